This is an optimization exercise on Yosys and OpenROAD, whose aim is small area, a short achievable clock period and few clock cycles per item, not a production implementation.
The RTL was checked by simulation tests, not by an equivalence proof against the original design.
Order is by start time. A run may have started before the one above it ended, and the first run may already hold edits.
The series may have gaps, and a smaller design here may also do less where the tests do not look.

$ cat flow/run.sh
#!/bin/bash
# synth_recipe.tcl (not shown) runs the flow's synth.tcl, then flattens the netlist and writes it again
# the make line also repeats each setting of config.mk as NAME=value (left out here)
make -C /OpenROAD-flow-scripts/flow DESIGN_CONFIG=/design/flow/config.mk WORK_HOME=/design/flow/orfs CLKGATE_MAP_FILE= SYNTH_SCRIPT=/design/flow/synth_recipe.tcl finish
$ cat flow/config.mk
export PLATFORM = sky130hd
export DESIGN_NAME = cache_wb_buffer
export DESIGN_NICKNAME = cache_wb_buffer
export VERILOG_FILES = /design/flow/design.v
export SDC_FILE = /design/flow/constraint.sdc
export NUM_CORES = 4
export LEC_CHECK = 0
export CAP_MARGIN = 20
export CORE_MARGIN = 2
export CORE_UTILIZATION = 40
export SLEW_MARGIN = 20
$ cat flow/constraint.sdc
create_clock -name core_clock -period 4.0 [get_ports {clk}]
set_input_delay 0.8000 -clock core_clock [delete_from_list [all_inputs] [get_ports {clk}]]
set_output_delay 0.8000 -clock core_clock [all_outputs]
set_load 0.01 [all_outputs]
$ cat flow/design.v
package cache_pkg;
    localparam int unsigned BLOCK_WIDTH = 128;
    localparam int unsigned BADDR_WIDTH = 28;
    typedef enum logic [1:0] {
        IDLE   = 2'd0,
        RD_MEM = 2'd1,
        WR_MEM = 2'd2,
        RESP   = 2'd3
    } wb_state_e;
    typedef struct packed {
        logic [BADDR_WIDTH-1:0] addr;
        logic [BLOCK_WIDTH-1:0] data;
    } wb_entry_t;
endpackage
module wb_fifo
#(
    parameter  int unsigned DEPTH = 4,
    localparam int unsigned IW    = $clog2(DEPTH)
) (
    input  logic                   clk,
    input  logic                   rst,
    input  logic                   push,
    input  cache_pkg::wb_entry_t              push_entry,
    input  logic                   pop,
    input  logic                   cw_en,
    input  logic [IW-1:0]          cw_idx,
    input  logic [cache_pkg::BLOCK_WIDTH-1:0] cw_data,
    input  logic [cache_pkg::BADDR_WIDTH-1:0] lookup_addr,
    output logic                   hit_c,
    output logic [IW-1:0]          hit_idx_c,
    output logic [cache_pkg::BLOCK_WIDTH-1:0] hit_data_c,
    output cache_pkg::wb_entry_t              head_c,
    output logic                   full_c,
    output logic                   empty
);
    localparam int unsigned CW = IW + 1;
    logic [DEPTH-1:0][cache_pkg::BADDR_WIDTH-1:0] addr_q, addr_d;
    logic [DEPTH-1:0][cache_pkg::BLOCK_WIDTH-1:0] data_q, data_d;
    logic [DEPTH-1:0] valid_q, valid_d;
    logic [IW-1:0]    head_q, head_d;
    logic [IW-1:0]    tail_q, tail_d;
    logic [CW-1:0]    count_q, count_d;
    logic             empty_q, empty_d;
    always_comb begin
        hit_c     = 1'b0;
        hit_idx_c = '0;
        for (int unsigned i = 0; i < DEPTH; i++) begin
            if (valid_q[i] && (addr_q[i] == lookup_addr)) begin
                hit_c     = 1'b1;
                hit_idx_c = IW'(i);
            end
        end
    end
    always_comb begin
        hit_data_c = '0;
        head_c     = '0;
        for (int unsigned i = 0; i < DEPTH; i++) begin
            if (hit_idx_c == IW'(i)) hit_data_c = data_q[i];
            if (head_q == IW'(i))    head_c     = {addr_q[i], data_q[i]};
        end
    end
    assign full_c     = (count_q == CW'(DEPTH));
    assign empty      = empty_q;
    always_comb begin
        addr_d  = addr_q;
        data_d  = data_q;
        valid_d = valid_q;
        head_d  = head_q;
        tail_d  = tail_q;
        count_d = count_q;
        for (int unsigned i = 0; i < DEPTH; i++) begin
            if (cw_en && cw_idx == IW'(i)) begin
                data_d[i] = cw_data;
            end
            if (push && tail_q == IW'(i)) begin
                addr_d[i]  = push_entry[cache_pkg::BLOCK_WIDTH +: cache_pkg::BADDR_WIDTH];
                data_d[i]  = push_entry[0 +: cache_pkg::BLOCK_WIDTH];
                valid_d[i] = 1'b1;
            end
            if (pop && head_q == IW'(i)) begin
                valid_d[i] = 1'b0;
            end
        end
        if (push) begin
            tail_d          = tail_q + IW'(1);
            count_d         = count_d + CW'(1);
        end
        if (pop) begin
            head_d          = head_q + IW'(1);
            count_d         = count_d - CW'(1);
        end
        empty_d = (count_d == '0);
    end
    always_ff @(posedge clk) begin
        if (rst) begin
            valid_q <= '0;
            head_q  <= '0;
            tail_q  <= '0;
            count_q <= '0;
            empty_q <= 1'b1;
        end else begin
            valid_q <= valid_d;
            head_q  <= head_d;
            tail_q  <= tail_d;
            count_q <= count_d;
            empty_q <= empty_d;
        end
    end
    always_ff @(posedge clk) begin
        addr_q <= addr_d;
        data_q <= data_d;
    end
endmodule
module cache_wb_buffer
#(
    parameter int unsigned DEPTH = 4
) (
    input  logic                   clk,
    input  logic                   rst,
    input  logic                   c_read,
    input  logic                   c_write,
    input  logic [cache_pkg::BADDR_WIDTH-1:0] c_addr,
    input  logic [cache_pkg::BLOCK_WIDTH-1:0] c_wdata,
    output logic [cache_pkg::BLOCK_WIDTH-1:0] c_rdata,
    output logic                   c_ready,
    output logic                   mem_read,
    output logic                   mem_write,
    output logic [cache_pkg::BADDR_WIDTH-1:0] mem_addr,
    output logic [cache_pkg::BLOCK_WIDTH-1:0] mem_wdata,
    input  logic [cache_pkg::BLOCK_WIDTH-1:0] mem_rdata,
    input  logic                   mem_ready,
    output logic                   wb_empty
);
    localparam int unsigned IW = $clog2(DEPTH);
    cache_pkg::wb_state_e              state_q, state_d;
    logic                   c_ready_q, c_ready_d;
    logic [cache_pkg::BLOCK_WIDTH-1:0] c_rdata_q, c_rdata_d;
    logic                   mem_read_q, mem_read_d;
    logic                   mem_write_q, mem_write_d;
    logic [cache_pkg::BADDR_WIDTH-1:0] mem_addr_q, mem_addr_d;
    logic [cache_pkg::BLOCK_WIDTH-1:0] mem_wdata_q, mem_wdata_d;
    logic                   push, pop, cw_en;
    logic                   hit_c, full_c, fifo_empty;
    logic [IW-1:0]          hit_idx_c;
    logic [cache_pkg::BLOCK_WIDTH-1:0] hit_data_c;
    cache_pkg::wb_entry_t              head_c;
    logic [cache_pkg::BADDR_WIDTH-1:0] head_addr_c;
    logic [cache_pkg::BLOCK_WIDTH-1:0] head_data_c;
    cache_pkg::wb_entry_t              push_entry;
    assign push_entry = {c_addr, c_wdata};
    assign {head_addr_c, head_data_c} = head_c;
    wb_fifo #(.DEPTH(DEPTH)) u_fifo (
        .clk        (clk),
        .rst        (rst),
        .push       (push),
        .push_entry (push_entry),
        .pop        (pop),
        .cw_en      (cw_en),
        .cw_idx     (hit_idx_c),
        .cw_data    (c_wdata),
        .lookup_addr(c_addr),
        .hit_c      (hit_c),
        .hit_idx_c  (hit_idx_c),
        .hit_data_c (hit_data_c),
        .head_c     (head_c),
        .full_c     (full_c),
        .empty      (fifo_empty)
    );
    always_comb begin
        state_d     = state_q;
        c_ready_d   = 1'b0;
        c_rdata_d   = c_rdata_q;
        mem_read_d  = mem_read_q;
        mem_write_d = mem_write_q;
        mem_addr_d  = mem_addr_q;
        mem_wdata_d = mem_wdata_q;
        push        = 1'b0;
        pop         = 1'b0;
        cw_en       = 1'b0;
        unique case (state_q)
            cache_pkg::IDLE: begin
                if (c_read) begin
                    if (hit_c) begin
                        c_rdata_d = hit_data_c;
                        c_ready_d = 1'b1;
                        state_d   = cache_pkg::RESP;
                    end else begin
                        mem_read_d = 1'b1;
                        mem_addr_d = c_addr;
                        state_d    = cache_pkg::RD_MEM;
                    end
                end else if (c_write && hit_c) begin
                    cw_en     = 1'b1;
                    c_ready_d = 1'b1;
                    state_d   = cache_pkg::RESP;
                end else if (c_write && !full_c) begin
                    push      = 1'b1;
                    c_ready_d = 1'b1;
                    state_d   = cache_pkg::RESP;
                end else if (c_write || !fifo_empty) begin
                    mem_write_d = 1'b1;
                    mem_addr_d  = head_addr_c;
                    mem_wdata_d = head_data_c;
                    state_d     = cache_pkg::WR_MEM;
                end
            end
            cache_pkg::RD_MEM: begin
                if (mem_ready) begin
                    c_rdata_d  = mem_rdata;
                    mem_read_d = 1'b0;
                    c_ready_d  = 1'b1;
                    state_d    = cache_pkg::RESP;
                end
            end
            cache_pkg::WR_MEM: begin
                if (mem_ready) begin
                    pop         = 1'b1;
                    mem_write_d = 1'b0;
                    state_d     = cache_pkg::IDLE;
                end
            end
            cache_pkg::RESP: begin
                state_d = cache_pkg::IDLE;
            end
            default: begin
                state_d = cache_pkg::IDLE;
            end
        endcase
    end
    always_ff @(posedge clk) begin
        if (rst) begin
            state_q     <= cache_pkg::IDLE;
            c_ready_q   <= 1'b0;
            c_rdata_q   <= '0;
            mem_read_q  <= 1'b0;
            mem_write_q <= 1'b0;
            mem_addr_q  <= '0;
            mem_wdata_q <= '0;
        end else begin
            state_q     <= state_d;
            c_ready_q   <= c_ready_d;
            c_rdata_q   <= c_rdata_d;
            mem_read_q  <= mem_read_d;
            mem_write_q <= mem_write_d;
            mem_addr_q  <= mem_addr_d;
            mem_wdata_q <= mem_wdata_d;
        end
    end
    assign c_ready   = c_ready_q;
    assign c_rdata   = c_rdata_q;
    assign mem_read  = mem_read_q;
    assign mem_write = mem_write_q;
    assign mem_addr  = mem_addr_q;
    assign mem_wdata = mem_wdata_q;
    assign wb_empty  = fifo_empty;
endmodule
==> results of run 1 <==
[synthesized netlist by cell type, types with 2 or more instances]
master / count / area, um2
a211oi_1: 151 / 1130
a211oi_2: 110 / 1380
a21oi_1: 451 / 2260
a22oi_1: 128 / 961
a31oi_1: 130 / 813
and2_1: 133 / 832
buf_1: 49 / 184
buf_12: 2 / 40.0
buf_2: 62 / 310
buf_4: 2 / 15.0
buf_6: 22 / 248
clkbuf_1: 259 / 972
dfxtp_1: 301 / 6030
edfxtp_1: 624 / 18700
ha_1: 11 / 138
inv_1: 12 / 45.0
mux2i_1: 30 / 300
nand2_1: 100 / 375
nand2b_1: 30 / 188
nand3_1: 132 / 661
nand3b_1: 29 / 218
nand4_1: 22 / 138
nor2_1: 399 / 1500
nor2b_1: 3 / 18.8
nor3_1: 133 / 666
nor4_1: 21 / 131
nor4b_1: 2 / 17.5
o211ai_1: 28 / 210
o21a_1: 3 / 22.5
o21ai_0: 33 / 165
o2bb2ai_1: 128 / 1120
o31a_1: 128 / 1120
o31ai_1: 2 / 15.0
or2_2: 3 / 18.8
or4_4: 2 / 22.5
xnor2_1: 46 / 403
xor2_1: 70 / 613
[through the flow]
step,instances,cell area (um2)
2_1_floorplan,3811,42600
3_3_place_gp,5583,50800
3_5_place_dp,5583,50800
4_1_cts,5774,54300
5_1_grt,5778,54300
6_report,5782,54300
[cells by family (layout without fill, tap and decap cells)]
group                      count (synthesis)  after routing  synth area share (%)
adders and majority gates                 11             11                 0.326
other                                      0              8                     0
xor gates and xnor gates                 117            117                  2.46
buffers and inverters                    409            981                  4.30
and+or+nand+nor                         1014           1014                  11.4
DFF                                      925            925                  58.6
AOI/OAI and AO/OA                       1305           1305                  22.1
muxes                                     30             30                 0.711
[state kept, by name (all words and copies together), names as in the netlist, 3 cells and up]
signal and flops:
u_fifo.valid_q 4, mem_addr_q 28, u_fifo.addr_q 112, u_fifo.data_q 512, c_rdata_q 128, mem_wdata_q 128
u_fifo.count_q 3
[final cells by class]
class | instances | area, um2 | area share (%)
Tap cell | 1391 | 1740 | 3.21
Clock buffer | 149 | 3030 | 5.57
Timing Repair Buffer | 777 | 8190 | 15.1
Inverter | 13 | 48.8 | 0.0899
Clock inverter | 42 | 410 | 0.756
Multi-Input combinational cell | 2477 | 16100 | 29.7
Sequential cell | 925 | 24800 | 45.6
Antenna cell | 8 | 20.0 | 0.0369
[metal layers]
| metal | track usage, % | wire length, um | vias to the layer above |
|---|---|---|---|
| met4 | 8.57 | 4250 | 16 |
| met2 | 44.0 | 73000 | 1671 |
| met1 | 38.2 | 64300 | 17200 |
| met3 | 5.06 | 13000 | 266 |
| met5 | 0 | 104 | - |
| li1 | - | - | 15400 |
[worst max-delay path, stage by stage]
cell and delay, ns:
clkdlybuf4s50_1 0.65, buf_4 0.17, xor2_1 0.24, nor4_1 0.10, nand4_1 0.21, o22ai_4 0.11
buf_4 0.18, o41ai_4 0.58, and2_4 0.35, buf_12 0.31, a211oi_2 0.13
[final timing paths]
path,to,slack [ns],cells after the start,from
worst max-delay path,mem_wdata_q[47],0.60,11,c_addr[10]
worst min-delay path,mem_addr_q[9],0.46,2,mem_addr_q[9]
worst max register to register,mem_wdata_q[47],0.92,9,u_fifo.addr_q[98]
worst min register to register,mem_addr_q[9],0.46,2,mem_addr_q[9]
==> reports/results.ini, run 1 <==
[grt]
grt_pass1_vias = 33500
grt_max_degree = 129
grt_pass1_wl_um = 225000
grt_antenna_before_repair = 13
track_usage_pct = 27.6
grt-ovfl-total = 0

[sta]
layout_setup_ws_ns = 0.601
timing.final.max_slew_violations = 0
min_period_over_period_pct = 85.0
fin_hold_ws_ns = 0.460
period_minus_slack_ns = 3.40
relSlewSlack_pct = 24.5
clock.fmax_mhz = 294
max_slew.worst_pin.slew_ns = 1.13
setup-violations-final = 0
hold_viol = 0
skew_ns = 0.0295
grt_setup_unrepaired = no
tns_ns = 0

[detailed_routing]
first_pass_iters = 5
first_iter_violations = 3892
wl_per_cell_um = 26.7
remaining_drc_errors = 0
routed_via_density = 5.98
vias = 34600
detail-route-antenna-nets = 0
totalWireLength_um = 155000

[die]
coreArea_um2 = 105000
fp-row-count = 119
initial_core_util_pct = 40.2
ios = 577
die_x_um = 329
die_y_um = 329
fp.dieArea_um2 = 108000

[synth]
synth_area_um2 = 42200
synth.avg_cell_area_um2 = 11.1
synth-seq-cells = 925
ys_seq_area_share_pct = 58.6
ys.flop_type = edfxtp_1
async_reset_ff_share_pct = 0
syn_nets = 4111
syn_inst = 3811
synth-edff-count = 624
synth_warnings = 2
ys_types = 57

[placed_design]
place_ws_ns = -0.0894
dp_hpwl_um = 96700
place.gp.congestion = 0.882
numPortBuffers = 576

[status]
outcome = finished clean

[final_layout]
final_common_cell = edfxtp_1
area_growth_pct = 28.5
post-route-util_pct = 51.7
final_cell_mix = edfxtp_1, clkdlybuf4s50_1, a21oi_1
layout-drive-gt1-share_pct = 12.1
fillCellCount = 9243
final_nets = 4596

[run]
drv_cap = 0

[clock_network]
cts_tree = done
clock-sinks = 925
cts_root_buf = clkbuf_16
htree_levels = 3
holdBufCountCts = 0
cts_resized = 0
clock_path_buffers = 3
clk_latency_ns = 0.69
cts_buffers = 102
post-cts-setup-buffer-count = 0
clk_transition_reported_paths_ns = 0.06

[setup_path]
cp-end-kind = flop
required_ns = 4.54
criticalPathCategory = in -> reg
start_kind = primary input
crit_fanout = 48
cp.arrival_ns = 3.94

[worst_hold_path]
min_path_type = reg -> reg

Testbench counts, summed over its fixed seeds: cycles 43,739, requests 8,000.
Power of run 1 is not shown: the default activity estimate is doubtful for this run.
==> inputs of run 2 (changes only) <==
==> flow/design.v (replaced) <==
package cache_pkg;
    localparam int unsigned BLOCK_WIDTH = 128;
    localparam int unsigned BADDR_WIDTH = 28;
    typedef enum logic [1:0] {
        IDLE   = 2'd0,
        RD_MEM = 2'd1,
        WR_MEM = 2'd2,
        RESP   = 2'd3
    } wb_state_e;
    typedef struct packed {
        logic [BADDR_WIDTH-1:0] addr;
        logic [BLOCK_WIDTH-1:0] data;
    } wb_entry_t;
endpackage
module wb_store
#(
    parameter  int unsigned DEPTH = 4
) (
    input  logic                                   clk,
    input  logic [DEPTH-1:0]                       we,
    input  logic [cache_pkg::BADDR_WIDTH-1:0]      waddr,
    input  logic [cache_pkg::BLOCK_WIDTH-1:0]      wdata,
    output logic [DEPTH-1:0][cache_pkg::BADDR_WIDTH-1:0] addr_q,
    output logic [DEPTH-1:0][cache_pkg::BLOCK_WIDTH-1:0] data_q
);
    always_ff @(posedge clk) begin
        for (int unsigned i = 0; i < DEPTH; i++) begin
            if (we[i]) begin
                addr_q[i] <= waddr;
                data_q[i] <= wdata;
            end
        end
    end
endmodule
module cache_wb_buffer
#(
    parameter int unsigned DEPTH    = 4,
    parameter int unsigned DRAIN_TH = 1
) (
    input  logic                   clk,
    input  logic                   rst,
    input  logic                   c_read,
    input  logic                   c_write,
    input  logic [cache_pkg::BADDR_WIDTH-1:0] c_addr,
    input  logic [cache_pkg::BLOCK_WIDTH-1:0] c_wdata,
    output logic [cache_pkg::BLOCK_WIDTH-1:0] c_rdata,
    output logic                   c_ready,
    output logic                   mem_read,
    output logic                   mem_write,
    output logic [cache_pkg::BADDR_WIDTH-1:0] mem_addr,
    output logic [cache_pkg::BLOCK_WIDTH-1:0] mem_wdata,
    input  logic [cache_pkg::BLOCK_WIDTH-1:0] mem_rdata,
    input  logic                   mem_ready,
    output logic                   wb_empty
);
    localparam int unsigned IW = $clog2(DEPTH);
    logic [DEPTH-1:0][cache_pkg::BADDR_WIDTH-1:0] addr_q;
    logic [DEPTH-1:0][cache_pkg::BLOCK_WIDTH-1:0] data_q;
    logic [DEPTH-1:0] vld_q, vld_d;      
    logic [DEPTH-1:0] dty_q, dty_d;      
    logic [DEPTH-1:0][DEPTH-1:0] mru_q, mru_d;   
    logic             rdy_q, rdy_d;
    logic [cache_pkg::BLOCK_WIDTH-1:0] rdata_q, rdata_d;
    logic             mrd_q, mrd_d;      
    logic             rdone_q, rdone_d;  
    logic [cache_pkg::BADDR_WIDTH-1:0] ra_q, ra_d;
    logic             mwr_q, mwr_d;      
    logic [IW-1:0]    dq_q, dq_d;        
    logic [DEPTH-1:0] hit_v, we, touch, dq_oh, dcand, alloc_oh, victim_oh;
    logic             hit, req, vis, ra_hit, port_free, rd_miss, rd_go, rd_hit;
    logic             rd_ans, mrd_done, wr_ok, dr_go, alloc_ok;
    logic [cache_pkg::BLOCK_WIDTH-1:0] hit_data;
    logic [IW-1:0]    victim_idx;
    int unsigned      ndty;
    function automatic logic [DEPTH-1:0] first1(input logic [DEPTH-1:0] v);
        first1 = '0;
        for (int i = DEPTH-1; i >= 0; i--)
            if (v[i]) first1 = DEPTH'(1) << i;
    endfunction
    function automatic logic [DEPTH-1:0] lru_of(input logic [DEPTH-1:0] cand,
                                                input logic [DEPTH-1:0][DEPTH-1:0] mru);
        logic [DEPTH-1:0] r;
        for (int unsigned i = 0; i < DEPTH; i++) begin
            r[i] = cand[i];
            for (int unsigned j = 0; j < DEPTH; j++)
                if (j != i && cand[j] && !mru[j][i]) r[i] = 1'b0;
        end
        lru_of = first1(r != '0 ? r : cand);
    endfunction
    wb_store #(.DEPTH(DEPTH)) u_store (
        .clk   (clk),
        .we    (we),
        .waddr (c_addr),
        .wdata (c_wdata),
        .addr_q(addr_q),
        .data_q(data_q)
    );
    always_comb begin
        for (int unsigned i = 0; i < DEPTH; i++) begin
            hit_v[i] = vld_q[i] && (addr_q[i] == c_addr);
            dq_oh[i] = (dq_q == IW'(i));
        end
    end
    assign hit = |hit_v;
    always_comb begin
        hit_data = '0;
        for (int unsigned i = 0; i < DEPTH; i++)
            if (hit_v[i]) hit_data = hit_data | data_q[i];
    end
    always_comb begin
        alloc_oh  = lru_of((~vld_q != '0) ? ~vld_q : ~dty_q, mru_q);
        alloc_ok  = |(~dty_q);
        dcand     = dty_q & ~(mwr_q ? dq_oh : '0);
        victim_oh = lru_of(dcand, mru_q);
        victim_idx = '0;
        for (int unsigned i = 0; i < DEPTH; i++)
            if (victim_oh[i]) victim_idx = IW'(i);
        ndty = 0;
        for (int unsigned i = 0; i < DEPTH; i++) ndty = ndty + dcand[i];
    end
    assign vis       = c_read || c_write;
    assign req       = vis && !rdy_q;
    assign ra_hit    = (ra_q == c_addr) && (mrd_q || rdone_q);
    assign mrd_done  = mrd_q && mem_ready;
    assign port_free = (!mrd_q || mem_ready) && (!mwr_q || mem_ready);
    assign rd_miss   = c_read && !hit && !ra_hit;
    assign rd_go     = vis && rd_miss && port_free;
    assign rd_hit    = req && c_read && hit;
    assign rd_ans    = req && c_read && !hit && (ra_q == c_addr) && (rdone_q || mrd_done);
    assign mem_read  = mrd_q;
    always_comb begin
        we    = '0;
        wr_ok = 1'b0;
        if (req && c_write) begin
            if (hit) begin
                if (!(mwr_q && !mem_ready && |(hit_v & dq_oh))) begin
                    we    = hit_v;
                    wr_ok = 1'b1;
                end
            end else if (alloc_ok) begin
                we    = alloc_oh;
                wr_ok = 1'b1;
            end
        end
    end
    assign dr_go = port_free && !(vis && rd_miss) && ndty != 0 &&
                   (ndty >= DRAIN_TH || (req && c_write && !hit && !alloc_ok) || !vis);
    always_comb begin
        touch = we | (rd_hit ? hit_v : '0);
        mru_d = mru_q;
        for (int unsigned i = 0; i < DEPTH; i++)
            for (int unsigned j = 0; j < DEPTH; j++) begin
                if (touch[i]) mru_d[i][j] = 1'b1;
                if (touch[j]) mru_d[i][j] = 1'b0;
            end
        vld_d = vld_q | we;
        dty_d = dty_q;
        if (mwr_q && mem_ready) dty_d = dty_d & ~dq_oh;
        dty_d = dty_d | we;
        rdy_d = rd_hit || wr_ok || rd_ans;
        rdone_d = (rdone_q || mrd_done) && !rdy_q && !wr_ok && !rd_go;
        rdata_d = rd_hit ? hit_data : (mrd_done ? mem_rdata : rdata_q);
        mrd_d = rd_go || (mrd_q && !mem_ready);
        ra_d  = rd_go ? c_addr : ra_q;
        mwr_d = dr_go || (mwr_q && !mem_ready);
        dq_d  = dr_go ? victim_idx : dq_q;
    end
    always_ff @(posedge clk) begin
        if (rst) begin
            vld_q   <= '0;
            dty_q   <= '0;
            rdy_q   <= 1'b0;
            mrd_q   <= 1'b0;
            rdone_q <= 1'b0;
            mwr_q   <= 1'b0;
        end else begin
            vld_q   <= vld_d;
            dty_q   <= dty_d;
            rdy_q   <= rdy_d;
            mrd_q   <= mrd_d;
            rdone_q <= rdone_d;
            mwr_q   <= mwr_d;
        end
    end
    always_ff @(posedge clk) begin
        mru_q   <= mru_d;
        rdata_q <= rdata_d;
        ra_q    <= ra_d;
        dq_q    <= dq_d;
    end
    assign c_ready   = rdy_q;
    assign c_rdata   = rdata_q;
    assign mem_write = mwr_q;
    assign mem_addr  = mwr_q ? addr_q[dq_q] : ra_q;
    assign mem_wdata = data_q[dq_q];
    assign wb_empty  = (dty_q == '0) && !mwr_q;
endmodule
==> run 2 against run 1 <==
Effect of this change:
- still clean on timing, DRC and antenna
- global-route usage is 3.3 points lower
- via count fell by 35%
- design area down 15%
- die area down 18%
- worst hold slack better by 0.020 ns
- area after synthesis is 18% lower
- non-clock buffer count fell by 14
- register-to-register slack lost 0.35 ns
- utilization grew 2.3 points
- worst setup slack worse by 0.40 ns
- cell count fell by 32%
- first-iteration DRC count decreased by 45%
- critical path type is now reg -> out
- highest routed layer unchanged
==> reports/results.ini, run 2 <==
[synth]
async_reset_ff_share_pct = 0
synth.avg_cell_area_um2 = 17.0
syn_nets = 2322
ys_seq_area_share_pct = 69.3
synth.area.top_cells = edfxtp_1, mux4_2, a22o_1, a221oi_1, xnor2_1
yosysTopAreaCell = edfxtp_1
syn_inst = 2030
synth_top_area_share_pct = 67.9
yosysMostFrequentCell = edfxtp_1
synth-edff-count = 782
ys.flop_type = edfxtp_1
synth_area_um2 = 34600
ys_top_cells_by_count = edfxtp_1, mux4_2, nand2_1
synth_warnings = 2
synth-seq-cells = 806
ys_types = 65

[clock_network]
post-cts-setup-buffer-count = 0
clock_path_buffers = 3
clock-sinks = 806
cts_root_buf = clkbuf_16
clk_latency_ns = 0.65
holdBufCountCts = 0
clk_transition_reported_paths_ns = 0.06
cts_buffers = 88
cts_tree = done
htree_levels = 3
cts_resized = 0

[detailed_routing]
detail-route-antenna-nets = 0
totalWireLength_um = 110000
first_iter_violations = 2144
wl_per_cell_um = 27.9
remaining_drc_errors = 0
routed_via_density = 5.70
first_pass_iters = 5
vias = 22500

[setup_path]
cp.arrival_ns = 3.00
r2r_start = vld_q[3]
r2r_cells = 8
r2r_slack_ns = 0.57
r2r-end = u_store.data_q[87]
crit_fanout = 77
cp-end-kind = primary output
start_kind = flop
required_ns = 3.20
criticalPathCategory = reg -> out

[die]
coreArea_um2 = 85400
fp-row-count = 107
die_x_um = 298
ios = 577
initial_core_util_pct = 40.5
die_y_um = 298
fp.dieArea_um2 = 88800

[sta]
skew_ns = 0.0338
timing.final.max_slew_violations = 0
grt_setup_unrepaired = no
clock.fmax_mhz = 263
hold_viol = 0
relSlewSlack_pct = 40.5
fin_hold_ws_ns = 0.480
min_period_over_period_pct = 94.9
period_minus_slack_ns = 3.80
max_slew.worst_pin.slew_ns = 0.892
setup-violations-final = 0

[grt]
grt_pass1_wl_um = 159000
grt_max_degree = 119
grt_antenna_before_repair = 12
grt-ovfl-total = 0
grt_pass1_vias = 23100
track_usage_pct = 24.3

[worst_hold_path]
min_from = mru_q[8]
hold-path-endpoint = mru_q[8]
min_path_type = reg -> reg
holdPathStages = 2

[final_layout]
final_nets = 3017
final_common_cell = edfxtp_1
post-route-util_pct = 54.0
final_cell_mix = edfxtp_1, clkdlybuf4s50_1, mux4_2
top_regs = u_store.data_q: 512 flops, rdata_q: 128 flops, u_store.addr_q: 112 flops
top_register = u_store.data_q
layout-drive-gt1-share_pct = 18.5
largest_reg_flops = 512
final_cells = 3947
area_growth_pct = 33.3

[status]
outcome = finished clean

[placed_design]
dpl.cell_count = 3779
place.gp.congestion = 0.896
numPortBuffers = 576
dp_hpwl_um = 77100

[run]
drv_cap = 0

## run 2: area by class of cell
cell class | instances | area (um2)
Multi-Input combinational cell | 1046 | 9820
Tap cell | 1144 | 1430
Inverter | 20 | 91.3
Fill cell | 6921 | 39300
Antenna cell | 7 | 17.5
Clock inverter | 51 | 571
Timing Repair Buffer | 763 | 7910
Sequential cell | 806 | 24000
Clock buffer | 110 | 2310
## run 2: logic make-up after synthesis
kind of cell,share of synthesized area (%)
adders and majority gates,0.130
xor gates and xnor gates,3.24
muxes,11.1
AOI/OAI and AO/OA,9.97
buffers and inverters,2.44
and+or+nand+nor,3.86
DFF,69.3
## run 2: worst max-delay path: stages (launching register included)
cell and delay (ns):
edfxtp_1 0.43, buf_12 0.48, mux4_2 0.68, clkdlybuf4s50_1 0.62
## run 2: worst max path at each step
stage | startpoint | end | cells past startpoint
floorplan | c_addr[3] | u_store.addr_q[56] | 9
global placement | c_addr[4] | mru_q[6] | 12
detailed placement | c_addr[4] | mru_q[6] | 12
CTS | dq_q[0] | mem_wdata[118] | 4
global route | dq_q[0] | mem_wdata[47] | 3
finish | dq_q[0] | mem_wdata[47] | 3
## run 2: metrics by stage
step	area, um2	setup TNS, ns	setup WS (ns)
floorplan	34700	-463.48	-1.04
global placement	43200	-23.05	-0.127
detailed placement	43200	-0.0629	-0.0536
CTS	46100	0	0.0854
global route	46100	0	0.0472
finish	46100	0	0.204
## run 2: routing by layer
metal	vias up	wire (um)	track usage, %
met5	-	78	0
met3	148	8460	4.86
met4	12	3160	7.65
met2	1003	54800	40.6
met1	11600	43600	32.0
li1	9756	-	-
Testbench counts for the RTL of run 2, summed over its fixed seeds: cycles 27,185, requests 8,000.
Power of run 2 is not shown: the default activity estimate is doubtful for this run.
==> inputs of run 3 (changes only) <==
==> flow/design.v (replaced) <==
package cache_pkg;
    localparam int unsigned BLOCK_WIDTH = 128;
    localparam int unsigned BADDR_WIDTH = 28;
    typedef enum logic [1:0] {
        IDLE   = 2'd0,
        RD_MEM = 2'd1,
        WR_MEM = 2'd2,
        RESP   = 2'd3
    } wb_state_e;
    typedef struct packed {
        logic [BADDR_WIDTH-1:0] addr;
        logic [BLOCK_WIDTH-1:0] data;
    } wb_entry_t;
endpackage
module wb_store
#(
    parameter  int unsigned DEPTH = 4
) (
    input  logic                                   clk,
    input  logic [DEPTH-1:0]                       we,
    input  logic [cache_pkg::BADDR_WIDTH-1:0]      waddr,
    input  logic [cache_pkg::BLOCK_WIDTH-1:0]      wdata,
    output logic [DEPTH-1:0][cache_pkg::BADDR_WIDTH-1:0] addr_q,
    output logic [DEPTH-1:0][cache_pkg::BLOCK_WIDTH-1:0] data_q
);
    always_ff @(posedge clk) begin
        for (int unsigned i = 0; i < DEPTH; i++) begin
            if (we[i]) begin
                addr_q[i] <= waddr;
                data_q[i] <= wdata;
            end
        end
    end
endmodule
module cache_wb_buffer
#(
    parameter int unsigned DEPTH = 4
) (
    input  logic                   clk,
    input  logic                   rst,
    input  logic                   c_read,
    input  logic                   c_write,
    input  logic [cache_pkg::BADDR_WIDTH-1:0] c_addr,
    input  logic [cache_pkg::BLOCK_WIDTH-1:0] c_wdata,
    output logic [cache_pkg::BLOCK_WIDTH-1:0] c_rdata,
    output logic                   c_ready,
    output logic                   mem_read,
    output logic                   mem_write,
    output logic [cache_pkg::BADDR_WIDTH-1:0] mem_addr,
    output logic [cache_pkg::BLOCK_WIDTH-1:0] mem_wdata,
    input  logic [cache_pkg::BLOCK_WIDTH-1:0] mem_rdata,
    input  logic                   mem_ready,
    output logic                   wb_empty
);
    logic [DEPTH-1:0][cache_pkg::BADDR_WIDTH-1:0] addr_q;
    logic [DEPTH-1:0][cache_pkg::BLOCK_WIDTH-1:0] data_q;
    logic [DEPTH-1:0] vld_q, vld_d;      
    logic [DEPTH-1:0] dty_q, dty_d;      
    logic [DEPTH-1:0] hot_q, hot_d;      
    logic [DEPTH-1:0][DEPTH-1:0] mru_q, mru_d;   
    logic [cache_pkg::BADDR_WIDTH-1:0] pa_q;     
    logic [DEPTH-1:0] hv_q;              
    logic [DEPTH-1:0] wsel_q, wsel_d;    
    logic             wok_q, wok_d;      
    logic [DEPTH-1:0] vic_q;             
    logic             rdy_q, rdy_d;
    logic [cache_pkg::BLOCK_WIDTH-1:0] rdata_q, rdata_d;
    logic             mrd_q, mrd_d;      
    logic             mwr_q, mwr_d;      
    logic [cache_pkg::BADDR_WIDTH-1:0] maddr_q, maddr_d;
    logic [cache_pkg::BLOCK_WIDTH-1:0] mwdata_q;
    logic             wbe_q, wbe_d;
    logic [DEPTH-1:0] hit_v, we, touch, alloc_oh, victim_oh;
    logic             hit, hitq, same, req, ok, vis, ra_hit, port_free, rd_miss;
    logic             rd_go, rd_hit, rd_ans, mrd_done, wr_ok, dr_go;
    logic             cold, cap_ok, any_dty, two_dty, all_dty, most_dty;
    logic [cache_pkg::BLOCK_WIDTH-1:0] sel_data;
    logic [DEPTH-1:0] rsel_q;            
    logic             rsh_q, rsh_d;      
    logic             rsel_hit;
    logic [cache_pkg::BADDR_WIDTH-1:0] victim_addr;
    function automatic logic [DEPTH-1:0] first1(input logic [DEPTH-1:0] v);
        logic found;
        found = 1'b0;
        for (int unsigned i = 0; i < DEPTH; i++) begin
            first1[i] = v[i] && !found;
            found     = found || v[i];
        end
    endfunction
    function automatic logic [DEPTH-1:0] lru_of(input logic [DEPTH-1:0] cand,
                                                input logic [DEPTH-1:0][DEPTH-1:0] mru);
        logic [DEPTH-1:0] r;
        for (int unsigned i = 0; i < DEPTH; i++) begin
            r[i] = cand[i];
            for (int unsigned j = 0; j < DEPTH; j++)
                if (j != i && cand[j] && !mru[j][i]) r[i] = 1'b0;
        end
        lru_of = first1(r != '0 ? r : cand);
    endfunction
    wb_store #(.DEPTH(DEPTH)) u_store (
        .clk   (clk),
        .we    (we),
        .waddr (c_addr),
        .wdata (c_wdata),
        .addr_q(addr_q),
        .data_q(data_q)
    );
    always_comb begin
        for (int unsigned i = 0; i < DEPTH; i++)
            hit_v[i] = vld_q[i] && (addr_q[i] == c_addr);
    end
    assign hit  = |hit_v;
    assign hitq = |hv_q;
    assign same = (pa_q == c_addr);
    assign rsel_hit = rsh_q;
    always_comb begin
        sel_data    = '0;
        victim_addr = '0;
        for (int unsigned i = 0; i < DEPTH; i++) begin
            if (rsel_q[i]) sel_data = sel_data | data_q[i];
            if (vic_q[i]) victim_addr = victim_addr | addr_q[i];
        end
    end
    always_comb begin
        logic [DEPTH-1:0] cl, dc, dty_p, hot_p;
        logic             wr_vis;
        cl        = ~dty_q & ~hot_q;
        alloc_oh  = lru_of((~vld_q != '0) ? ~vld_q : ((cl != '0) ? cl : ~dty_q), mru_q);
        dc        = dty_q & ~hot_q;
        cold      = dc != '0;
        wr_vis    = req && c_write && wok_q;
        dty_p     = dty_q | (wr_vis ? wsel_q : '0);
        hot_p     = (hot_q | (wr_vis && hitq ? hv_q : '0)) & ~(wr_vis && !hitq ? wsel_q : '0);
        dc        = dty_p & ~hot_p;
        victim_oh = lru_of(dc != '0 ? dc : dty_p, mru_q);
        any_dty = dty_q != '0;
        all_dty = dty_q == '1;
        two_dty = 1'b0;
        for (int unsigned i = 0; i < DEPTH; i++)
            for (int unsigned j = i + 1; j < DEPTH; j++)
                if (dty_q[i] && dty_q[j]) two_dty = 1'b1;
        most_dty = 1'b0;
        for (int unsigned k = 0; k < DEPTH; k++) begin
            logic all_but;
            all_but = 1'b1;
            for (int unsigned i = 0; i < DEPTH; i++)
                if (i != k && !dty_q[i]) all_but = 1'b0;
            if (all_but) most_dty = 1'b1;
        end
        cap_ok  = !all_dty && !(mwr_q && !mem_ready && most_dty);
        wok_d   = hit ? (|(hit_v & dty_q) || cap_ok) : cap_ok;
        wsel_d  = hit ? hit_v : alloc_oh;
    end
    assign vis       = c_read || c_write;
    assign req       = vis && !rdy_q;
    assign ok        = req && same;
    assign mrd_done  = mrd_q && mem_ready;
    assign ra_hit    = mrd_q && (maddr_q == c_addr);
    assign port_free = (!mrd_q || mem_ready) && (!mwr_q || mem_ready);
    assign rd_miss   = c_read && !hit && !ra_hit;
    assign rd_go     = vis && rd_miss && port_free;
    assign rd_hit    = ok && c_read && hitq && rsh_q && !mrd_done;
    assign rd_ans    = req && c_read && !hit && ra_hit && mem_ready;
    assign wr_ok     = ok && c_write && wok_q;
    assign we        = wr_ok ? wsel_q : '0;
    assign mem_read  = mrd_q;
    assign dr_go = port_free && !(vis && c_read) && !rsel_hit &&
                   |(vic_q & dty_q) && (cold || two_dty || !vis);
    always_comb begin
        touch = we | (rd_hit ? hv_q : '0);
        mru_d = mru_q;
        for (int unsigned i = 0; i < DEPTH; i++)
            for (int unsigned j = 0; j < DEPTH; j++) begin
                if (touch[i]) mru_d[i][j] = 1'b1;
                if (touch[j]) mru_d[i][j] = 1'b0;
            end
        vld_d = vld_q | we;
        hot_d = (hot_q & ~(wr_ok && !hitq ? wsel_q : '0)) | ((rd_hit || wr_ok) ? hv_q : '0);
        dty_d = (dty_q & ~(dr_go ? vic_q : '0)) | we;
        rdy_d = rd_hit || wr_ok || rd_ans;
        rdata_d = mrd_done ? mem_rdata : sel_data;
        mrd_d = rd_go || (mrd_q && !mem_ready);
        mwr_d = dr_go || (mwr_q && !mem_ready);
        maddr_d = !port_free ? maddr_q : ((vis && c_read) ? c_addr : victim_addr);
        rsh_d = c_read && hit && !rdy_d;
        wbe_d = !any_dty && !(mwr_q && !mem_ready) && !wr_ok;
    end
    always_ff @(posedge clk) begin
        if (rst) begin
            vld_q <= '0;
            dty_q <= '0;
            hot_q <= '0;
            hv_q  <= '0;
            wok_q <= 1'b0;
            rsh_q <= 1'b0;
            rdy_q <= 1'b0;
            mrd_q <= 1'b0;
            mwr_q <= 1'b0;
            wbe_q <= 1'b1;
        end else begin
            vld_q <= vld_d;
            dty_q <= dty_d;
            hot_q <= hot_d;
            hv_q  <= hit_v;
            wok_q <= wok_d;
            rsh_q <= rsh_d;
            rdy_q <= rdy_d;
            mrd_q <= mrd_d;
            mwr_q <= mwr_d;
            wbe_q <= wbe_d;
        end
    end
    always_ff @(posedge clk) begin
        mru_q   <= mru_d;
        pa_q    <= c_addr;
        wsel_q  <= wsel_d;
        vic_q   <= victim_oh;
        rsel_q  <= rsh_d ? hit_v : victim_oh;
        rdata_q <= rdata_d;
        maddr_q <= maddr_d;
        if (!mwr_q || mem_ready) mwdata_q <= sel_data;
    end
    assign c_ready   = rdy_q;
    assign c_rdata   = rdata_q;
    assign mem_write = mwr_q;
    assign mem_addr  = maddr_q;
    assign mem_wdata = mwdata_q;
    assign wb_empty  = wbe_q;
endmodule
==> flow/flow/run.sh (new file) <==
#!/bin/bash
# Layout flow: the standard flow (standard.sh, unchanged synthesis and
# steps), except that the input and output ports are buffered with buf_2
# cells rather than the default clkdlybuf4s50 delay cells, which are slow
# and large. Every port still gets its own buffer.
set -euo pipefail
export BUFFER_PORTS_ARGS="-buffer_cell sky130_fd_sc_hd__buf_2"
bash standard.sh > standard_flow.log 2>&1
==> flow/standard.sh (new file) <==
#!/bin/bash
# synth_recipe.tcl (not shown) runs the flow's synth.tcl, then flattens the netlist and writes it again
# the make line also repeats each setting of config.mk as NAME=value (left out here)
make -C /OpenROAD-flow-scripts/flow DESIGN_CONFIG=/design/flow/config.mk WORK_HOME=/design/flow/orfs CLKGATE_MAP_FILE= SYNTH_SCRIPT=/design/flow/synth_recipe.tcl "${@:-finish}"
--- a/flow/config.mk
+++ b/flow/config.mk
@@ -8,4 +8,5 @@
 export CAP_MARGIN = 20
 export CORE_MARGIN = 2
 export CORE_UTILIZATION = 40
+export SETUP_SLACK_MARGIN = 1.5
 export SLEW_MARGIN = 20
removed: flow/run.sh
==> run 3 against run 2 <==
Effect of this change:
- worst setup slack better by 0.99 ns
- highest routed layer unchanged
- worst hold slack worse by 0.15 ns
- critical path depth up 10
- non-clock buffer count fell by 16
- register-to-register slack better by 0.62 ns
- via count increased by 3.2%
- synthesized cell count grew 15%
- critical endpoint is now u_store.addr_q[14]
==> reports/results.ini, run 3 <==
[sta]
period_minus_slack_ns = 2.81
max_slew.worst_pin.slew_ns = 1.04
min_period_over_period_pct = 70.2
relSlewSlack_pct = 30.4
layout_setup_ws_ns = 1.19
tns_ns = 0
timing.final.max_slew_violations = 0
hold_viol = 0
setup-violations-final = 0
clock.fmax_mhz = 356
fin_hold_ws_ns = 0.332
skew_ns = 0.0577
grt_setup_unrepaired = yes

[worst_hold_path]
min_path_type = in -> reg

[run]
drv_cap = 0

[clock_network]
cts_tree = done
holdBufCountCts = 0
cts_buffers = 100
htree_levels = 3
cts_root_buf = clkbuf_16
clock_path_buffers = 3
clk_latency_ns = 0.68
clock-sinks = 982
clk_transition_reported_paths_ns = 0.07

[final_layout]
final_nets = 3336
area_growth_pct = 29.4
final_common_cell = edfxtp_1
final_cell_mix = edfxtp_1, buf_2, a22oi_1
top_register = u_store.data_q
top_regs = u_store.data_q: 512 flops, mwdata_q: 128 flops, rdata_q: 128 flops
largest_reg_flops = 512
layout-drive-gt1-share_pct = 32.6

[die]
coreArea_um2 = 88500
fp-row-count = 109
die_y_um = 303
fp.dieArea_um2 = 92000
ios = 577
initial_core_util_pct = 40.5
die_x_um = 303

[synth]
ys_types = 68
async_reset_ff_share_pct = 0
syn_inst = 2335
ys.flop_type = edfxtp_1
synth_warnings = 2
synth.area.top_cells = edfxtp_1, dfxtp_1, a22oi_1, xnor2_1, a31oi_1
synth_area_um2 = 35800
yosysMostFrequentCell = edfxtp_1
ys_top_cells_by_count = edfxtp_1, a22oi_1, dfxtp_1
yosysTopAreaCell = edfxtp_1
synth-edff-count = 780
synth-seq-cells = 982
synth.avg_cell_area_um2 = 15.3
synth_top_area_share_pct = 65.4
ys_seq_area_share_pct = 76.7
syn_nets = 2624

[setup_path]
cp_top_family = buffers and inverters
crit_fanout = 5
worstPathCellList = xnor2_4, nand4_1, nor4_4, buf_4, nand4_1, buf_6, nor2_4, buf_6, nand2_4, clkinvlp_4, buf_4, clkbuf_16, buf_4
max_stage_delay_ns = 0.36
criticalPathCategory = reg -> reg
start_kind = flop
r2r_slack_ns = 1.19
r2r-end = u_store.addr_q[14]
cp.depth = 13
r2r_start = pa_q[25]
cpMostUsedCell = buf_4
timing.critical_path.from = pa_q[25]
required_ns = 4.36
crit_buf_inv = 7
endpoint = u_store.addr_q[14]
cp_slowest_cell = dfxtp_4
cp-end-kind = flop
r2r_cells = 13
cp.arrival_ns = 3.17

[detailed_routing]
remaining_drc_errors = 0
detail-route-antenna-nets = 0
totalWireLength_um = 106000
routed_via_density = 5.39
vias = 23200
first_pass_iters = 5
first_iter_violations = 2034
wl_per_cell_um = 24.5

[placed_design]
numPortBuffers = 576
place_ws_ns = 0.191
place.gp.congestion = 0.869
dp_hpwl_um = 68800

[grt]
grt_max_degree = 114
track_usage_pct = 21.7
grt_pass1_vias = 22900
grt_pass1_wl_um = 147000
grt_antenna_before_repair = 18
grt-ovfl-total = 0

[status]
outcome = finished clean

run 3: cell types whose count changed after synthesis, sizes merged, moves of 49 or more:
cell,before,now
a22oi,0,315
dfxtp,24,202
mux4,156,0
nor2,21,164
a31oi,2,133
a22o,131,1
a221oi,128,2
o21ai,138,18
buf,89,19
clkbuf,69,118
run 3: cells by family (layout without fill, tap and decap cells):
logic type / count (synthesis) / in the layout / synth area share, %
flops: 982 / 982 / 76.7
compound gates: 550 / 550 / 11.0
simple gates: 451 / 451 / 5.64
xor+xnor: 168 / 168 / 4.11
buf+inv: 154 / 954 / 1.64
mux: 30 / 30 / 0.943
other cells: 0 / 10 / 0
run 3: area by class of cell:
class	instances	area, um2
timing repair buffer	747	5580
sequential	982	27500
inverter	17	83.8
clock buffer	131	2670
antenna	10	25.0
clock inverter	59	913
multi-input combinational	1199	8110
tap	1165	1460
fill	7355	42200
run 3: layer usage:
layer / part of all wire [%] / global-route usage, % / vias to the layer above
li1: - / - / 10500
met1: 39 / 27.9 / 11600
met2: 51 / 37.0 / 999
met3: 7.0 / 3.85 / 150
met4: 2.6 / 7.26 / 12
met5: 0.078 / 0 / -
run 3: worst min path at each step:
stage | start | end | slack, ns | cells after the start
4_1_cts | c_addr[25] | pa_q[25] | 0.28 | 1
3_3_place_gp | mru_q[7] | mru_q[7] | 0.52 | 2
2_1_floorplan | mru_q[7] | mru_q[7] | 0.44 | 2
6_report | c_addr[25] | pa_q[25] | 0.33 | 1
5_1_grt | c_wdata[100] | u_store.data_q[356] | 0.30 | 1
3_5_place_dp | mru_q[7] | mru_q[7] | 0.51 | 2
run 3: timing repair:
item / 4_1_cts / 5_1_grt
cloned: 17 / 17
pin swaps: 12 / 16
setup endpoints to repair: 655 / 655
resized for setup: 83 / 68
setup buffers: 45 / 27
run 3: worst reg2reg max path, stage by stage (launching register included):
cell and delay [ns]:
dfxtp_4 0.36, xnor2_4 0.21, nand4_1 0.20, nor4_4 0.33, buf_4 0.17, nand4_1 0.09, buf_6 0.17, nor2_4 0.19
buf_6 0.14, nand2_4 0.05, clkinvlp_4 0.14, buf_4 0.16, clkbuf_16 0.15, buf_4 0.13
run 3: per-stage QoR:
| step | cell area (um2) | instances | util, % |
|---|---|---|---|
| after global routing | 46300 | 4307 | 52.4 |
| after global placement | 40600 | 4004 | 45.8 |
| after floorplan | 36100 | 2335 | - |
| final | 46400 | 4310 | 52.4 |
| after CTS | 45500 | 4256 | 51.4 |
| after detailed placement | 40600 | 4004 | 45.8 |
Testbench counts for the RTL of run 3, summed over its fixed seeds: cycles 26,581, requests 8,000.
Power of run 3 is not shown: the default activity estimate is doubtful for this run.
==> inputs of run 4 (changes only) <==
--- a/flow/design.v
+++ b/flow/design.v
@@ -57,11 +57,15 @@
     logic [DEPTH-1:0] vld_q, vld_d;      
     logic [DEPTH-1:0] dty_q, dty_d;      
     logic [DEPTH-1:0] hot_q, hot_d;      
-    logic [DEPTH-1:0][DEPTH-1:0] mru_q, mru_d;   
+    logic [DEPTH-1:0][DEPTH-1:0] ord_q, ord_d;
     logic [cache_pkg::BADDR_WIDTH-1:0] pa_q;     
     logic [DEPTH-1:0] hv_q;              
+    logic             hq_q;              
     logic [DEPTH-1:0] wsel_q, wsel_d;    
     logic             wok_q, wok_d;      
+    logic             safe_q, safe_d;    
+    logic [DEPTH-1:0] sup_q, sup_d;      
+    logic             held_q, held_d;    
     logic [DEPTH-1:0] vic_q;             
     logic             rdy_q, rdy_d;
     logic [cache_pkg::BLOCK_WIDTH-1:0] rdata_q, rdata_d;
@@ -71,6 +75,8 @@
     logic [cache_pkg::BLOCK_WIDTH-1:0] mwdata_q;
     logic             wbe_q, wbe_d;
     logic [DEPTH-1:0] hit_v, we, touch, alloc_oh, victim_oh;
+    logic             wr_go, wr_bad, sel_rd;
+    logic [DEPTH-1:0] vic_w, vic_nw;
     logic             hit, hitq, same, req, ok, vis, ra_hit, port_free, rd_miss;
     logic             rd_go, rd_hit, rd_ans, mrd_done, wr_ok, dr_go;
     logic             cold, cap_ok, any_dty, two_dty, all_dty, most_dty;
@@ -79,23 +85,23 @@
     logic             rsh_q, rsh_d;      
     logic             rsel_hit;
     logic [cache_pkg::BADDR_WIDTH-1:0] victim_addr;
-    function automatic logic [DEPTH-1:0] first1(input logic [DEPTH-1:0] v);
-        logic found;
-        found = 1'b0;
-        for (int unsigned i = 0; i < DEPTH; i++) begin
-            first1[i] = v[i] && !found;
-            found     = found || v[i];
-        end
+    function automatic logic after(input logic [DEPTH-1:0][DEPTH-1:0] ord,
+                                   input int unsigned i, input int unsigned j);
+        after = (i < j) ? ord[i][j] : !ord[j][i];
     endfunction
     function automatic logic [DEPTH-1:0] lru_of(input logic [DEPTH-1:0] cand,
-                                                input logic [DEPTH-1:0][DEPTH-1:0] mru);
-        logic [DEPTH-1:0] r;
+                                                input logic [DEPTH-1:0][DEPTH-1:0] ord);
         for (int unsigned i = 0; i < DEPTH; i++) begin
-            r[i] = cand[i];
+            lru_of[i] = cand[i];
             for (int unsigned j = 0; j < DEPTH; j++)
-                if (j != i && cand[j] && !mru[j][i]) r[i] = 1'b0;
-        end
-        lru_of = first1(r != '0 ? r : cand);
+                if (j != i && cand[j] && !after(ord, j, i)) lru_of[i] = 1'b0;
+        end
+    endfunction
+    function automatic logic [DEPTH-1:0] lru3(input logic [DEPTH-1:0] a,
+                                              input logic [DEPTH-1:0] b,
+                                              input logic [DEPTH-1:0] c,
+                                              input logic [DEPTH-1:0][DEPTH-1:0] ord);
+        lru3 = (a != '0) ? lru_of(a, ord) : ((b != '0) ? lru_of(b, ord) : lru_of(c, ord));
     endfunction
     wb_store #(.DEPTH(DEPTH)) u_store (
         .clk   (clk),
@@ -110,7 +116,7 @@
             hit_v[i] = vld_q[i] && (addr_q[i] == c_addr);
     end
     assign hit  = |hit_v;
-    assign hitq = |hv_q;
+    assign hitq = hq_q;
     assign same = (pa_q == c_addr);
     assign rsel_hit = rsh_q;
     always_comb begin
@@ -123,16 +129,16 @@
     end
     always_comb begin
         logic [DEPTH-1:0] cl, dc, dty_p, hot_p;
-        logic             wr_vis;
         cl        = ~dty_q & ~hot_q;
-        alloc_oh  = lru_of((~vld_q != '0) ? ~vld_q : ((cl != '0) ? cl : ~dty_q), mru_q);
+        alloc_oh  = lru3(~vld_q, cl, ~dty_q, ord_q);
         dc        = dty_q & ~hot_q;
         cold      = dc != '0;
-        wr_vis    = req && c_write && wok_q;
-        dty_p     = dty_q | (wr_vis ? wsel_q : '0);
-        hot_p     = (hot_q | (wr_vis && hitq ? hv_q : '0)) & ~(wr_vis && !hitq ? wsel_q : '0);
+        vic_nw    = lru3(dc, dty_q, '0, ord_q);
+        dty_p     = (dty_q & ~sup_q) | wsel_q;
+        hot_p     = (hot_q & ~(wsel_q | sup_q)) | (hitq ? wsel_q : '0);
         dc        = dty_p & ~hot_p;
-        victim_oh = lru_of(dc != '0 ? dc : dty_p, mru_q);
+        vic_w     = lru3(dc, dty_p, '0, ord_q);
+        victim_oh = wr_go ? vic_w : vic_nw;
         any_dty = dty_q != '0;
         all_dty = dty_q == '1;
         two_dty = 1'b0;
@@ -148,50 +154,72 @@
             if (all_but) most_dty = 1'b1;
         end
         cap_ok  = !all_dty && !(mwr_q && !mem_ready && most_dty);
-        wok_d   = hit ? (|(hit_v & dty_q) || cap_ok) : cap_ok;
-        wsel_d  = hit ? hit_v : alloc_oh;
+        held_d  = vis && !rdy_q;
+        sup_d   = '0;
+        safe_d  = 1'b1;
+        wok_d   = cap_ok;
+        wsel_d  = alloc_oh;
+        if (hit) begin
+            wsel_d = hit_v;
+            if (|(hit_v & dty_q)) begin
+                wok_d = 1'b1;
+                if (held_d) begin
+                    safe_d = 1'b0;
+                end else if (!all_dty) begin
+                    wsel_d = alloc_oh;
+                    sup_d  = hit_v;
+                end else begin
+                    safe_d = 1'b0;
+                end
+            end
+        end
     end
     assign vis       = c_read || c_write;
     assign req       = vis && !rdy_q;
-    assign ok        = req && same;
+    assign ok        = req && (held_q || same);
     assign mrd_done  = mrd_q && mem_ready;
     assign ra_hit    = mrd_q && (maddr_q == c_addr);
     assign port_free = (!mrd_q || mem_ready) && (!mwr_q || mem_ready);
     assign rd_miss   = c_read && !hit && !ra_hit;
-    assign rd_go     = vis && rd_miss && port_free;
+    assign sel_rd    = vis && c_read && !mrd_done;
+    assign rd_go     = sel_rd && rd_miss && port_free;
     assign rd_hit    = ok && c_read && hitq && rsh_q && !mrd_done;
     assign rd_ans    = req && c_read && !hit && ra_hit && mem_ready;
-    assign wr_ok     = ok && c_write && wok_q;
-    assign we        = wr_ok ? wsel_q : '0;
+    assign wr_go     = c_write && !rdy_q && wok_q && (safe_q || held_q);
+    assign we        = wr_go ? wsel_q : '0;
+    assign wr_ok     = wr_go && (held_q || same);
+    assign wr_bad    = wr_go && !(held_q || same);
     assign mem_read  = mrd_q;
-    assign dr_go = port_free && !(vis && c_read) && !rsel_hit &&
-                   |(vic_q & dty_q) && (cold || two_dty || !vis);
-    always_comb begin
-        touch = we | (rd_hit ? hv_q : '0);
-        mru_d = mru_q;
+    assign dr_go = port_free && !sel_rd && !rsel_hit &&
+                   |(vic_q & dty_q) && (cold || two_dty || rdy_q || !vis);
+    always_comb begin
+        touch = (wr_ok ? wsel_q : '0) | (rd_hit ? hv_q : '0);
+        ord_d = '0;
         for (int unsigned i = 0; i < DEPTH; i++)
-            for (int unsigned j = 0; j < DEPTH; j++) begin
-                if (touch[i]) mru_d[i][j] = 1'b1;
-                if (touch[j]) mru_d[i][j] = 1'b0;
-            end
-        vld_d = vld_q | we;
-        hot_d = (hot_q & ~(wr_ok && !hitq ? wsel_q : '0)) | ((rd_hit || wr_ok) ? hv_q : '0);
-        dty_d = (dty_q & ~(dr_go ? vic_q : '0)) | we;
+            for (int unsigned j = i + 1; j < DEPTH; j++)
+                ord_d[i][j] = touch[i] || (ord_q[i][j] && !touch[j]);
+        vld_d = wr_bad ? (vld_q & ~wsel_q) : (wr_ok ? ((vld_q & ~sup_q) | wsel_q) : vld_q);
+        hot_d = (hot_q & ~(wr_ok ? (wsel_q | sup_q) : '0)) | (rd_hit ? hv_q : '0) |
+                (wr_ok && hitq ? wsel_q : '0);
+        dty_d = (dty_q & ~(dr_go ? vic_q : '0) & ~(wr_ok ? sup_q : '0)) | (wr_ok ? wsel_q : '0);
         rdy_d = rd_hit || wr_ok || rd_ans;
         rdata_d = mrd_done ? mem_rdata : sel_data;
         mrd_d = rd_go || (mrd_q && !mem_ready);
         mwr_d = dr_go || (mwr_q && !mem_ready);
-        maddr_d = !port_free ? maddr_q : ((vis && c_read) ? c_addr : victim_addr);
-        rsh_d = c_read && hit && !rdy_d;
+        maddr_d = !port_free ? maddr_q : (sel_rd ? c_addr : victim_addr);
+        rsh_d = c_read && hit && !(rsh_q && req);
         wbe_d = !any_dty && !(mwr_q && !mem_ready) && !wr_ok;
     end
     always_ff @(posedge clk) begin
         if (rst) begin
             vld_q <= '0;
+            ord_q <= '0;
             dty_q <= '0;
             hot_q <= '0;
             hv_q  <= '0;
+            hq_q  <= 1'b0;
             wok_q <= 1'b0;
+            held_q <= 1'b0;
             rsh_q <= 1'b0;
             rdy_q <= 1'b0;
             mrd_q <= 1'b0;
@@ -199,10 +227,13 @@
             wbe_q <= 1'b1;
         end else begin
             vld_q <= vld_d;
+            ord_q <= ord_d;
             dty_q <= dty_d;
             hot_q <= hot_d;
             hv_q  <= hit_v;
+            hq_q  <= hit;
             wok_q <= wok_d;
+            held_q <= held_d;
             rsh_q <= rsh_d;
             rdy_q <= rdy_d;
             mrd_q <= mrd_d;
@@ -211,9 +242,10 @@
         end
     end
     always_ff @(posedge clk) begin
-        mru_q   <= mru_d;
         pa_q    <= c_addr;
         wsel_q  <= wsel_d;
+        safe_q  <= safe_d;
+        sup_q   <= sup_d;
         vic_q   <= victim_oh;
         rsel_q  <= rsh_d ? hit_v : victim_oh;
         rdata_q <= rdata_d;
--- a/flow/config.mk
+++ b/flow/config.mk
@@ -7,6 +7,6 @@
 export LEC_CHECK = 0
 export CAP_MARGIN = 20
 export CORE_MARGIN = 2
-export CORE_UTILIZATION = 40
-export SETUP_SLACK_MARGIN = 1.5
+export CORE_UTILIZATION = 70
+export SETUP_SLACK_MARGIN = 2.0
 export SLEW_MARGIN = 20
==> run 4 against run 3 <==
Effect of this change:
- still clean on timing, DRC and antenna
- worst hold slack improved by 0.0025 ns
- area after synthesis up 0.67%
- synthesized cell count rose by 3.1%
- utilization rose by 34 points
- clock skew shrank 0.041 ns
- via count up 9.2%
- cell count decreased by 12%
- design area decreased by 4.7%
- critical path type unchanged
==> reports/results.ini, run 4 <==
[setup_path]
criticalPathCategory = reg -> reg
cp-end-kind = flop
r2r-end = rsel_q[2]
cp_slowest_cell = or4_4
cp_top_family = simple AND/OR/NAND/NOR gates
crit_buf_inv = 0
r2r_slack_ns = 1.57
start_kind = flop
crit_fanout = 8
worstPathCellList = xor2_1, nor4_2, nand2_1, or4_4, and4_4, or2_0, a21o_1
max_stage_delay_ns = 0.58
r2r_start = u_store.addr_q[73]
required_ns = 4.55
r2r_cells = 7
cp.arrival_ns = 2.98

[synth]
ys_types = 63
syn_nets = 2696
synth_comb_area_leader = compound AO/OA/AOI/OAI gates
ys.flop_type = edfxtp_1
synth_top_area_share_pct = 64.9
synth_warnings = 2
yosysTopAreaCell = edfxtp_1
synth_compound_area_share_pct = 11.6
synth-seq-cells = 983
ys_top_cells_by_count = edfxtp_1, a22oi_1, dfxtp_1, nor2_1, a31oi_1
yosys.area_share.simple_pct = 5.92
syn_inst = 2407
synth_area_um2 = 36100
ys_seq_area_share_pct = 76.2
synth.avg_cell_area_um2 = 15.0
synthAdderAreaFrac_pct = 0.0555
synth-edff-count = 780
synth.area.top_cells = edfxtp_1, dfxtp_1, a22oi_1, a31oi_1, xor2_1
synth.mux.area_fraction_pct = 0
synth-xor-area-share_pct = 4.08
async_reset_ff_share_pct = 0
yosysMostFrequentCell = edfxtp_1

[run]
drv_cap = 0

[grt]
grt-ovfl-total = 0
grt_use_met2_pct = 61.0
grt.busiest_layer = met2
grt_max_degree = 107
grt_antenna_before_repair = 35
track_usage_pct = 38.5
grt_pass1_vias = 24400
use_met1_pct = 50.4
grt_pass1_wl_um = 151000
use_met3_pct = 9.96

[die]
die_y_um = 231
initial_core_util_pct = 70.6
coreArea_um2 = 51100
fp.dieArea_um2 = 53400
fp-row-count = 83
die_x_um = 231
ios = 577

[clock_network]
cts_root_buf = clkbuf_16
holdBufCountCts = 0
clk_latency_ns = 0.66
cts_buffers = 92
cts_tree = done
clock_path_buffers = 3
clk_transition_reported_paths_ns = 0.06
htree_levels = 3
clock-sinks = 983

[final_layout]
fillCellCount = 2301
top_register = u_store.data_q
top_regs = u_store.data_q: 512 flops, mwdata_q: 128 flops, rdata_q: 128 flops
largest_reg_flops = 512
layout-drive-gt1-share_pct = 30.0
final_common_cell = edfxtp_1
area_growth_pct = 22.5
final_cell_mix = edfxtp_1, buf_2, a22oi_1
final_nets = 3310

[placed_design]
dp_hpwl_um = 65400
numPortBuffers = 576
place.gp.congestion = 0.982

[sta]
max_slew.worst_pin.slew_ns = 0.953
tns_ns = 0
relSlewSlack_pct = 36.5
period_minus_slack_ns = 2.43
clock.fmax_mhz = 411
setup-violations-final = 0
skew_ns = 0.0169
min_period_over_period_pct = 60.8
grt_setup_unrepaired = yes
timing.final.max_slew_violations = 0
hold_viol = 0

[worst_hold_path]
hold-path-endpoint = pa_q[7]
min_path_type = in -> reg
min_from = c_addr[7]
holdPathStages = 1

[detailed_routing]
wl_per_cell_um = 28.0
first_pass_iters = 8
detail-route-antenna-nets = 0
first_iter_violations = 3366
remaining_drc_errors = 0
vias = 25400
totalWireLength_um = 107000
routed_via_density = 6.66

[status]
outcome = finished clean

==> run 4: final cells by class <==
type	instances	area, um2	share of cell area, %
Clock inverter	44	539	1.22
Inverter	19	86.3	0.195
Tap cell	680	851	1.93
Timing Repair inverter	1	7.51	0.0170
Timing Repair Buffer	673	4120	9.33
Antenna cell	28	70.1	0.159
Sequential cell	983	27600	62.4
Clock buffer	130	2690	6.09
Multi-Input combinational cell	1251	8250	18.7
==> run 4: cells by family (layout without fill, tap and decap cells) <==
| kind of cell | Yosys count | after routing |
|---|---|---|
| buffers and inverters | 174 | 867 |
| AO/OA/AOI/OAI | 595 | 595 |
| flip-flops | 983 | 983 |
| other | 0 | 28 |
| XOR/XNOR | 168 | 168 |
| adder cells (fa/ha/maj) | 2 | 2 |
| AND/OR/NAND/NOR | 485 | 486 |
==> run 4: per-stage QoR <==
stage          utilization [%]  std cells  area (um2)  setup slack, ns  hold slack (ns)
3_5_place_dp              77.9       3547       39800            0.913            0.505
3_3_place_gp              77.9       3547       39800            0.948            0.507
6_report                  86.4       3809       44200             1.57            0.334
2_1_floorplan                -       2407       36400           0.0383            0.466
5_1_grt                   86.4       3803       44200             1.50            0.328
4_1_cts                   85.6       3766       43700             1.62            0.330
==> run 4: worst reg2reg max path, cell delays in order (launching register included) <==
cell	delay, ns
edfxtp_1	0.44
xor2_1	0.20
nor4_2	0.37
nand2_1	0.14
or4_4	0.58
and4_4	0.24
or2_0	0.20
a21o_1	0.15
==> run 4: worst max-delay path by stage <==
stage,start,end,slack (ns),cells after the start
floorplan,c_write,ord_q[6],0.04,7
detailed placement,c_addr[9],ord_q[6],0.91,8
finish,u_store.addr_q[73],rsel_q[2],1.57,7
global route,hot_q[1],rsel_q[2],1.50,7
global placement,c_addr[9],ord_q[6],0.95,8
CTS,u_store.addr_q[98],rsel_q[2],1.62,7
==> run 4: what timing repair did <==
action | 4_1_cts | 5_1_grt
resized for setup | 91 | 50
setup buffers | 43 | 14
pin swaps | 17 | 21
cloned | 2 | 1
endpoints found under the setup margin | 850 | 256
==> run 4: per-layer routing <==
layer  up-vias  part of all wire, %
li1      10600                    -
met1     12400                   35
met2      2015                   48
met3       394                   12
met4        18                  5.5
met5         -                 0.11
Testbench counts for the RTL of run 4, summed over its fixed seeds: cycles 26,446, requests 8,000.
Power of run 4 is not shown: the default activity estimate is doubtful for this run.
==> inputs of run 5 (changes only) <==
--- a/flow/design.v
+++ b/flow/design.v
@@ -61,10 +61,11 @@
     logic [cache_pkg::BADDR_WIDTH-1:0] pa_q;     
     logic [DEPTH-1:0] hv_q;              
     logic             hq_q;              
-    logic [DEPTH-1:0] wsel_q, wsel_d;    
+    logic [DEPTH-1:0] alloc_q;           
+    logic             redir_q, redir_d;  
+    logic [DEPTH-1:0] wsel, sup_v;       
     logic             wok_q, wok_d;      
     logic             safe_q, safe_d;    
-    logic [DEPTH-1:0] sup_q, sup_d;      
     logic             held_q, held_d;    
     logic [DEPTH-1:0] vic_q;             
     logic             rdy_q, rdy_d;
@@ -81,7 +82,7 @@
     logic             rd_go, rd_hit, rd_ans, mrd_done, wr_ok, dr_go;
     logic             cold, cap_ok, any_dty, two_dty, all_dty, most_dty;
     logic [cache_pkg::BLOCK_WIDTH-1:0] sel_data;
-    logic [DEPTH-1:0] rsel_q;            
+    logic [DEPTH-1:0] rsel;              
     logic             rsh_q, rsh_d;      
     logic             rsel_hit;
     logic [cache_pkg::BADDR_WIDTH-1:0] victim_addr;
@@ -119,11 +120,12 @@
     assign hitq = hq_q;
     assign same = (pa_q == c_addr);
     assign rsel_hit = rsh_q;
+    assign rsel     = rsh_q ? hv_q : vic_q;
     always_comb begin
         sel_data    = '0;
         victim_addr = '0;
         for (int unsigned i = 0; i < DEPTH; i++) begin
-            if (rsel_q[i]) sel_data = sel_data | data_q[i];
+            if (rsel[i]) sel_data = sel_data | data_q[i];
             if (vic_q[i]) victim_addr = victim_addr | addr_q[i];
         end
     end
@@ -134,8 +136,8 @@
         dc        = dty_q & ~hot_q;
         cold      = dc != '0;
         vic_nw    = lru3(dc, dty_q, '0, ord_q);
-        dty_p     = (dty_q & ~sup_q) | wsel_q;
-        hot_p     = (hot_q & ~(wsel_q | sup_q)) | (hitq ? wsel_q : '0);
+        dty_p     = (dty_q & ~sup_v) | wsel;
+        hot_p     = (hot_q & ~(wsel | sup_v)) | (hitq ? wsel : '0);
         dc        = dty_p & ~hot_p;
         vic_w     = lru3(dc, dty_p, '0, ord_q);
         victim_oh = wr_go ? vic_w : vic_nw;
@@ -155,25 +157,17 @@
         end
         cap_ok  = !all_dty && !(mwr_q && !mem_ready && most_dty);
         held_d  = vis && !rdy_q;
-        sup_d   = '0;
+        redir_d = 1'b0;
         safe_d  = 1'b1;
         wok_d   = cap_ok;
-        wsel_d  = alloc_oh;
-        if (hit) begin
-            wsel_d = hit_v;
-            if (|(hit_v & dty_q)) begin
-                wok_d = 1'b1;
-                if (held_d) begin
-                    safe_d = 1'b0;
-                end else if (!all_dty) begin
-                    wsel_d = alloc_oh;
-                    sup_d  = hit_v;
-                end else begin
-                    safe_d = 1'b0;
-                end
-            end
-        end
-    end
+        if (hit && |(hit_v & dty_q)) begin
+            wok_d = 1'b1;
+            if (held_d || all_dty) safe_d = 1'b0;
+            else redir_d = 1'b1;
+        end
+    end
+    assign wsel  = (hitq && !redir_q) ? hv_q : alloc_q;
+    assign sup_v = redir_q ? hv_q : '0;
     assign vis       = c_read || c_write;
     assign req       = vis && !rdy_q;
     assign ok        = req && (held_q || same);
@@ -186,22 +180,22 @@
     assign rd_hit    = ok && c_read && hitq && rsh_q && !mrd_done;
     assign rd_ans    = req && c_read && !hit && ra_hit && mem_ready;
     assign wr_go     = c_write && !rdy_q && wok_q && (safe_q || held_q);
-    assign we        = wr_go ? wsel_q : '0;
+    assign we        = wr_go ? wsel : '0;
     assign wr_ok     = wr_go && (held_q || same);
     assign wr_bad    = wr_go && !(held_q || same);
     assign mem_read  = mrd_q;
     assign dr_go = port_free && !sel_rd && !rsel_hit &&
                    |(vic_q & dty_q) && (cold || two_dty || rdy_q || !vis);
     always_comb begin
-        touch = (wr_ok ? wsel_q : '0) | (rd_hit ? hv_q : '0);
+        touch = (wr_ok ? wsel : '0) | (rd_hit ? hv_q : '0);
         ord_d = '0;
         for (int unsigned i = 0; i < DEPTH; i++)
             for (int unsigned j = i + 1; j < DEPTH; j++)
                 ord_d[i][j] = touch[i] || (ord_q[i][j] && !touch[j]);
-        vld_d = wr_bad ? (vld_q & ~wsel_q) : (wr_ok ? ((vld_q & ~sup_q) | wsel_q) : vld_q);
-        hot_d = (hot_q & ~(wr_ok ? (wsel_q | sup_q) : '0)) | (rd_hit ? hv_q : '0) |
-                (wr_ok && hitq ? wsel_q : '0);
-        dty_d = (dty_q & ~(dr_go ? vic_q : '0) & ~(wr_ok ? sup_q : '0)) | (wr_ok ? wsel_q : '0);
+        vld_d = wr_bad ? (vld_q & ~wsel) : (wr_ok ? ((vld_q & ~sup_v) | wsel) : vld_q);
+        hot_d = (hot_q & ~(wr_ok ? (wsel | sup_v) : '0)) | (rd_hit ? hv_q : '0) |
+                (wr_ok && hitq ? wsel : '0);
+        dty_d = (dty_q & ~(dr_go ? vic_q : '0) & ~(wr_ok ? sup_v : '0)) | (wr_ok ? wsel : '0);
         rdy_d = rd_hit || wr_ok || rd_ans;
         rdata_d = mrd_done ? mem_rdata : sel_data;
         mrd_d = rd_go || (mrd_q && !mem_ready);
@@ -219,6 +213,7 @@
             hv_q  <= '0;
             hq_q  <= 1'b0;
             wok_q <= 1'b0;
+            redir_q <= 1'b0;
             held_q <= 1'b0;
             rsh_q <= 1'b0;
             rdy_q <= 1'b0;
@@ -233,6 +228,7 @@
             hv_q  <= hit_v;
             hq_q  <= hit;
             wok_q <= wok_d;
+            redir_q <= redir_d;
             held_q <= held_d;
             rsh_q <= rsh_d;
             rdy_q <= rdy_d;
@@ -243,11 +239,9 @@
     end
     always_ff @(posedge clk) begin
         pa_q    <= c_addr;
-        wsel_q  <= wsel_d;
+        alloc_q <= alloc_oh;
         safe_q  <= safe_d;
-        sup_q   <= sup_d;
         vic_q   <= victim_oh;
-        rsel_q  <= rsh_d ? hit_v : victim_oh;
         rdata_q <= rdata_d;
         maddr_q <= maddr_d;
         if (!mwr_q || mem_ready) mwdata_q <= sel_data;
==> run 5 against run 4 <==
Effect of this change:
- non-clock buffer count rose by 21
- routed wire length is 2.0% higher
- die area fell by 0.19%
- largest cell class unchanged
- critical path depth did not move
- register-to-register slack improved by 0.26 ns
- worst hold slack worse by 0.00087 ns
- synthesized cell count decreased by 0.96%
- count of clock-buffer cells in the layout down 15
- cell count is 0.16% lower
- highest routed layer unchanged
- still clean
- utilization increased by 0.21 points
- maximum frequency rose by 12%
==> reports/results.ini, run 5 <==
[synth]
ys_top_cells_by_count = edfxtp_1, a22oi_1, nor2_1
synth_warnings = 2
synth.area.top_cells = edfxtp_1, dfxtp_1, a22oi_1, a31oi_1, xnor2_1
synth_area_um2 = 36000
synth.avg_cell_area_um2 = 15.1
syn_inst = 2384
async_reset_ff_share_pct = 0
synth-seq-cells = 976
ys_seq_area_share_pct = 76.0
syn_nets = 2673
yosysMostFrequentCell = edfxtp_1
ys_types = 65
yosysTopAreaCell = edfxtp_1
synth-edff-count = 780
ys.flop_type = edfxtp_1
synth_top_area_share_pct = 65.1

[sta]
setup-violations-final = 0
relSlewSlack_pct = 40.9
fin_hold_ws_ns = 0.334
grt_setup_unrepaired = yes
skew_ns = 0.0318
max_slew.worst_pin.slew_ns = 0.886
min_period_over_period_pct = 54.2
timing.final.max_slew_violations = 0
hold_viol = 0
period_minus_slack_ns = 2.17
tns_ns = 0
clock.fmax_mhz = 461

[grt]
grt_pass1_wl_um = 153000
track_usage_pct = 39.2
grt_pass1_vias = 24300
grt_antenna_before_repair = 31
grt_max_degree = 150
grt-ovfl-total = 0

[die]
initial_core_util_pct = 70.4
die_x_um = 231
coreArea_um2 = 51100
fp.dieArea_um2 = 53300
ios = 577
die_y_um = 231
fp-row-count = 83

[setup_path]
required_ns = 4.56
timing.critical_path.from = u_store.addr_q[63]
criticalPathCategory = reg -> reg
start_kind = flop
crit_fanout = 3
worstPathCellList = xor2_1, nor4_2, nand4_1, or4_4, o22ai_2, a221o_2, nor3b_2
crit_buf_inv = 0
cp_top_family = simple AND/OR/NAND/NOR gates
r2r_start = u_store.addr_q[63]
cp.arrival_ns = 2.73
cp_slowest_cell = or4_4
cp-end-kind = flop
max_stage_delay_ns = 0.50
cp.depth = 7
r2r_cells = 7

[detailed_routing]
first_pass_iters = 6
wl_per_cell_um = 28.7
detail-route-antenna-nets = 0
totalWireLength_um = 109000
first_iter_violations = 3621
remaining_drc_errors = 0
routed_via_density = 6.62
vias = 25200

[clock_network]
clk_latency_ns = 0.66
clock-sinks = 976
clock_path_buffers = 3
cts_tree = done
clk_transition_reported_paths_ns = 0.07
cts_buffers = 90
htree_levels = 3
cts_root_buf = clkbuf_16

[final_layout]
top_register = u_store.data_q
multi_input_area_um2 = 8510
fillCellCount = 2317
top_regs = u_store.data_q: 512 flops, mwdata_q: 128 flops, rdata_q: 128 flops
final_cells = 3803
final_common_cell = edfxtp_1
final_cell_mix = edfxtp_1, buf_2, a22oi_1
final_nets = 3312
largest_reg_flops = 512
seq_area_um2 = 27400
post-route-util_pct = 86.7
layout-drive-gt1-share_pct = 31.2
area_growth_pct = 23.0

[placed_design]
dp_hpwl_um = 63300
numPortBuffers = 576
place.gp.congestion = 0.912
dpl.cell_count = 3521

[worst_hold_path]
min_from = c_addr[9]
min_path_type = in -> reg
holdPathStages = 1

[status]
outcome = finished clean

[run]
drv_cap = 0

run 5: cell count changes after synthesis, moves of 9 or more:
cell      before  now
xor2_1       100   78
xnor2_1       68   89
o21ai_0       25   11
nand3_1       18    6
buf_2         13   23
clkbuf_1     115  106
run 5: routing by layer:
metal,part of all wire [%],GRT usage [%]
met2,49,62.7
met5,0.11,0
met1,34,51.1
met4,5.1,18.5
met3,12,9.76
run 5: timing repair:
item / CTS / global route
gates resized for setup: 113 / 94
setup endpoints to repair: 1114 / 345
hold buffers: 0 / 0
pin swaps: 25 / 16
cloned: 13 / 2
endpoints found under the hold margin: 0 / 0
setup buffers: 47 / 28
run 5: worst paths after layout:
check	to	slack, ns
setup / recovery	redir_q	1.83
setup reg to reg	redir_q	1.83
hold reg to reg	mrd_q	0.52
hold / removal	pa_q[9]	0.33
run 5: cell type report:
cell class	instances	area share, %
inverters	17	0.153
clock inverters	53	1.10
repair buffers	694	10.0
diodes	24	0.136
repair inverters	1	0.0113
multi-input cells	1243	19.2
clock buffers	115	5.53
flip-flops and latches	976	61.9
well taps	680	1.92
run 5: per-stage QoR:
step	setup WS (ns)	instance area, um2
CTS	1.86	43600
finish	1.83	44300
floorplan	-0.209	36200
detailed placement	0.890	39600
global placement	0.929	39600
global route	1.76	44300
run 5: cell families (layout without fill, tap and decap cells):
kind of cell	after synthesis	after routing	synth area share, %
buffers and inverters	171	880	2.17
xor gates and xnor gates	167	167	4.06
and+or+nand+nor	458	459	5.55
AOI/OAI and AO/OA	602	602	11.8
other	0	24	0
adders and majority gates	2	2	0.0556
muxes	8	13	0.351
DFF	976	976	76.0
run 5: worst reg2reg max path: cells and delay by family (launching register included):
| kind | cells | cell delay, ns |
|---|---|---|
| DFF | 1 | 0.42 |
| and+or+nand+nor | 4 | 1.19 |
| AOI/OAI and AO/OA | 2 | 0.29 |
| xor gates and xnor gates | 1 | 0.19 |
Testbench counts for the RTL of run 5, summed over its fixed seeds: cycles 26,446, requests 8,000.
Power of run 5 is not shown: the default activity estimate is doubtful for this run.
==> inputs of run 6 (changes only) <==
--- a/flow/config.mk
+++ b/flow/config.mk
@@ -8,5 +8,7 @@
 export CAP_MARGIN = 20
 export CORE_MARGIN = 2
 export CORE_UTILIZATION = 70
+export CTS_CLUSTER_DIAMETER = 60
+export CTS_CLUSTER_SIZE = 25
 export SETUP_SLACK_MARGIN = 2.0
 export SLEW_MARGIN = 20
==> run 6 against run 5 <==
Effect of this change:
- sequential share of layout area rose by 1.7 points
- global-route usage down 0.87 points
- critical path depth fell by 6
- non-clock buffer count up 7
- critical endpoint is now mem_wdata[95]
- highest routed layer unchanged
==> reports/results.ini, run 6 <==
[detailed_routing]
routed_via_density = 6.59
vias = 24600
totalWireLength_um = 106000
detail-route-antenna-nets = 0
first_iter_violations = 3327
remaining_drc_errors = 0
wl_per_cell_um = 28.4
first_pass_iters = 5

[final_layout]
seq_area_um2 = 27400
largest_reg_flops = 512
top_register = u_store.data_q
fillCellCount = 2548
final_nets = 3280
post-route-util_pct = 84.4
final_cell_mix = edfxtp_1, buf_2, a22oi_1
final_common_cell = edfxtp_1
multi_input_area_um2 = 8460
top_regs = u_store.data_q: 512 flops, mwdata_q: 128 flops, rdata_q: 128 flops
stdcell_area_um2 = 43100
area_growth_pct = 19.8
layout-drive-gt1-share_pct = 29.7

[synth]
async_reset_ff_share_pct = 0
synth.avg_cell_area_um2 = 15.1
synth.area.top_cells = edfxtp_1, dfxtp_1, a22oi_1, a31oi_1, xnor2_1
synth-seq-cells = 976
synth_top_area_share_pct = 65.1
synth_area_um2 = 36000
ys_types = 65
syn_inst = 2384
yosysMostFrequentCell = edfxtp_1
syn_nets = 2673
yosysTopAreaCell = edfxtp_1
ys.flop_type = edfxtp_1
synth-edff-count = 780
synth_warnings = 2
ys_top_cells_by_count = edfxtp_1, a22oi_1, nor2_1
ys_seq_area_share_pct = 76.0

[grt]
grt_antenna_before_repair = 34
grt_pass1_vias = 23700
grt_pass1_wl_um = 150000
grt-ovfl-total = 0
grt_max_degree = 150
track_usage_pct = 38.3

[sta]
max_slew.worst_pin.slew_ns = 0.753
timing.final.max_slew_violations = 0
relSlewSlack_pct = 49.3
hold_viol = 0
clock.fmax_mhz = 449
period_minus_slack_ns = 2.23
setup-violations-final = 0
fin_hold_ws_ns = 0.354
grt_setup_unrepaired = yes
min_period_over_period_pct = 55.6
skew_ns = 0.0329

[clock_network]
clk_latency_ns = 0.65
clk_transition_reported_paths_ns = 0.12
clock_path_buffers = 3
cts_tree = done
cts_buffers = 51
cts_root_buf = clkbuf_16
clock-sinks = 976
htree_levels = 2

[setup_path]
r2r_slack_ns = 1.81
crit_buf_inv = 1
start_kind = flop
cp_slowest_cell = edfxtp_1
r2r_cells = 7
cp-end-kind = primary output
crit_fanout = 1
criticalPathCategory = reg -> out
worstPathCellList = buf_2
cp_top_family = flip-flops
r2r-end = mrd_q
cp.arrival_ns = 1.43
required_ns = 3.20
r2r_start = u_store.addr_q[63]
max_stage_delay_ns = 0.56

[worst_hold_path]
holdPathStages = 1
min_path_type = in -> reg
min_from = c_addr[9]
hold-path-endpoint = pa_q[9]

[placed_design]
place.gp.congestion = 0.912
numPortBuffers = 576
place_area_um2 = 39600
dp_hpwl_um = 63300

[die]
initial_core_util_pct = 70.4
die_x_um = 231
die_y_um = 231
fp.dieArea_um2 = 53300
coreArea_um2 = 51100
fp-row-count = 83
ios = 577

[status]
outcome = finished clean

[run]
drv_cap = 0

[run 6: cell counts after synthesis]
No cell type changed its count.
[run 6: layout make-up]
cell class,count,share of cell area (%)
Tap cell,680,1.97
Multi-Input combinational cell,1243,19.6
Clock inverter,23,0.601
Antenna cell,24,0.139
Clock buffer,71,3.25
Inverter,17,0.157
Sequential cell,976,63.6
Timing Repair inverter,1,0.0116
Timing Repair Buffer,701,10.7
[run 6: kinds of logic after synthesis]
logic type / after synthesis / share of synthesized area (%)
compound gates: 602 / 11.8
xor+xnor: 167 / 4.06
fa+ha+maj: 2 / 0.0556
buf+inv: 171 / 2.17
flops: 976 / 76.0
mux: 8 / 0.351
simple gates: 458 / 5.55
[run 6: how the worst max path moves through the flow]
| stage | startpoint | to | slack [ns] | cells after the start |
|---|---|---|---|---|
| 2_1_floorplan | c_write | ord_q[7] | -0.21 | 8 |
| 3_3_place_gp | c_addr[26] | dty_q[3] | 0.93 | 8 |
| 3_5_place_dp | c_addr[4] | dty_q[3] | 0.89 | 8 |
| 4_1_cts | mwdata_q[95] | mem_wdata[95] | 1.80 | 1 |
| 5_1_grt | u_store.addr_q[63] | redir_q | 1.77 | 7 |
| 6_report | mwdata_q[95] | mem_wdata[95] | 1.77 | 1 |
[run 6: worst reg2reg max path, cell delays in order (launching register included)]
cell and delay, ns:
edfxtp_1 0.43, xor2_1 0.20, nor4_2 0.35, nand4_1 0.20
or4_4 0.50, and4_4 0.20, o211ai_1 0.10, o21ai_1 0.08
[run 6: repair_timing]
item,4_1_cts,5_1_grt
cloned,15,5
endpoints found under the hold margin,0,0
gates resized for setup,117,73
setup buffers,51,26
setup endpoints to repair,1086,336
pin swaps,23,12
hold buffers,0,0
[run 6: per-stage QoR]
step | std cells | TNS, ns | worst slack (ns)
6_report | 3736 | 0 | 1.77
2_1_floorplan | 2384 | -40.85 | -0.209
5_1_grt | 3730 | 0 | 1.77
3_3_place_gp | 3521 | 0 | 0.929
4_1_cts | 3681 | 0 | 1.80
3_5_place_dp | 3521 | 0 | 0.890
[run 6: metal layers]
metal  up-vias  share of wire, %  GRT usage (%)
li1      10400                 -              -
met1     12100                34           50.9
met2      1804                49           62.0
met3       293                12           8.15
met4        20               4.7           16.7
met5         -              0.11              0
Power of run 6 is not shown: the default activity estimate is doubtful for this run.
==> inputs of run 7 (changes only) <==
--- a/flow/design.v
+++ b/flow/design.v
@@ -160,7 +160,7 @@
         redir_d = 1'b0;
         safe_d  = 1'b1;
         wok_d   = cap_ok;
-        if (hit && |(hit_v & dty_q)) begin
+        if (|(hit_v & dty_q)) begin
             wok_d = 1'b1;
             if (held_d || all_dty) safe_d = 1'b0;
             else redir_d = 1'b1;
--- a/flow/config.mk
+++ b/flow/config.mk
@@ -8,7 +8,7 @@
 export CAP_MARGIN = 20
 export CORE_MARGIN = 2
 export CORE_UTILIZATION = 70
-export CTS_CLUSTER_DIAMETER = 60
-export CTS_CLUSTER_SIZE = 25
-export SETUP_SLACK_MARGIN = 2.0
+export CTS_CLUSTER_DIAMETER = 50
+export CTS_CLUSTER_SIZE = 20
+export SETUP_SLACK_MARGIN = 1.85
 export SLEW_MARGIN = 20
==> run 7 against run 6 <==
Effect of this change:
- flip-flop and latch count did not move
- largest cell class unchanged
- worst setup slack improved by 0.012 ns
- highest routed layer unchanged
- clock skew down 0.0020 ns
- count of clock-buffer cells in the layout is 24 higher
- first-iteration DRC count up 18%
==> reports/results.ini, run 7 <==
[status]
outcome = finished clean

[final_layout]
multi_input_area_um2 = 8530
seq_area_um2 = 27400
area_growth_pct = 18.8
layout-drive-gt1-share_pct = 27.1
post-route-util_pct = 83.8
largest_reg_flops = 512
final_nets = 3273
stdcell_area_um2 = 42900
top_register = u_store.data_q
top_regs = u_store.data_q: 512 flops, mwdata_q: 128 flops, rdata_q: 128 flops
fillCellCount = 2464
final_cell_mix = edfxtp_1, buf_2, a22oi_1
final_common_cell = edfxtp_1

[die]
die_x_um = 231
initial_core_util_pct = 70.5
fp.dieArea_um2 = 53400
ios = 577
die_y_um = 231
coreArea_um2 = 51200
fp-row-count = 83

[worst_hold_path]
min_path_type = in -> reg

[clock_network]
clk_transition_reported_paths_ns = 0.08
clk_latency_ns = 0.64
clock-sinks = 976
cts_root_buf = clkbuf_16
cts_tree = done
cts_buffers = 71
clock_path_buffers = 3
htree_levels = 3

[grt]
grt_max_degree = 97
grt-ovfl-total = 0
track_usage_pct = 40.0
grt_pass1_wl_um = 157000
grt_pass1_vias = 24600
grt_antenna_before_repair = 23

[sta]
min_period_over_period_pct = 55.4
fin_hold_ws_ns = 0.369
grt_setup_unrepaired = yes
clock.fmax_mhz = 452
hold_viol = 0
max_slew.worst_pin.slew_ns = 0.809
layout_setup_ws_ns = 1.79
relSlewSlack_pct = 46.1
setup-violations-final = 0
period_minus_slack_ns = 2.21
skew_ns = 0.0309
timing.final.max_slew_violations = 0

[synth]
synth.area.top_cells = edfxtp_1, dfxtp_1, a22oi_1, xnor2_1, a31oi_1
synth_area_um2 = 36100
ys.flop_type = edfxtp_1
synth-seq-cells = 976
syn_nets = 2719
ys_seq_area_share_pct = 75.7
yosysTopAreaCell = edfxtp_1
ys_types = 61
yosysMostFrequentCell = edfxtp_1
ys_top_cells_by_count = edfxtp_1, a22oi_1, dfxtp_1
synth-edff-count = 780
synth_top_area_share_pct = 64.8
syn_inst = 2430
synth.avg_cell_area_um2 = 14.9
synth_warnings = 2
async_reset_ff_share_pct = 0

[setup_path]
cp_top_family = simple AND/OR/NAND/NOR gates
cp-end-kind = flop
criticalPathCategory = reg -> reg
worstPathCellList = nand2b_4, mux2_4, mux2_4, or4b_4, a2111o_1, a31oi_1
crit_fanout = 5
cp_slowest_cell = or4b_4
required_ns = 4.54
start_kind = flop
crit_buf_inv = 0
max_stage_delay_ns = 0.48
cpMostUsedCell = mux2_4
cp.arrival_ns = 2.75

[detailed_routing]
first_pass_iters = 7
totalWireLength_um = 110000
wl_per_cell_um = 29.4
vias = 25400
detail-route-antenna-nets = 0
routed_via_density = 6.78
remaining_drc_errors = 0
first_iter_violations = 3914

[placed_design]
place_area_um2 = 39800
numPortBuffers = 576
dp_hpwl_um = 67300
place.gp.congestion = 0.975
place_ws_ns = 0.576

[run]
drv_cap = 0

run 7: cell types whose count changed after synthesis, sizes merged, moves of 10 or more:
cell	previous run	this run
clkbuf	110	130
xor2	78	28
nand3	6	17
nor2	198	187
xnor2	89	139
o21ai	20	10
buf	43	24
nand2	162	182
nand4	30	56
run 7: layout make-up:
| cell class | instances | share of cell area [%] |
|---|---|---|
| inverter | 16 | 0.172 |
| multi-input combinational | 1286 | 19.9 |
| clock inverter | 35 | 0.960 |
| tap | 680 | 1.98 |
| antenna | 23 | 0.134 |
| sequential | 976 | 63.8 |
| timing repair buffer | 633 | 8.47 |
| clock buffer | 95 | 4.57 |
run 7: through the flow:
stage / TNS [ns] / cells
2_1_floorplan: -16.80 / 2430
3_3_place_gp: 0 / 3570
3_5_place_dp: 0 / 3570
4_1_cts: 0 / 3718
5_1_grt: 0 / 3736
6_report: 0 / 3744
run 7: path summary, 6_finish.rpt:
path                                    startpoint             endpoint  slack, ns  cells past startpoint
worst max-delay path                       redir_q             vic_q[0]       1.79                      6
worst min-delay path                   c_wdata[94]  u_store.data_q[350]       0.37                      1
worst max register to register             redir_q             vic_q[0]       1.79                      6
worst min register to register  u_store.data_q[54]          rdata_q[54]       0.56                      2
run 7: logic make-up after synthesis:
logic type             after synthesis  share of synthesized area (%)
multiplexers                        14                          0.495
AND/OR/NAND/NOR                    506                           6.18
AO/OA/AOI/OAI                      597                           11.7
flip-flops                         976                           75.7
buffers and inverters              170                           1.84
XOR/XNOR                           167                           4.05
run 7: routing by layer:
metal / track usage [%] / wire [um]
met1: 51.5 / 37600
met2: 66.0 / 54500
met3: 8.93 / 12700
met4: 17.9 / 5240
met5: 0 / 52
run 7: worst reg2reg max path, cell delays in order (launching register included):
cell,delay (ns)
dfxtp_4,0.36
nand2b_4,0.19
mux2_4,0.34
mux2_4,0.21
or4b_4,0.48
a2111o_1,0.32
a31oi_1,0.22
run 7: what timing repair did:
action / CTS / global route
hold buffers: 0 / 0
setup endpoints to repair: 206 / 167
resized for setup: 47 / 37
setup buffers: 14 / 1
pin swaps: 6 / 4
gates cloned: 4 / 2
Testbench counts for the RTL of run 7, summed over its fixed seeds: cycles 26,446, requests 8,000.
Power of run 7 is not shown: the default activity estimate is doubtful for this run.
==> inputs of run 8 (changes only) <==
--- a/flow/design.v
+++ b/flow/design.v
@@ -1,16 +1,6 @@
 package cache_pkg;
     localparam int unsigned BLOCK_WIDTH = 128;
     localparam int unsigned BADDR_WIDTH = 28;
-    typedef enum logic [1:0] {
-        IDLE   = 2'd0,
-        RD_MEM = 2'd1,
-        WR_MEM = 2'd2,
-        RESP   = 2'd3
-    } wb_state_e;
-    typedef struct packed {
-        logic [BADDR_WIDTH-1:0] addr;
-        logic [BLOCK_WIDTH-1:0] data;
-    } wb_entry_t;
 endpackage
 module wb_store
 #(
==> run 8 against run 7 <==
Effect of this change:
- register-to-register slack worse by 0.02 ns
- worst setup slack worse by 0.016 ns
- critical path depth fell by 1
- die area grew 0.10%
- global-route usage is 0.68 points higher
- area after synthesis rose by 0.11%
- sequential share of layout area shrank 0.87 points
- utilization rose by 1.1 points
- maximum frequency is 0.71% lower
==> reports/results.ini, run 8 <==
[sta]
setup-violations-final = 0
max_slew.worst_pin.slew_ns = 1.04
skew_ns = 0.0263
hold_viol = 0
grt_setup_unrepaired = yes
relSlewSlack_pct = 30.4
min_period_over_period_pct = 55.7
clock.fmax_mhz = 448
tns_ns = 0
timing.final.max_slew_violations = 0
period_minus_slack_ns = 2.23

[synth]
synth_area_um2 = 36200
synth-edff-count = 780
synth_top_area_share_pct = 64.8
ys_seq_area_share_pct = 75.6
yosysTopAreaCell = edfxtp_1
synth-seq-cells = 976
ys_top_cells_by_count = edfxtp_1, a22oi_1, dfxtp_1
ys.flop_type = edfxtp_1
ys_types = 69
synth_warnings = 2
synth.avg_cell_area_um2 = 14.9
synth.area.top_cells = edfxtp_1, dfxtp_1, a22oi_1, xnor2_1, a31oi_1
async_reset_ff_share_pct = 0
yosysMostFrequentCell = edfxtp_1
syn_nets = 2710
syn_inst = 2421

[detailed_routing]
routed_via_density = 6.88
detail-route-antenna-nets = 0
wl_per_cell_um = 30.6
vias = 26000
first_pass_iters = 8
routed-wl-met3_um = 14500
first_iter_violations = 3860
totalWireLength_um = 115000
routed.top_layer = met5
routedLengthMet1_um = 37200
dr_wl_met2_um = 56700
remaining_drc_errors = 0

[clock_network]
clk_latency_ns = 0.65
clock-sinks = 976
holdBufCountCts = 0
htree_levels = 3
cts_buffers = 77
cts_root_buf = clkbuf_16
clock_path_buffers = 3
cts_tree = done
clk_transition_reported_paths_ns = 0.08

[final_layout]
final_common_cell = edfxtp_1
layout-drive-gt1-share_pct = 27.8
largest_reg_flops = 512
final_nets = 3288
top_regs = u_store.data_q: 512 flops, mwdata_q: 128 flops, rdata_q: 128 flops
final_cell_mix = edfxtp_1, buf_2, a22oi_1
top_register = u_store.data_q
area_growth_pct = 20.2

[die]
die_x_um = 231
fp-row-count = 83
ios = 577
initial_core_util_pct = 70.6
fp.dieArea_um2 = 53500
die_y_um = 231
coreArea_um2 = 51200

[setup_path]
required_ns = 4.30
cp-end-kind = flop
cp_top_family = simple AND/OR/NAND/NOR gates
crit_fanout = 24
criticalPathCategory = reg -> reg
start_kind = flop
crit_buf_inv = 2
worstPathCellList = nor2_1, or3_4, nor2_4, buf_4, buf_6
cp.arrival_ns = 2.53
cp_slowest_cell = or3_4
max_stage_delay_ns = 0.49

[grt]
grt_antenna_before_repair = 39
track_usage_pct = 40.7
grt_max_degree = 153
grt-ovfl-total = 0
grt_pass1_wl_um = 159000
grt_pass1_vias = 25100

[placed_design]
place.gp.congestion = 0.969
numPortBuffers = 576
dp_hpwl_um = 67800

[worst_hold_path]
min_path_type = in -> reg

[run]
drv_cap = 0

[status]
outcome = finished clean

[run 8: changes by cell type in the layout (fill, tap and decap cells not counted), moves of 6 or more]
cell and change:
a21oi_1 -8, buf_6 +6, clkbuf_1 -10, clkbuf_16 +7
clkinv_8 +10, diode_2 +9, nand2_1 -9, xnor2_1 +8
xnor2_2 -7
[run 8: routing by layer]
layer	vias to the layer above	track usage, %
met1	12500	50.4
li1	10600	-
met2	2297	67.0
met3	479	10.6
met5	-	0
met4	32	20.2
[run 8: stage by stage]
| step | hold WS, ns | util, % | instances | worst slack [ns] | instance area, um2 |
|---|---|---|---|---|---|
| after CTS | 0.331 | 83.7 | 3716 | 1.70 | 42900 |
| after global routing | 0.344 | 84.9 | 3764 | 1.75 | 43500 |
| after global placement | 0.524 | 77.7 | 3562 | 0.892 | 39800 |
| final | 0.357 | 84.9 | 3773 | 1.77 | 43500 |
| after floorplan | 0.462 | - | 2421 | -0.299 | 36200 |
| after detailed placement | 0.528 | 77.7 | 3562 | 0.895 | 39800 |
[run 8: worst reg2reg max path: cells and delay by family (launching register included)]
family / cells / cell delay, ns
buf+inv: 2 / 0.52
flops: 1 / 0.40
simple gates: 3 / 0.97
[run 8: area by class of cell]
cell class / count / area, um2
Inverter: 14 / 78.8
Antenna cell: 32 / 80.1
Sequential cell: 976 / 27400
Clock buffer: 90 / 2030
Multi-Input combinational cell: 1280 / 8510
Timing Repair Buffer: 650 / 3880
Clock inverter: 51 / 691
Fill cell: 2347 / 7720
Tap cell: 680 / 851
[run 8: repair_timing]
item,4_1_cts,5_1_grt
gates resized for setup,28,65
pin swaps,3,11
cloned,4,9
setup buffers,9,16
endpoints found under the setup margin,862,467
[run 8: worst paths after layout]
path	startpoint	to	slack (ns)	cells after the start
max reg2reg	held_q	u_store.data_q[66]	1.77	5
min	c_wdata[24]	u_store.data_q[408]	0.36	1
max	held_q	u_store.data_q[66]	1.77	5
min reg2reg	hot_q[2]	hot_q[2]	0.53	2
[run 8: cell families after synthesis]
family	synth area share (%)
compound gates	11.7
xor+xnor	4.07
fa+ha+maj	0.0277
buf+inv	1.95
flops	75.6
mux	0.460
simple gates	6.15
Testbench counts for the RTL of run 8, summed over its fixed seeds: cycles 26,446, requests 8,000.
Power of run 8 is not shown: the default activity estimate is doubtful for this run.

==> what the ideal ports hide <==
How much do the figures lean on ideal ports? The routed layouts below were timed once more, with nothing changed but the port constraints.
Step 1 assumes that a clkbuf_16 drives the clock port and a buf_2 every other input.
Step 2 adds t to the input delays and takes it off the output delays; t is the mean of the earliest and latest rising clock arrival at the registers after step 1. Input paths then give back, and output paths get back, about the clock's delay inside the block.
a / b / c = ideal / step 1 / step 2; a / b = the first two.
| run | t, ns | setup slack, ns | clock arrival spread, ns |
|---|---|---|---|
| run 1 | 0.748 | 0.601 / 0.645 / -0.103 | 0.033 / 0.033 |
| run 2 | 0.694 | 0.204 / 0.144 / -0.140 | 0.035 / 0.035 |
| run 3 | 0.721 | 1.193 / 1.193 / 0.524 | 0.064 / 0.064 |
| run 4 | 0.708 | 1.570 / 1.570 / 0.984 | 0.023 / 0.023 |
| run 5 | 0.712 | 1.831 / 1.806 / 1.201 | 0.033 / 0.034 |
| run 6 | 0.695 | 1.774 / 1.711 / 1.193 | 0.043 / 0.043 |
| run 7 | 0.692 | 1.786 / 1.786 / 1.179 | 0.031 / 0.032 |
| run 8 | 0.702 | 1.770 / 1.770 / 1.157 | 0.037 / 0.037 |
Met with ideal ports but missed after step 2: setup timing in run 1 and run 2. The setup slack of run 1, which loses most, moves by +0.044 ns with the drivers and by -0.704 ns with both steps.
